Context: an optimization exercise on an open-source flow, tuned for a short achievable clock period and few clock cycles. The choices shown serve that exercise and are no tape-out recipe.
Only simulation tests tie the RTL to the original design; equivalence was not proved.
Runs are listed by start time; runs that overlapped did not see each other's results, and the first one shown may already differ from the original design.
Some runs may be left out. An edit can pass the tests and still lose a function that they never use.
Power is estimated from default activity; no workload was simulated.

`flow/run.sh`:
```
#!/bin/bash
# synth_recipe.tcl (not shown) runs the flow's synth.tcl, then flattens the netlist and writes it again
# the make line also repeats each setting of config.mk as NAME=value (left out here)
make -C /OpenROAD-flow-scripts/flow DESIGN_CONFIG=/design/flow/config.mk WORK_HOME=/design/flow/orfs CLKGATE_MAP_FILE= SYNTH_SCRIPT=/design/flow/synth_recipe.tcl finish
```
`flow/config.mk`:
```
export PLATFORM = sky130hd
export DESIGN_NAME = cpuTop
export DESIGN_NICKNAME = cpuTop
export VERILOG_FILES = /design/flow/design.v
export SDC_FILE = /design/flow/constraint.sdc
export NUM_CORES = 4
export LEC_CHECK = 0
export CAP_MARGIN = 20
export CORE_MARGIN = 2
export CORE_UTILIZATION = 40
export SLEW_MARGIN = 20
```
`flow/constraint.sdc`:
```
create_clock -name core_clock -period 11.0 [get_ports {clk}]
set_input_delay 2.2000 -clock core_clock [delete_from_list [all_inputs] [get_ports {clk}]]
set_output_delay 2.2000 -clock core_clock [all_outputs]
set_load 0.01 [all_outputs]
```
`flow/design.v`:
```
package isaPkg;
  typedef enum logic [3:0] {
    RTYPE  = 4'b0000,   
    ANDI   = 4'b0001,
    ORI    = 4'b0010,
    XORI   = 4'b0011,
    SCOND  = 4'b0100,   
    ADDI   = 4'b0101,
    JRA    = 4'b0110,   
    LOAD   = 4'b0111,
    RTYPE2 = 4'b1000,   
    SUBI   = 4'b1001,
    STR    = 4'b1010,
    CMPI   = 4'b1011,
    BCOND  = 4'b1100,
    J      = 4'b1101,
    MULTI  = 4'b1110,
    JAL    = 4'b1111
  } opCodeE;
  typedef enum logic [3:0] {
    AND  = 4'b0001,
    OR   = 4'b0010,
    XOR  = 4'b0011,
    NOT  = 4'b0100,
    ADD  = 4'b0101,
    ADDU = 4'b0110,   
    SUB  = 4'b1001,
    CMP  = 4'b1011,
    MULT = 4'b1110
  } functCodeE;
  parameter functCodeE LSH  = functCodeE'(4'b0100);   
  parameter functCodeE LSHI = functCodeE'(4'b0000);   
  parameter functCodeE ASH  = functCodeE'(4'b0110);
  parameter functCodeE ASHI = functCodeE'(4'b0011);   
  typedef enum logic [3:0] {
    EQ = 4'd0, NE = 4'd1, CS = 4'd2, CC = 4'd3, HI = 4'd4,
    LS = 4'd5, GT = 4'd6, LE = 4'd7, FS = 4'd8, FC = 4'd9,
    UC = 4'd14   
  } condCodeE;
  typedef struct packed {
    opCodeE     opCode;
    logic [3:0] rDest;   
    functCodeE  funct;
    logic [3:0] rSrc;
  } rFormT;
  typedef struct packed {
    opCodeE     opCode;
    logic [3:0] rDest;
    logic [7:0] imm;     
  } iFormT;
  typedef union packed {
    rFormT rView;
    iFormT iView;
  } instrWord;
endpackage
package ctrlPkg;
  typedef enum logic [2:0] {
    ALU_ADD  = 3'b000,
    ALU_SUB  = 3'b001,
    ALU_OR   = 3'b010,
    ALU_AND  = 3'b011,
    ALU_XOR  = 3'b100,
    ALU_NOT  = 3'b101,
    ALU_MULT = 3'b110,
    ALU_CMP  = 3'b111
  } aluOpE;
  typedef struct packed {
    logic  branch;       
    logic  jump;         
    logic  jumpRa;       
    logic  cfWrite;      
    logic  lznWrite;     
    logic  wbPsr;        
    logic  rtSrcReg;     
    logic  wbSrc;        
    logic  memSrc;       
    logic  shiftSrc;     
    logic  aluSrcB;      
    logic  regWriteEn;
    logic  raWrite;      
    logic  shiftType;    
    logic  memWrite;
    logic  enRam;        
    aluOpE aluOp;
  } ctrlSignals;
  typedef struct packed {
    logic c;   
    logic l;   
    logic f;   
    logic z;
    logic n;   
  } psrFlags;
endpackage
`timescale 1ns/10ps
module regFile (
  input  logic                          clk,
  input  logic                          reset,
  input  logic [$clog2(16)-1:0] rdAddrA,
  input  logic [$clog2(16)-1:0] rdAddrB,
  input  logic [$clog2(16)-1:0] wrAddr,
  input  logic                          wrEn,
  input  logic [16-1:0]        wrData,
  output logic [16-1:0]        rdA,
  output logic [16-1:0]        rdB,
  output logic [16-1:0]        rdLink   
);
  logic [16-1:0] regs [16];
  assign rdA = regs[rdAddrA];   
  assign rdB = regs[rdAddrB];
  assign rdLink = regs[15];
  always_ff @(posedge clk)
  begin
    if (reset)
    begin
      for (int i = 0; i < 16; i++)
        regs[i] <= '0;
    end
    else if (wrEn)
      regs[wrAddr] <= wrData;
  end
endmodule
`timescale 1ns/10ps
module shiftUnit (
  input  logic [16-1:0] src,      
  input  logic signed [4:0]      amount,   
  input  logic                   arith,    
  output logic [16-1:0] result
);
  logic [4:0] mag;   
  assign mag = -amount;
  always_comb
  begin
    if (!amount[4])
      result = src << amount[3:0];
    else if (arith)
      result = $signed(src) >>> mag;
    else
      result = src >> mag;   
  end
endmodule
`timescale 1ns/10ps
module cpuTop (
  input  logic                   clk,
  input  logic                   reset,
  input  logic [15:0]            instr,     
  input  logic [16-1:0] memRdata,
  output logic [16-1:0]   pc,
  output logic [16-1:0] memAddr,
  output logic [16-1:0] memWdata,
  output logic                   memWrite,
  output logic                   memEn
);
  localparam int S_ADD = 0, S_SUB = 1, S_AND = 2, S_OR = 3, S_XOR = 4, S_NOT = 5,
                 S_MUL = 6, S_SHF = 7, S_LD = 8, S_SCD = 9, S_PASS = 10, NSEL = 11;
  logic [3:0]  op, rd, fn, rs;
  logic [15:0] simm;
  assign op   = instr[15:12];
  assign rd   = instr[11:8];
  assign fn   = instr[7:4];
  assign rs   = instr[3:0];
  assign simm = {{8{instr[7]}}, instr[7:0]};
  logic [NSEL-1:0] dSel;
  logic        dWen, dCf, dLzn, dLoad, dStore, dArith, dRegB, dUseA, dUseB;
  logic        dBranch, dJump, dJal, dJra;
  always_comb
  begin
    dSel    = '0;
    dWen    = 1'b0;
    dCf     = 1'b0;
    dLzn    = 1'b0;
    dLoad   = 1'b0;
    dStore  = 1'b0;
    dArith  = 1'b0;
    dRegB   = 1'b0;   
    dUseA   = 1'b0;
    dUseB   = 1'b0;
    dBranch = 1'b0;
    dJump   = 1'b0;
    dJal    = 1'b0;
    dJra    = 1'b0;
    case (op)
      4'd0:   
      begin
        dRegB = 1'b1;
        dUseA = 1'b1;
        dUseB = 1'b1;
        dWen  = 1'b1;
        case (fn)
          4'd1:  dSel[S_AND] = 1'b1;
          4'd2:  dSel[S_OR]  = 1'b1;
          4'd3:  dSel[S_XOR] = 1'b1;
          4'd4:  dSel[S_NOT] = 1'b1;
          4'd6:  dSel[S_ADD] = 1'b1;
          4'd9:  begin dSel[S_SUB] = 1'b1; dCf = 1'b1; end
          4'd11: begin dWen = 1'b0; dLzn = 1'b1; end
          4'd14: dSel[S_MUL] = 1'b1;
          default: begin dSel[S_ADD] = 1'b1; dCf = 1'b1; end
        endcase
      end
      4'd1:  begin dSel[S_AND] = 1'b1; dWen = 1'b1; dUseA = 1'b1; end
      4'd2:  begin dSel[S_OR]  = 1'b1; dWen = 1'b1; dUseA = 1'b1; end
      4'd3:  begin dSel[S_XOR] = 1'b1; dWen = 1'b1; dUseA = 1'b1; end
      4'd4:  begin dSel[S_SCD] = 1'b1; dWen = 1'b1; end
      4'd5:  begin dSel[S_ADD] = 1'b1; dWen = 1'b1; dUseA = 1'b1; dCf = 1'b1; end
      4'd6:  dJra = 1'b1;
      4'd7:  begin dSel[S_LD] = 1'b1; dWen = 1'b1; dLoad = 1'b1; dRegB = 1'b1; dUseB = 1'b1; end
      4'd8:   
      begin
        dSel[S_SHF] = 1'b1;
        dWen   = 1'b1;
        dUseA  = 1'b1;
        dRegB  = (fn[3:2] != 2'b00);   
        dUseB  = (fn[3:2] != 2'b00);
        dArith = (fn == 4'b0110) || (fn[3:1] == 3'b001);
      end
      4'd9:  begin dSel[S_SUB] = 1'b1; dWen = 1'b1; dUseA = 1'b1; dCf = 1'b1; end
      4'd10: begin dStore = 1'b1; dRegB = 1'b1; dUseA = 1'b1; dUseB = 1'b1; end
      4'd11: begin dLzn = 1'b1; dUseA = 1'b1; end
      4'd12: dBranch = 1'b1;
      4'd13: begin dJump = 1'b1; end
      4'd14: begin dSel[S_MUL] = 1'b1; dWen = 1'b1; dUseA = 1'b1; end
      4'd15: begin dJump = 1'b1; dJal = 1'b1; dSel[S_PASS] = 1'b1; dWen = 1'b1; end
      default: ;
    endcase
  end
  logic [15:0] rA, rB, r15;
  logic        wEn;
  logic [3:0]  wAddr;
  logic [15:0] wData;
  regFile u_regs (
    .clk(clk), .reset(reset),
    .rdAddrA(rd), .rdAddrB(rs),
    .wrAddr(wAddr), .wrEn(wEn), .wrData(wData),
    .rdA(rA), .rdB(rB), .rdLink(r15)
  );
  logic [NSEL-1:0] xSel;
  logic        xWen, xCf, xLzn, xLoad, xStore, xArith;
  logic        xFwdA, xFwdB;
  logic [3:0]  xDst, xCond;
  logic [15:0] xA, xB;        
  logic [15:0] lastRes;       
  logic [4:0]  flags;         
  logic        fC, fL, fF, fZ, fN;
  assign {fC, fL, fF, fZ, fN} = flags;
  logic [15:0] opA, opB;
  assign opA = xFwdA ? lastRes : xA;
  assign opB = xFwdB ? lastRes : xB;
  logic [16:0] sum, diff;
  logic [15:0] prod, shf;
  logic        nC, nF, nZ, nL, nN;
  logic        xSub;
  assign sum  = {1'b0, opA} + {1'b0, opB};
  assign diff = {1'b0, opA} - {1'b0, opB};
  assign prod = opA * opB;
  assign xSub = xSel[S_SUB];
  shiftUnit u_shift (.src(opA), .amount(opB[4:0]), .arith(xArith), .result(shf));
  assign nC = xSub ? diff[16] : sum[16];
  assign nF = xSub ? ((opA[15] != opB[15]) && (diff[15] != opA[15]))
                   : ((opA[15] == opB[15]) && (sum[15] != opA[15]));
  assign nZ = (opA == opB);
  assign nL = diff[16];                          
  assign nN = ($signed(opB) > $signed(opA));
  function automatic logic condOf(input logic [3:0] k, input logic c, input logic l,
                                  input logic f, input logic z, input logic n);
    case (k)
      4'd0:  condOf = z;
      4'd1:  condOf = !z;
      4'd2:  condOf = c;
      4'd3:  condOf = !c;
      4'd4:  condOf = l;
      4'd5:  condOf = !l;
      4'd6:  condOf = n;
      4'd7:  condOf = !n;
      4'd8:  condOf = f;
      4'd9:  condOf = !f;
      4'd14: condOf = 1'b1;
      default: condOf = 1'b0;
    endcase
  endfunction
  logic        xCondTrue;
  assign xCondTrue = condOf(xCond, fC, fL, fF, fZ, fN);
  logic [15:0] fastRes, xRes;
  always_comb
  begin
    fastRes = '0;
    if (xSel[S_ADD])  fastRes = fastRes | sum[15:0];
    if (xSel[S_SUB])  fastRes = fastRes | diff[15:0];
    if (xSel[S_AND])  fastRes = fastRes | (opA & opB);
    if (xSel[S_OR])   fastRes = fastRes | (opA | opB);
    if (xSel[S_XOR])  fastRes = fastRes | (opA ^ opB);
    if (xSel[S_NOT])  fastRes = fastRes | ~opB;
    if (xSel[S_SHF])  fastRes = fastRes | shf;
    if (xSel[S_LD])   fastRes = fastRes | memRdata;
    if (xSel[S_SCD])  fastRes = fastRes | {15'b0, xCondTrue};
    if (xSel[S_PASS]) fastRes = fastRes | xA;   
  end
  assign xRes = xSel[S_MUL] ? prod : fastRes;
  assign wEn   = xWen && !reset;
  assign wAddr = xDst;
  assign wData = xRes;
  assign memAddr  = opB;
  assign memWdata = opA;
  assign memEn    = (xLoad || xStore) && !reset;
  assign memWrite = xStore && !reset;
  logic eC, eL, eF, eZ, eN, dCondTrue;
  assign eC = xCf  ? nC : fC;
  assign eF = xCf  ? nF : fF;
  assign eL = xLzn ? nL : fL;
  assign eZ = xLzn ? nZ : fZ;
  assign eN = xLzn ? nN : fN;
  assign dCondTrue = condOf(rd, eC, eL, eF, eZ, eN);
  logic        hitB, hitL, stall;
  logic [15:0] jTarget, rTarget, pcNext, pcInc;
  assign hitB  = xWen && (xDst == rs);
  assign hitL  = xWen && (xDst == 4'd15);
  assign stall = xSel[S_MUL] && ((dJump && hitB) || (dJra && hitL));
  assign jTarget = hitB ? fastRes : rB;
  assign rTarget = hitL ? fastRes : r15;
  assign pcInc   = pc + 16'd1;
  always_comb
  begin
    if (dBranch && dCondTrue)
      pcNext = pc + simm;
    else if (dJump)
      pcNext = jTarget;
    else if (dJra)
      pcNext = rTarget;
    else
      pcNext = pcInc;
  end
  always_ff @(posedge clk)
  begin
    if (reset)
      pc <= '0;
    else if (!stall)
      pc <= pcNext;
  end
  always_ff @(posedge clk)
  begin
    if (reset)
    begin
      xSel   <= '0;
      xWen   <= 1'b0;
      xCf    <= 1'b0;
      xLzn   <= 1'b0;
      xLoad  <= 1'b0;
      xStore <= 1'b0;
      xFwdA  <= 1'b0;
      xFwdB  <= 1'b0;
    end
    else if (stall)
    begin   
      xSel   <= '0;
      xWen   <= 1'b0;
      xCf    <= 1'b0;
      xLzn   <= 1'b0;
      xLoad  <= 1'b0;
      xStore <= 1'b0;
      xFwdA  <= 1'b0;
      xFwdB  <= 1'b0;
    end
    else
    begin
      xSel   <= dSel;
      xWen   <= dWen;
      xCf    <= dCf;
      xLzn   <= dLzn;
      xLoad  <= dLoad;
      xStore <= dStore;
      xFwdA  <= dUseA && xWen && (xDst == rd);
      xFwdB  <= dUseB && hitB;
    end
  end
  always_ff @(posedge clk)
  begin
    xArith  <= dArith;
    xDst    <= dJal ? 4'd15 : rd;
    xCond   <= rd;
    xA      <= dJal ? pcInc : rA;
    xB      <= dRegB ? rB : simm;
    lastRes <= xRes;
  end
  always_ff @(posedge clk)
  begin
    if (reset)
      flags <= '0;
    else
    begin
      if (xCf)
      begin
        flags[4] <= nC;
        flags[2] <= nF;
      end
      if (xLzn)
      begin
        flags[3] <= nL;
        flags[1] <= nZ;
        flags[0] <= nN;
      end
    end
  end
endmodule
```
==> summary.txt, run 1 <==
Worst setup path
  – Req. time, crit path: 11.25 ns
  – Max FO, Critical Path: 22
  – Kind of critical path: reg -> reg
  – Critical path endpoint category: register
  – Critical path launch point type: register
  – Crit path arrival time: 7.77 ns

Synthesis
  – Syn avg cell area: 10.2 sq um
  – Synth cell types: 104
  – Syn Std Cell Area: 27100 sq um
  – Cell count after synthesis: 2649
  – Yosys Warn Count: 3
  – Yosys reg bits: 351
  – Asr flop ratio synth: 0%
  – Mapped Nets: 2898
  – Main synth FF type: edfxtp_1
  – EDFF count, synth: 256
  – Seq/Total Area, Yosys: 35.3%

Placement
  – Dpl cell area: 28800 sq um
  – Post-Place Cells: 3504
  – GPL Wtd Cong: 1.00
  – Final HPWL DP: 72500 um
  – PortBufs: 83

CTS
  – Root buffer cell: clkbuf_16
  – # hold bufs at CTS: 0
  – Max clock buf depth: 3
  – TritonCTS clock tree: done
  – Setup bufs post-CTS: 0
  – Total CTS buffers: 39
  – Skew-Pair Late Insertion Delay: 0.56 ns
  – H-tree level count: 2
  – Post-CTS sizing: 0
  – # clock sinks: 351
  – CTS clk-pin slew, worst paths: 0.06 ns

Floorplanning
  – Area of the die: 69900 sq um
  – Row Count: 95
  – Floorplan core area: 67200 sq um
  – DIE HEIGHT: 264 um
  – Die X: 264 um
  – Initial Util: 40.4%
  – I/O pins: 84

Detailed routing
  – Total Wirelength: 102000 um
  – 1st-iter DRT viols: 2814
  – DR WL/cell: 28.7 um
  – DR pass1 iterations: 6
  – Post-DR vias/cell: 6.37
  – Vias post-DR: 22700
  – ANT nets after route: 0
  – DR DRC count: 0

Finish
  – Area delta synth->final: 10.7%
  – Final #Nets: 2921
  – Post-route insts no fill: 3573
  – Most common cell after layout, fill and taps aside: nor2_1
  – Util after Layout: 44.8%
  – Antenna diodes: 0
  – Fillers: 6295
  – Most frequent cells in the layout: 437 x nor2_1, 256 x edfxtp_1, 236 x nand2_1
  – Fraction of layout cells with a size suffix above 1: 14.8%
  – Post-route cell area: 30100 sq um

Outcome
  – Status: timing/DRC/antenna clean

STA
  – Clock skew: 0.0372 ns
  – Total Neg Setup Slack: 0 ns
  – Final Hold Viols: 0
  – RSZ-0062 raised after global routing: false
  – Actual slew at the worst max-slew pin: 1.27 ns
  – Worst slew margin: 14.7%
  – Final setup fails: 0
  – Minimum clock period: 7.52 ns
  – Max frequency: 133 MHz
  – Final Cycle Share: 68.4%
  – Count of pins over their slew limit: 0

Global route
  – GRT overflow: 0
  – Number of global-route vias before repair: 22600
  – First-pass GRT wire length: 150000 um
  – GRT Util Overall: 29.0%
  – Initial antenna violation count: 3
  – Largest net degree at the start of global routing: 67

Hold path
  – Hold WC Path Type: reg -> reg

Pwr
  – Leakage: 11.5 nW
  – PD cells: 178 nW/um^2
  – Worst vdd ir: 180 uV

Flow run
  – # Max-Cap Violations: 0
[cell usage after synthesis, types with 11 or more instances]
| cell type | number | area share (%) |
|---|---|---|
| a211oi_1 | 27 | 0.75 |
| a21o_1 | 13 | 0.36 |
| a21oi_1 | 102 | 1.9 |
| a221oi_1 | 18 | 0.58 |
| a22oi_1 | 13 | 0.36 |
| a31oi_1 | 15 | 0.35 |
| and3_1 | 12 | 0.28 |
| buf_1 | 24 | 0.33 |
| buf_2 | 37 | 0.68 |
| clkbuf_1 | 96 | 1.3 |
| dfxtp_1 | 95 | 7.0 |
| edfxtp_1 | 256 | 28 |
| fa_1 | 83 | 6.1 |
| ha_1 | 132 | 6.1 |
| inv_1 | 208 | 2.9 |
| mux2i_1 | 47 | 1.7 |
| mux2i_4 | 11 | 0.91 |
| mux4_2 | 170 | 14 |
| nand2_1 | 239 | 3.3 |
| nand2b_1 | 17 | 0.39 |
| nand3_1 | 47 | 0.87 |
| nand4_1 | 15 | 0.35 |
| nor2_1 | 438 | 6.1 |
| nor2_2 | 11 | 0.25 |
| nor2b_1 | 13 | 0.30 |
| nor3_1 | 41 | 0.76 |
| o211ai_1 | 18 | 0.50 |
| o21ai_0 | 101 | 1.9 |
| o21bai_1 | 14 | 0.39 |
| o31ai_1 | 12 | 0.33 |
| or3_1 | 14 | 0.32 |
| xnor2_1 | 63 | 2.0 |
| xor2_1 | 25 | 0.81 |
[power by group]
group	internal, mW	total [mW]	leakage (nW)	switching (mW)
combinational	0.942	2.48	7.46	1.54
sequential	1.50	1.57	3.43	0.0755
clock	0.735	1.28	0.602	0.547
total	3.17	5.34	11.5	2.16
[metrics by stage]
stage | hold slack, ns | setup WS, ns | power (mW)
4_1_cts | 0.589 | 3.50 | 5.32
3_5_place_dp | 0.565 | 3.54 | 4.03
6_report | 0.589 | 3.48 | 5.34
5_1_grt | 0.633 | 2.99 | 5.63
2_1_floorplan | 0.474 | 4.66 | 3.28
3_3_place_gp | 0.564 | 3.74 | 4.02
[sequential cells by signal (all words and copies together), names as in the netlist, 5 cells and up]
name and flops:
u_regs.regs 256, lastRes 16, pc 16, xA 16
xB 16, xSel 11, flags 5
[worst max-delay path, cell delays in order (launching register included)]
cell and delay [ns]:
dfxtp_1 0.30, buf_4 0.38, mux2i_1 0.77, clkinv_1 0.56, ha_1 0.44, inv_1 0.14, fa_1 0.42, inv_1 0.08
fa_1 0.42, inv_1 0.09, fa_1 0.41, inv_1 0.07, ha_1 0.23, fa_1 0.49, inv_1 0.05, fa_1 0.48
inv_1 0.04, ha_1 0.31, and2_1 0.17, o21ai_0 0.16, o21ai_0 0.18, o41ai_1 0.38, xor2_1 0.22, mux2_4 0.32
nor2_1 0.08
[logic make-up (layout without fill, tap and decap cells)]
kind of cell / Yosys count / in the layout / share of synthesized area (%)
DFF: 351 / 351 / 35.3
muxes: 244 / 244 / 17.5
and+or+nand+nor: 889 / 889 / 14.0
buffers and inverters: 398 / 449 / 6.06
adders and majority gates: 215 / 215 / 12.2
xor gates and xnor gates: 88 / 88 / 2.84
AOI/OAI and AO/OA: 464 / 464 / 12.0
[metal layers]
layer | up-vias | wire length (um) | global-route usage [%]
met5 | - | 13 | 0
met4 | 2 | 5300 | 13.8
met3 | 313 | 9770 | 4.27
met2 | 1466 | 48800 | 48.3
met1 | 11400 | 38600 | 37.2
li1 | 9589 | - | -
[final cells by class]
| type | instances | area [sq um] | share of cell area [%] |
|---|---|---|---|
| clock inverter | 21 | 168 | 0.558 |
| tap | 873 | 1090 | 3.63 |
| timing repair buffer | 157 | 1360 | 4.54 |
| multi-input combinational | 1900 | 15900 | 53.0 |
| sequential | 351 | 9590 | 31.9 |
| inverter | 223 | 840 | 2.79 |
| clock buffer | 48 | 1060 | 3.54 |
[worst paths after layout]
kind              startpoint                   to  slack [ns]  depth (start not counted)
hold reg to reg         xWen                xFwdA        0.59                          2
hold / removal          xWen                xFwdA        0.59                          2
setup reg to reg       xFwdB  u_regs.regs[12][14]        3.48                         24
setup / recovery       xFwdB  u_regs.regs[12][14]        3.48                         24
Testbench counts, summed over its fixed seeds: cycles 104,566.
==> run 2, diff against run 1 <==
--- a/flow/design.v
+++ b/flow/design.v
@@ -252,5 +252,17 @@
   assign sum  = {1'b0, opA} + {1'b0, opB};
   assign diff = {1'b0, opA} - {1'b0, opB};
-  assign prod = opA * opB;
+  logic        xMul2;         
+  logic [15:0] pp0;
+  logic [11:0] pp1;
+  logic [7:0]  pp2;
+  logic [3:0]  pp3;
+  always_ff @(posedge clk)
+  begin
+    pp0 <= opA * opB[3:0];
+    pp1 <= opA[11:0] * opB[7:4];
+    pp2 <= opA[7:0] * opB[11:8];
+    pp3 <= opA[3:0] * opB[15:12];
+  end
+  assign prod = pp0 + {pp1, 4'b0} + {pp2, 8'b0} + {pp3, 12'b0};
   assign xSub = xSel[S_SUB];
   shiftUnit u_shift (.src(opA), .amount(opB[4:0]), .arith(xArith), .result(shf));
@@ -296,5 +308,5 @@
   end
   assign xRes = xSel[S_MUL] ? prod : fastRes;
-  assign wEn   = xWen && !reset;
+  assign wEn   = xWen && !(xSel[S_MUL] && !xMul2) && !reset;
   assign wAddr = xDst;
   assign wData = xRes;
@@ -314,7 +326,7 @@
   assign hitB  = xWen && (xDst == rs);
   assign hitL  = xWen && (xDst == 4'd15);
-  assign stall = xSel[S_MUL] && ((dJump && hitB) || (dJra && hitL));
-  assign jTarget = hitB ? fastRes : rB;
-  assign rTarget = hitL ? fastRes : r15;
+  assign stall = xSel[S_MUL] && !xMul2;   
+  assign jTarget = hitB ? xRes : rB;
+  assign rTarget = hitL ? xRes : r15;
   assign pcInc   = pc + 16'd1;
   always_comb
@@ -351,12 +363,4 @@
     else if (stall)
     begin   
-      xSel   <= '0;
-      xWen   <= 1'b0;
-      xCf    <= 1'b0;
-      xLzn   <= 1'b0;
-      xLoad  <= 1'b0;
-      xStore <= 1'b0;
-      xFwdA  <= 1'b0;
-      xFwdB  <= 1'b0;
     end
     else
@@ -374,9 +378,19 @@
   always_ff @(posedge clk)
   begin
-    xArith  <= dArith;
-    xDst    <= dJal ? 4'd15 : rd;
-    xCond   <= rd;
-    xA      <= dJal ? pcInc : rA;
-    xB      <= dRegB ? rB : simm;
+    if (reset)
+      xMul2 <= 1'b0;
+    else
+      xMul2 <= stall;
+  end
+  always_ff @(posedge clk)
+  begin
+    if (!stall)
+    begin
+      xArith <= dArith;
+      xDst   <= dJal ? 4'd15 : rd;
+      xCond  <= rd;
+      xA     <= dJal ? pcInc : rA;
+      xB     <= dRegB ? rB : simm;
+    end
     lastRes <= xRes;
   end
--- a/flow/config.mk
+++ b/flow/config.mk
@@ -6,6 +6,8 @@
 export NUM_CORES = 4
 export LEC_CHECK = 0
+export ABC_CLOCK_PERIOD_IN_PS = 4000
 export CAP_MARGIN = 20
 export CORE_MARGIN = 2
 export CORE_UTILIZATION = 40
+export SETUP_SLACK_MARGIN = 5
 export SLEW_MARGIN = 20
==> run 2 against run 1 <==
  * Clock-buffer cell count up 7
  * Clock skew increased by 0.020 ns
  * Still clean
  * Register-to-register slack gained 2.0 ns
  * Critical path depth fell by 20
  * Cell count is 4.4% higher
  * First-iteration DRC count fell by 11%
  * Critical path type is now in -> out
  * Highest routed layer unchanged
==> summary.txt, run 2 <==
Global route
  – Largest net degree at the start of global routing: 66
  – First-pass GRT wire length: 159000 um
  – Initial antenna violation count: 1
  – Met2 usage: 48.7%
  – GRT overflow: 0
  – Met1 Use GR: 36.4%
  – GRT Util Overall: 29.5%
  – Most Crowded Layer GR: met2
  – GRT met3 Usage: 4.96%
  – Number of global-route vias before repair: 23000

Synthesis
  – Asr flop ratio synth: 0%
  – Mapped Nets: 2991
  – Post-synthesis mux area share: 16.4%
  – Synth cell types: 94
  – Main synth FF type: edfxtp_1
  – EDFF count, synth: 297
  – Cell count after synthesis: 2747
  – Main combinational cell family by area after synthesis: multiplexers
  – Post-synthesis xor/xnor area fraction: 3.95%
  – Post-synthesis simple-gate area fraction: 14.0%
  – Seq/Total Area, Yosys: 37.7%
  – Most frequent cell after synthesis: nor2_1
  – Dominant cells by area after synthesis: edfxtp_1 31%, mux4_2 13%, dfxtp_1 6.6%
  – Yosys reg bits: 392
  – Syn Std Cell Area: 28700 sq um
  – Syn avg cell area: 10.4 sq um
  – Yosys Warn Count: 3
  – Adder-cell share of the synthesized area: 10.8%
  – Area leader, netlist: edfxtp_1
  – Yosys top cell area share: 31.1%
  – Post-synth top cells: 469 x nor2_1, 297 x edfxtp_1, 238 x nand2_1
  – Compound-gate portion of the synthesized area: 12.0%

Detailed routing
  – 1st-iter DRT viols: 2501
  – ANT nets after route: 0
  – DR pass1 iterations: 7
  – Total Wirelength: 110000 um
  – DR DRC count: 0
  – Post-DR vias/cell: 6.23
  – Vias post-DR: 23200
  – DR WL/cell: 29.5 um

Floorplanning
  – Initial Util: 40.3%
  – Area of the die: 73900 sq um
  – Floorplan core area: 71200 sq um
  – Row Count: 98
  – DIE HEIGHT: 272 um
  – Die X: 272 um
  – I/O pins: 84

Worst setup path
  – Max FO, Critical Path: 50
  – Req. time, crit path: 8.80 ns
  – Max incr delay on CP: 0.50 ns
  – Cell breakdown of the critical path: buf_2, buf_4, nor2_1, clkdlybuf4s50_1
  – Kind of critical path: in -> out
  – Slowest library cell on the worst path: clkdlybuf4s50_1
  – R2R Setup Slk: 5.47 ns
  – Critical path endpoint category: output pin
  – Crit path arrival time: 3.40 ns
  – Critical path launch point type: input port

Finish
  – Reg with most FFs: u_regs.regs
  – Multi-input gate area: 16500 sq um
  – Most common cell after layout, fill and taps aside: nor2_1
  – Max reg flops: 256
  – Area delta synth->final: 10.9%
  – FF+latch area: 10800 sq um
  – Fillers: 6703
  – Antenna diodes: 0
  – Util after Layout: 44.7%
  – Fraction of layout cells with a size suffix above 1: 13.9%
  – Final #Nets: 2985
  – Most frequent cells in the layout: 468 x nor2_1, 297 x edfxtp_1, 238 x nand2_1

STA
  – RSZ-0062 raised after global routing: false
  – Count of pins over their slew limit: 0
  – Max frequency: 179 MHz
  – Worst slew margin: 23.6%
  – Final Cycle Share: 50.9%
  – Final setup fails: 0
  – Final Hold Viols: 0
  – Actual slew at the worst max-slew pin: 1.14 ns
  – Minimum clock period: 5.60 ns
  – Total Neg Setup Slack: 0 ns
  – Clock skew: 0.0574 ns
  – Hold Slack: 0.455 ns

Placement
  – Final HPWL DP: 81400 um
  – GPL Wtd Cong: 1.03
  – PortBufs: 83

CTS
  – Total CTS buffers: 46
  – H-tree level count: 2
  – TritonCTS clock tree: done
  – # hold bufs at CTS: 0
  – Skew-Pair Late Insertion Delay: 0.63 ns
  – Root buffer cell: clkbuf_16
  – Max clock buf depth: 3
  – CTS clk-pin slew, worst paths: 0.06 ns
  – # clock sinks: 392

Pwr
  – PD cells: 188 nW/um^2
  – Leakage: 11.9 nW
  – Worst vdd ir: 214 uV

Hold path
  – Hold WC Path Type: reg -> reg

Outcome
  – Status: timing/DRC/antenna clean

Flow run
  – # Max-Cap Violations: 0
[run 2: path summary, 6_finish.rpt]
kind	startpoint	end	cells past startpoint
max	reset	memEn	4
min	xSel[3]	xSel[3]	2
max reg2reg	xFwdB	u_regs.regs[13][7]	12
min reg2reg	xSel[3]	xSel[3]	2
[run 2: logic make-up after synthesis]
logic type	count (synthesis)
AOI/OAI and AO/OA	504
xor gates and xnor gates	127
adders and majority gates	210
buffers and inverters	345
DFF	392
muxes	241
and+or+nand+nor	928
[run 2: stage by stage]
stage | instance area (sq um) | setup WS, ns | std cells | power [mW]
2_1_floorplan | 28700 | 5.97 | 2747 | 3.43
3_3_place_gp | 30300 | 4.83 | 3643 | 4.38
3_5_place_dp | 30300 | 4.91 | 3643 | 4.40
4_1_cts | 31800 | 5.14 | 3729 | 5.96
5_1_grt | 31800 | 5.23 | 3729 | 6.23
6_report | 31800 | 5.40 | 3729 | 5.97
[run 2: critical path: cells and delay by family]
kind,cells,cell delay [ns]
AND/OR/NAND/NOR,1,0.11
buffers and inverters,3,1.05
[run 2: layout make-up]
| cell class | count | share of cell area [%] |
|---|---|---|
| Multi-Input combinational cell | 2010 | 51.8 |
| Clock inverter | 31 | 1.06 |
| Sequential cell | 392 | 34.0 |
| Clock buffer | 55 | 3.72 |
| Timing Repair Buffer | 136 | 3.81 |
| Inverter | 155 | 1.84 |
| Tap cell | 950 | 3.74 |
[run 2: power by group]
group          leakage [nW]  total [mW]  switching, mW  internal, mW
sequential             3.88        1.86          0.123          1.74
clock                 0.726        1.55          0.675         0.875
combinational          7.34        2.56           1.67         0.893
total                  11.9        5.97           2.46          3.51
[run 2: per-layer routing]
layer / vias to the layer above / wire length (um)
li1: 9982 / -
met5: - / 8
met4: 2 / 7450
met3: 308 / 9490
met1: 11600 / 40800
met2: 1372 / 52300
[run 2: repair_timing]
item | in CTS | in global routing
resized for setup | 0 | 3
endpoints found under the setup margin | 0 | 7
setup buffers | 0 | 0
Testbench counts for the RTL of run 2, summed over its fixed seeds: cycles 109,049.
==> run 3, diff against run 2 <==
==> flow/flow/run.sh (new file) <==
#!/bin/bash
set -euo pipefail
cd "$(dirname "$0")/.."
bash standard.sh \
  "BUFFER_PORTS_ARGS=-buffer_cell sky130_fd_sc_hd__buf_4" \
  SETUP_SLACK_MARGIN=6.5 \
  MATCH_CELL_FOOTPRINT=0 \
  finish > flow_make.log 2>&1
==> flow/standard.sh (new file) <==
#!/bin/bash
# synth_recipe.tcl (not shown) runs the flow's synth.tcl, then flattens the netlist and writes it again
# the make line also repeats each setting of config.mk as NAME=value (left out here)
make -C /OpenROAD-flow-scripts/flow DESIGN_CONFIG=/design/flow/config.mk WORK_HOME=/design/flow/orfs CLKGATE_MAP_FILE= SYNTH_SCRIPT=/design/flow/synth_recipe.tcl "${@:-finish}"
removed: flow/run.sh
==> run 3 against run 2 <==
  * Still clean on timing, DRC and antenna
  * Critical path depth down 1
  * Die area unchanged
  * Final area rose by 3.7%
  * First-iteration DRC count increased by 12%
  * Setup slack improved by 0.88 ns
  * Area after synthesis stayed put
  * Global-route usage is 1.1 points higher
  * Total power rose by 4.1%
  * Worst hold slack worse by 0.0022 ns
  * Core utilization increased by 1.7 points
  * Critical path type unchanged
  * Highest routed layer unchanged
==> summary.txt, run 3 <==
CTS
  – H-tree level count: 2
  – # hold bufs at CTS: 0
  – TritonCTS clock tree: done
  – Max clock buf depth: 3
  – Skew-Pair Late Insertion Delay: 0.63 ns
  – Total CTS buffers: 45
  – Root buffer cell: clkbuf_16
  – # clock sinks: 392
  – CTS clk-pin slew, worst paths: 0.06 ns

Global route
  – GRT Util Overall: 30.6%
  – Largest net degree at the start of global routing: 69
  – Number of global-route vias before repair: 23400
  – First-pass GRT wire length: 165000 um
  – Initial antenna violation count: 4
  – GRT overflow: 0

Detailed routing
  – Total Wirelength: 115000 um
  – DR WL/cell: 30.3 um
  – DR DRC count: 0
  – Post-DR vias/cell: 6.33
  – Vias post-DR: 24000
  – ANT nets after route: 0
  – DR pass1 iterations: 5
  – 1st-iter DRT viols: 2809

STA
  – Final Cycle Share: 42.9%
  – RSZ-0062 raised after global routing: true
  – Worst slew margin: 28.9%
  – Max frequency: 212 MHz
  – Actual slew at the worst max-slew pin: 1.05 ns
  – Clock skew: 0.0487 ns
  – Minimum clock period: 4.72 ns
  – Final WS setup: 6.28 ns
  – Final Hold Viols: 0
  – Total Neg Setup Slack: 0 ns
  – Final setup fails: 0
  – Count of pins over their slew limit: 0

Placement
  – Dpl cell area: 30100 sq um
  – Final HPWL DP: 82300 um
  – PortBufs: 83
  – Place WS: 4.79 ns
  – GPL Wtd Cong: 1.05

Finish
  – Antenna diodes: 0
  – Fillers: 6659
  – Max reg flops: 256
  – Most common cell after layout, fill and taps aside: nor2_1
  – Util after Layout: 46.3%
  – Most frequent cells in the layout: 465 x nor2_1, 297 x edfxtp_1, 228 x nand2_1
  – Fraction of layout cells with a size suffix above 1: 21.8%
  – Final #Nets: 3051
  – Area delta synth->final: 15.0%
  – Reg with most FFs: u_regs.regs
  – Post-route cell area: 33000 sq um

Pwr
  – Leakage: 12.6 nW
  – PD cells: 188 nW/um^2
  – Worst vdd ir: 253 uV

Worst setup path
  – Critical path endpoint category: output pin
  – Req. time, crit path: 8.80 ns
  – Max FO, Critical Path: 4
  – Reg2reg start: xFwdB
  – Critical path launch point type: input port
  – Reg2Reg Depth: 16
  – Crit path arrival time: 2.52 ns
  – Kind of critical path: in -> out
  – Worst setup endpoint: memWrite
  – Worst Setup SP: reset
  – Reg-to-Reg End: pc[6]
  – R2R Setup Slk: 6.53 ns

Synthesis
  – Syn avg cell area: 10.4 sq um
  – Most frequent cell after synthesis: nor2_1
  – Dominant cells by area after synthesis: edfxtp_1 31%, mux4_2 13%, dfxtp_1 6.6%
  – Yosys Warn Count: 3
  – Cell count after synthesis: 2747
  – EDFF count, synth: 297
  – Seq/Total Area, Yosys: 37.7%
  – Synth cell types: 94
  – Yosys top cell area share: 31.1%
  – Main synth FF type: edfxtp_1
  – Syn Std Cell Area: 28700 sq um
  – Area leader, netlist: edfxtp_1
  – Asr flop ratio synth: 0%
  – Mapped Nets: 2991
  – Yosys reg bits: 392
  – Post-synth top cells: 469 x nor2_1, 297 x edfxtp_1, 238 x nand2_1

Hold path
  – Hold WC Path Type: reg -> reg
  – Min-delay src: xSel[3]

Floorplanning
  – DIE HEIGHT: 272 um
  – Row Count: 98
  – Area of the die: 73900 sq um
  – Initial Util: 40.3%
  – Die X: 272 um
  – Floorplan core area: 71200 sq um
  – I/O pins: 84

Outcome
  – Status: timing/DRC/antenna clean

Flow run
  – # Max-Cap Violations: 0
-- run 3: how the worst min path moves through the flow --
stage	to	slack, ns	cells past startpoint
final	xSel[3]	0.45	2
after global routing	xSel[3]	0.49	2
after CTS	xSel[3]	0.45	2
after detailed placement	xSel[3]	0.45	2
after global placement	xSel[3]	0.44	2
after floorplan	xSel[9]	0.43	2
-- run 3: layer usage --
metal / global-route usage [%] / wire length [um]
met2: 49.7 / 53300
met5: 0 / 42
met3: 4.71 / 10200
met4: 17.7 / 8210
met1: 38.9 / 43300
-- run 3: final cells by class --
type | count | area, sq um | share of cell area [%]
Clock buffer | 48 | 1140 | 3.45
Tap cell | 950 | 1190 | 3.60
Clock inverter | 34 | 480 | 1.46
Timing Repair Buffer | 203 | 1850 | 5.62
Inverter | 155 | 628 | 1.90
Multi-Input combinational cell | 2010 | 16900 | 51.2
Sequential cell | 392 | 10800 | 32.8
-- run 3: logic make-up after synthesis --
| group | share of synthesized area (%) |
|---|---|
| flops | 37.7 |
| buf+inv | 5.17 |
| mux | 16.4 |
| xor+xnor | 3.95 |
| compound gates | 12.0 |
| fa+ha+maj | 10.8 |
| simple gates | 14.0 |
-- run 3: what timing repair did --
item,in CTS,in global routing
gates cloned,4,2
pin swaps,4,10
setup endpoints to repair,590,272
gates resized for setup,96,83
setup buffers,32,27
-- run 3: stage by stage --
step	hold WS (ns)	std cells	total power [mW]
2_1_floorplan	0.432	2747	3.43
3_3_place_gp	0.444	3645	4.35
3_5_place_dp	0.446	3645	4.39
4_1_cts	0.452	3763	6.13
5_1_grt	0.491	3792	6.48
6_report	0.452	3792	6.22
-- run 3: worst max-delay path, cell delays in order --
cell	delay (ns)
buf_16	0.12
nor2b_4	0.10
buf_6	0.10
-- run 3: where the power goes --
part           switching, mW  internal, mW
Combinational           1.72         0.966
Clock                  0.690         0.974
Sequential             0.133          1.74
==> run 4, diff against run 3 <==
--- a/flow/design.v
+++ b/flow/design.v
@@ -101,4 +101,7 @@
   input  logic                          wrEn,
   input  logic [16-1:0]        wrData,
+  input  logic [$clog2(16)-1:0] wrAddr2,
+  input  logic                          wrEn2,
+  input  logic [16-1:0]        wrData2,
   output logic [16-1:0]        rdA,
   output logic [16-1:0]        rdB,
@@ -106,6 +109,6 @@
 );
   logic [16-1:0] regs [16];
-  assign rdA = regs[rdAddrA];   
-  assign rdB = regs[rdAddrB];
+  assign rdA    = regs[rdAddrA];   
+  assign rdB    = regs[rdAddrB];
   assign rdLink = regs[15];
   always_ff @(posedge clk)
@@ -116,6 +119,12 @@
         regs[i] <= '0;
     end
-    else if (wrEn)
-      regs[wrAddr] <= wrData;
+    else
+    begin
+      for (int i = 0; i < 16; i++)
+        if (wrEn && wrAddr == i[$clog2(16)-1:0])
+          regs[i] <= wrData;
+        else if (wrEn2 && wrAddr2 == i[$clog2(16)-1:0])
+          regs[i] <= wrData2;
+    end
   end
 endmodule
@@ -218,5 +227,5 @@
       4'd11: begin dLzn = 1'b1; dUseA = 1'b1; end
       4'd12: dBranch = 1'b1;
-      4'd13: begin dJump = 1'b1; end
+      4'd13: dJump = 1'b1;
       4'd14: begin dSel[S_MUL] = 1'b1; dWen = 1'b1; dUseA = 1'b1; end
       4'd15: begin dJump = 1'b1; dJal = 1'b1; dSel[S_PASS] = 1'b1; dWen = 1'b1; end
@@ -225,45 +234,36 @@
   end
   logic [15:0] rA, rB, r15;
-  logic        wEn;
-  logic [3:0]  wAddr;
-  logic [15:0] wData;
+  logic        wEn, mwEn;
+  logic [15:0] xRes, prod;
+  logic [NSEL-1:0] xSel;
+  logic        xWen, xCf, xLzn, xLoad, xStore, xArith;
+  logic [1:0]  xFwdA, xFwdB;   
+  logic [3:0]  xDst, xCond;
+  logic [15:0] xA, xB;         
+  logic [15:0] lastRes;        
+  logic        mV;             
+  logic [3:0]  mDst;
+  logic [15:0] mulRes;         
   regFile u_regs (
     .clk(clk), .reset(reset),
     .rdAddrA(rd), .rdAddrB(rs),
-    .wrAddr(wAddr), .wrEn(wEn), .wrData(wData),
+    .wrAddr(xDst), .wrEn(wEn), .wrData(xRes),
+    .wrAddr2(mDst), .wrEn2(mwEn), .wrData2(prod),
     .rdA(rA), .rdB(rB), .rdLink(r15)
   );
-  logic [NSEL-1:0] xSel;
-  logic        xWen, xCf, xLzn, xLoad, xStore, xArith;
-  logic        xFwdA, xFwdB;
-  logic [3:0]  xDst, xCond;
-  logic [15:0] xA, xB;        
-  logic [15:0] lastRes;       
   logic [4:0]  flags;         
   logic        fC, fL, fF, fZ, fN;
   assign {fC, fL, fF, fZ, fN} = flags;
   logic [15:0] opA, opB;
-  assign opA = xFwdA ? lastRes : xA;
-  assign opB = xFwdB ? lastRes : xB;
+  assign opA = xFwdA[0] ? lastRes : xFwdA[1] ? mulRes : xA;
+  assign opB = xFwdB[0] ? lastRes : xFwdB[1] ? mulRes : xB;
   logic [16:0] sum, diff;
-  logic [15:0] prod, shf;
+  logic [15:0] shf;
   logic        nC, nF, nZ, nL, nN;
-  logic        xSub;
+  logic        xSub, xMul;
   assign sum  = {1'b0, opA} + {1'b0, opB};
   assign diff = {1'b0, opA} - {1'b0, opB};
-  logic        xMul2;         
-  logic [15:0] pp0;
-  logic [11:0] pp1;
-  logic [7:0]  pp2;
-  logic [3:0]  pp3;
-  always_ff @(posedge clk)
-  begin
-    pp0 <= opA * opB[3:0];
-    pp1 <= opA[11:0] * opB[7:4];
-    pp2 <= opA[7:0] * opB[11:8];
-    pp3 <= opA[3:0] * opB[15:12];
-  end
-  assign prod = pp0 + {pp1, 4'b0} + {pp2, 8'b0} + {pp3, 12'b0};
   assign xSub = xSel[S_SUB];
+  assign xMul = xSel[S_MUL];
   shiftUnit u_shift (.src(opA), .amount(opB[4:0]), .arith(xArith), .result(shf));
   assign nC = xSub ? diff[16] : sum[16];
@@ -291,28 +291,37 @@
   endfunction
   logic        xCondTrue;
-  assign xCondTrue = condOf(xCond, fC, fL, fF, fZ, fN);
-  logic [15:0] fastRes, xRes;
+  assign xCondTrue = condOf(xCond, fC, fL, fF, fZ, fN);   
   always_comb
   begin
-    fastRes = '0;
-    if (xSel[S_ADD])  fastRes = fastRes | sum[15:0];
-    if (xSel[S_SUB])  fastRes = fastRes | diff[15:0];
-    if (xSel[S_AND])  fastRes = fastRes | (opA & opB);
-    if (xSel[S_OR])   fastRes = fastRes | (opA | opB);
-    if (xSel[S_XOR])  fastRes = fastRes | (opA ^ opB);
-    if (xSel[S_NOT])  fastRes = fastRes | ~opB;
-    if (xSel[S_SHF])  fastRes = fastRes | shf;
-    if (xSel[S_LD])   fastRes = fastRes | memRdata;
-    if (xSel[S_SCD])  fastRes = fastRes | {15'b0, xCondTrue};
-    if (xSel[S_PASS]) fastRes = fastRes | xA;   
+    xRes = '0;
+    if (xSel[S_ADD])  xRes = xRes | sum[15:0];
+    if (xSel[S_SUB])  xRes = xRes | diff[15:0];
+    if (xSel[S_AND])  xRes = xRes | (opA & opB);
+    if (xSel[S_OR])   xRes = xRes | (opA | opB);
+    if (xSel[S_XOR])  xRes = xRes | (opA ^ opB);
+    if (xSel[S_NOT])  xRes = xRes | ~opB;
+    if (xSel[S_SHF])  xRes = xRes | shf;
+    if (xSel[S_LD])   xRes = xRes | memRdata;
+    if (xSel[S_SCD])  xRes = xRes | {15'b0, xCondTrue};
+    if (xSel[S_PASS]) xRes = xRes | xA;   
   end
-  assign xRes = xSel[S_MUL] ? prod : fastRes;
-  assign wEn   = xWen && !(xSel[S_MUL] && !xMul2) && !reset;
-  assign wAddr = xDst;
-  assign wData = xRes;
+  assign wEn = xWen && !xMul && !reset;
   assign memAddr  = opB;
   assign memWdata = opA;
   assign memEn    = (xLoad || xStore) && !reset;
   assign memWrite = xStore && !reset;
+  logic [15:0] pp0;
+  logic [11:0] pp1;
+  logic [7:0]  pp2;
+  logic [3:0]  pp3;
+  always_ff @(posedge clk)
+  begin
+    pp0 <= opA * opB[3:0];
+    pp1 <= opA[11:0] * opB[7:4];
+    pp2 <= opA[7:0] * opB[11:8];
+    pp3 <= opA[3:0] * opB[15:12];
+  end
+  assign prod = pp0 + {pp1, 4'b0} + {pp2, 8'b0} + {pp3, 12'b0};
+  assign mwEn = mV && !(xWen && !xMul && (xDst == mDst)) && !reset;
   logic eC, eL, eF, eZ, eN, dCondTrue;
   assign eC = xCf  ? nC : fC;
@@ -322,11 +331,15 @@
   assign eN = xLzn ? nN : fN;
   assign dCondTrue = condOf(rd, eC, eL, eF, eZ, eN);
-  logic        hitB, hitL, stall;
+  logic        xwA, xwB, xwL, mwA, mwB, mwL, stall;
   logic [15:0] jTarget, rTarget, pcNext, pcInc;
-  assign hitB  = xWen && (xDst == rs);
-  assign hitL  = xWen && (xDst == 4'd15);
-  assign stall = xSel[S_MUL] && !xMul2;   
-  assign jTarget = hitB ? xRes : rB;
-  assign rTarget = hitL ? xRes : r15;
+  assign xwA = xWen && (xDst == rd);
+  assign xwB = xWen && (xDst == rs);
+  assign xwL = xWen && (xDst == 4'd15);
+  assign mwA = mV && (mDst == rd);
+  assign mwB = mV && (mDst == rs);
+  assign mwL = mV && (mDst == 4'd15);
+  assign stall = xMul && ((dUseA && xwA) || ((dUseB || dJump) && xwB) || (dJra && xwL));
+  assign jTarget = xwB ? xRes : mwB ? prod : rB;
+  assign rTarget = xwL ? xRes : mwL ? prod : r15;
   assign pcInc   = pc + 16'd1;
   always_comb
@@ -350,6 +363,6 @@
   always_ff @(posedge clk)
   begin
-    if (reset)
-    begin
+    if (reset || stall)
+    begin   
       xSel   <= '0;
       xWen   <= 1'b0;
@@ -358,9 +371,6 @@
       xLoad  <= 1'b0;
       xStore <= 1'b0;
-      xFwdA  <= 1'b0;
-      xFwdB  <= 1'b0;
-    end
-    else if (stall)
-    begin   
+      xFwdA  <= '0;
+      xFwdB  <= '0;
     end
     else
@@ -372,6 +382,6 @@
       xLoad  <= dLoad;
       xStore <= dStore;
-      xFwdA  <= dUseA && xWen && (xDst == rd);
-      xFwdB  <= dUseB && hitB;
+      xFwdA  <= {dUseA && mwA && !xwA, dUseA && xwA};
+      xFwdB  <= {dUseB && mwB && !xwB, dUseB && xwB};
     end
   end
@@ -379,19 +389,18 @@
   begin
     if (reset)
-      xMul2 <= 1'b0;
+      mV <= 1'b0;
     else
-      xMul2 <= stall;
+      mV <= xMul;
   end
   always_ff @(posedge clk)
   begin
-    if (!stall)
-    begin
-      xArith <= dArith;
-      xDst   <= dJal ? 4'd15 : rd;
-      xCond  <= rd;
-      xA     <= dJal ? pcInc : rA;
-      xB     <= dRegB ? rB : simm;
-    end
+    xArith  <= dArith;
+    xDst    <= dJal ? 4'd15 : rd;
+    xCond   <= rd;
+    xA      <= dJal ? pcInc : rA;
+    xB      <= dRegB ? rB : simm;
     lastRes <= xRes;
+    mDst    <= xDst;
+    mulRes  <= prod;
   end
   always_ff @(posedge clk)
==> run 4 against run 3 <==
  * Critical endpoint is now pc[3]
  * First-iteration DRC count rose by 110%
  * Core utilization up 2.6 points
  * Clock-buffer cell count increased by 21
  * Still clean
==> summary.txt, run 4 <==
Synthesis
  – Main synth FF type: dfxtp_1
  – Cell count after synthesis: 3733
  – Most frequent cell after synthesis: nand2_1
  – Syn Std Cell Area: 29700 sq um
  – Seq/Total Area, Yosys: 27.9%
  – EDFF count, synth: 0
  – Area leader, netlist: dfxtp_1
  – Yosys Warn Count: 4
  – Post-synth top cells: 477 x nand2_1, 414 x dfxtp_1, 399 x a21oi_1
  – Yosys top cell area share: 27.9%
  – Syn avg cell area: 7.96 sq um
  – Asr flop ratio synth: 0%
  – Dominant cells by area after synthesis: dfxtp_1 28%, a22oi_1 9.7%, a21oi_1 6.7%
  – Yosys reg bits: 414
  – Synth cell types: 98
  – Mapped Nets: 3982

Pwr
  – Worst vdd ir: 118 uV
  – P_int: 3.05 mW
  – Comb pwr share: 29.3%
  – Clock share of power: 36.2%
  – NetSw: 1.73 mW
  – Leakage: 13.4 nW
  – Sw Share: 36.3%
  – PD cells: 134 nW/um^2
  – Part of the power in registers: 34.5%

Detailed routing
  – DR WL met2: 63700 um
  – Max Used Layer: met5
  – Post-DR vias/cell: 6.97
  – ANT nets after route: 0
  – DR WL/cell: 32.1 um
  – DR WL met3: 21200 um
  – DR DRC count: 0
  – 1st-iter DRT viols: 5804
  – Vias post-DR: 33600
  – M1 WL: 56600 um
  – DR pass1 iterations: 10
  – Total Wirelength: 155000 um

Floorplanning
  – Row Count: 99
  – Die X: 276 um
  – DIE HEIGHT: 276 um
  – I/O pins: 84
  – Initial Util: 40.6%
  – Area of the die: 76400 sq um
  – Floorplan core area: 73200 sq um

STA
  – Count of pins over their slew limit: 0
  – Minimum clock period: 4.74 ns
  – Worst slew margin: 26.4%
  – Final Cycle Share: 43.1%
  – Max frequency: 211 MHz
  – Actual slew at the worst max-slew pin: 1.10 ns
  – Final Hold Viols: 0
  – RSZ-0062 raised after global routing: true
  – Clock skew: 0.0384 ns
  – Final setup fails: 0
  – Total Neg Setup Slack: 0 ns
  – Final WS setup: 6.26 ns

Outcome
  – Status: timing/DRC/antenna clean

Worst setup path
  – Crit path arrival time: 5.24 ns
  – Kind of critical path: reg -> reg
  – Req. time, crit path: 11.50 ns
  – Critical path launch point type: register
  – Critical path endpoint category: register
  – Max FO, Critical Path: 7

Finish
  – Util after Layout: 48.9%
  – Final #Nets: 4070
  – Reg with most FFs: u_regs.regs
  – Fillers: 7175
  – Post-route insts no fill: 4819
  – Area delta synth->final: 20.5%
  – FF+latch area: 8300 sq um
  – Fraction of layout cells with a size suffix above 1: 18.3%
  – Max reg flops: 256
  – Multi-input gate area: 20700 sq um
  – Most common cell after layout, fill and taps aside: nand2_1
  – Most frequent cells in the layout: 474 x nand2_1, 411 x dfxtp_1, 385 x a22oi_1

Global route
  – GRT Util Overall: 38.4%
  – Number of global-route vias before repair: 31200
  – First-pass GRT wire length: 218000 um
  – Initial antenna violation count: 8
  – GRT overflow: 0
  – Largest net degree at the start of global routing: 89

Placement
  – Place WS: 4.78 ns
  – Post-Place Cells: 4584
  – PortBufs: 83
  – GPL Wtd Cong: 1.03
  – Final HPWL DP: 99100 um

CTS
  – # clock sinks: 414
  – # hold bufs at CTS: 0
  – Skew-Pair Late Insertion Delay: 0.65 ns
  – Root buffer cell: clkbuf_16
  – TritonCTS clock tree: done
  – Max clock buf depth: 3
  – Total CTS buffers: 48
  – CTS clk-pin slew, worst paths: 0.06 ns
  – H-tree level count: 2

Hold path
  – Hold WC Path Type: reg -> reg

Flow run
  – # Max-Cap Violations: 0
[run 4: cell count changes after synthesis, sizes merged, moves of 23 or more]
cell    before  now
clkbuf     110  250
mux4       166   10
a221oi      16   48
edfxtp     297    0
a22o         2   37
nand2      238  486
a22oi       17  386
nor2       469  262
mux2i       65   96
nand4       16   39
dfxtp       95  414
a21oi      138  406
[run 4: critical path: stages, from the launching register on]
cell and delay, ns:
dfxtp_4 0.39, clkbuf_16 0.15, mux2i_1 0.18, o21a_1 0.19, buf_12 0.14, clkinvlp_4 0.17
ha_4 0.22, fa_2 0.37, a21oi_4 0.18, o2111ai_4 0.16, a21o_1 0.23, a311o_1 0.43
a221oi_2 0.37, a2111oi_2 0.08, a311oi_2 0.33, a31oi_4 0.22, buf_6 0.17, clkbuf_16 0.15
buf_8 0.13, a211oi_1 0.21, o32ai_1 0.12
[run 4: worst paths after layout]
check	cells after the start	from	to	slack, ns
worst max register to register	20	xFwdA[1]	pc[3]	6.26
worst min-delay path	0	xDst[0]	mDst[0]	0.48
worst max-delay path	20	xFwdA[1]	pc[3]	6.26
worst min register to register	0	xDst[0]	mDst[0]	0.48
[run 4: timing repair]
action / CTS / global route
gates resized for setup: 176 / 106
endpoints found under the setup margin: 357 / 97
gates cloned: 13 / 4
endpoints found under the hold margin: 0 / 0
pin swaps: 26 / 49
setup buffers: 81 / 48
[run 4: routing by layer]
layer / vias to the layer above / global-route usage [%]
met4: 12 / 27.2
met3: 822 / 12.9
met5: - / 0
met2: 2891 / 56.3
li1: 13900 / -
met1: 16000 / 47.0
[run 4: layout make-up]
type	count	share of cell area, %
clock inverter	15	0.731
clock buffer	69	3.88
timing repair buffer	348	8.96
multi-input combinational	2858	57.9
inverter	150	1.88
sequential	414	23.2
antenna	5	0.0350
timing repair inverter	1	0.0315
tap	959	3.35
[run 4: power by group through the flow]
stage	logic (mW)	registers, mW	clock network, mW
finish	1.40	1.65	1.73
global route	1.44	1.66	1.79
CTS	1.27	1.65	1.72
detailed placement	1.17	1.68	0
global placement	1.18	1.68	0
floorplan	0.735	1.64	0
[run 4: per-stage QoR]
stage	hold WS, ns	power, mW	cell area [sq um]
final	0.483	4.78	35800
after global routing	0.492	4.88	35800
after floorplan	0.329	2.37	29900
after global placement	0.471	2.85	31500
after CTS	0.476	4.64	34800
after detailed placement	0.469	2.84	31500
[run 4: cell families (layout without fill, tap and decap cells)]
logic type      count (synthesis)  count (layout)  share of synthesized area, %
flops                         414             414                          27.9
buf+inv                       463             583                          6.18
simple gates                 1072            1072                          16.1
mux                           128             129                          4.88
compound gates               1320            1320                          30.5
fa+ha+maj                     215             215                          10.7
other cells                     0               5                             0
xor+xnor                      121             122                          3.69
Testbench counts for the RTL of run 4, summed over its fixed seeds: cycles 104,901.
==> run 5, diff against run 4 <==
--- a/flow/design.v
+++ b/flow/design.v
@@ -238,11 +238,8 @@
   logic [NSEL-1:0] xSel;
   logic        xWen, xCf, xLzn, xLoad, xStore, xArith;
-  logic [1:0]  xFwdA, xFwdB;   
   logic [3:0]  xDst, xCond;
   logic [15:0] xA, xB;         
-  logic [15:0] lastRes;        
   logic        mV;             
   logic [3:0]  mDst;
-  logic [15:0] mulRes;         
   regFile u_regs (
     .clk(clk), .reset(reset),
@@ -256,6 +253,6 @@
   assign {fC, fL, fF, fZ, fN} = flags;
   logic [15:0] opA, opB;
-  assign opA = xFwdA[0] ? lastRes : xFwdA[1] ? mulRes : xA;
-  assign opB = xFwdB[0] ? lastRes : xFwdB[1] ? mulRes : xB;
+  assign opA = xA;
+  assign opB = xB;
   logic [16:0] sum, diff;
   logic [15:0] shf;
@@ -332,5 +329,5 @@
   assign dCondTrue = condOf(rd, eC, eL, eF, eZ, eN);
   logic        xwA, xwB, xwL, mwA, mwB, mwL, stall;
-  logic [15:0] jTarget, rTarget, pcNext, pcInc;
+  logic [15:0] aVal, bVal, lVal, pcNext, pcInc, pcBr, pcSeq;
   assign xwA = xWen && (xDst == rd);
   assign xwB = xWen && (xDst == rs);
@@ -340,18 +337,19 @@
   assign mwL = mV && (mDst == 4'd15);
   assign stall = xMul && ((dUseA && xwA) || ((dUseB || dJump) && xwB) || (dJra && xwL));
-  assign jTarget = xwB ? xRes : mwB ? prod : rB;
-  assign rTarget = xwL ? xRes : mwL ? prod : r15;
-  assign pcInc   = pc + 16'd1;
+  assign aVal  = xwA ? xRes : mwA ? prod : rA;
+  assign bVal  = xwB ? xRes : mwB ? prod : rB;
+  assign lVal  = xwL ? xRes : mwL ? prod : r15;
+  assign pcInc = pc + 16'd1;
+  assign pcBr  = pc + simm;
   always_comb
   begin
-    if (dBranch && dCondTrue)
-      pcNext = pc + simm;
-    else if (dJump)
-      pcNext = jTarget;
+    if (dJump)
+      pcSeq = bVal;
     else if (dJra)
-      pcNext = rTarget;
+      pcSeq = lVal;
     else
-      pcNext = pcInc;
+      pcSeq = pcInc;
   end
+  assign pcNext = (dBranch && dCondTrue) ? pcBr : pcSeq;
   always_ff @(posedge clk)
   begin
@@ -371,6 +369,4 @@
       xLoad  <= 1'b0;
       xStore <= 1'b0;
-      xFwdA  <= '0;
-      xFwdB  <= '0;
     end
     else
@@ -382,6 +378,4 @@
       xLoad  <= dLoad;
       xStore <= dStore;
-      xFwdA  <= {dUseA && mwA && !xwA, dUseA && xwA};
-      xFwdB  <= {dUseB && mwB && !xwB, dUseB && xwB};
     end
   end
@@ -398,9 +392,7 @@
     xDst    <= dJal ? 4'd15 : rd;
     xCond   <= rd;
-    xA      <= dJal ? pcInc : rA;
-    xB      <= dRegB ? rB : simm;
-    lastRes <= xRes;
+    xA      <= dJal ? pcInc : aVal;
+    xB      <= dRegB ? bVal : simm;
     mDst    <= xDst;
-    mulRes  <= prod;
   end
   always_ff @(posedge clk)
==> run 5 against run 4 <==
  * Clock skew is 0.042 ns higher
  * Critical endpoint is now memWrite
  * Area after synthesis down 3.2%
  * Fmax up 0.20%
  * First-iteration DRC count decreased by 7.8%
  * Setup slack better by 0.0095 ns
  * Final area down 7.2%
  * Sequential power is 8% lower
  * Core utilization down 2.4 points
  * Global-route usage down 1.5 points
==> summary.txt, run 5 <==
STA
  – RSZ-0062 raised after global routing: true
  – Count of pins over their slew limit: 0
  – Minimum clock period: 4.73 ns
  – Clock skew: 0.0803 ns
  – Final Hold Viols: 0
  – Final Cycle Share: 43.0%
  – Worst slew margin: 22.6%
  – Total Neg Setup Slack: 0 ns
  – Max frequency: 211 MHz
  – Actual slew at the worst max-slew pin: 1.16 ns
  – Final WS setup: 6.27 ns
  – Final setup fails: 0

Synthesis
  – Mapped Nets: 3971
  – Syn avg cell area: 7.72 sq um
  – Cell count after synthesis: 3722
  – Dominant cells by area after synthesis: dfxtp_1 26%, a22oi_1 9.7%, a21oi_1 6.9%
  – Synth cell types: 80
  – Area leader, netlist: dfxtp_1
  – Syn Std Cell Area: 28700 sq um
  – Yosys Warn Count: 4
  – Yosys reg bits: 378
  – Yosys top cell area share: 26.3%
  – EDFF count, synth: 0
  – Post-synth top cells: 488 x nand2_1, 398 x a21oi_1, 378 x dfxtp_1
  – Asr flop ratio synth: 0%
  – Seq/Total Area, Yosys: 26.3%
  – Most frequent cell after synthesis: nand2_1
  – Main synth FF type: dfxtp_1

Finish
  – Most common cell after layout, fill and taps aside: nand2_1
  – Area delta synth->final: 15.6%
  – Most frequent cells in the layout: 484 x nand2_1, 396 x a21oi_1, 373 x a22oi_1
  – Fraction of layout cells with a size suffix above 1: 14.0%
  – Final #Nets: 3947
  – Max reg flops: 256
  – Reg with most FFs: u_regs.regs
  – Post-route cell area: 33200 sq um

Placement
  – Dpl cell area: 30600 sq um
  – Final HPWL DP: 96500 um
  – Place WS: 5.08 ns
  – PortBufs: 83
  – GPL Wtd Cong: 1.02

Detailed routing
  – Post-DR vias/cell: 6.83
  – DR pass1 iterations: 9
  – DR WL/cell: 30.4 um
  – Total Wirelength: 143000 um
  – DR DRC count: 0
  – Vias post-DR: 32000
  – ANT nets after route: 0
  – 1st-iter DRT viols: 5350

Flow run
  – # Max-Cap Violations: 0

Worst setup path
  – Critical path launch point type: input port
  – Critical path endpoint category: output pin
  – Max FO, Critical Path: 4
  – Req. time, crit path: 8.80 ns
  – Crit path arrival time: 2.53 ns
  – Kind of critical path: in -> out

Outcome
  – Status: timing/DRC/antenna clean

Global route
  – GRT Util Overall: 36.8%
  – Initial antenna violation count: 7
  – First-pass GRT wire length: 204000 um
  – Largest net degree at the start of global routing: 91
  – GRT overflow: 0
  – Number of global-route vias before repair: 29600

CTS
  – CTS clk-pin slew, worst paths: 0.06 ns
  – Root buffer cell: clkbuf_16
  – Max clock buf depth: 3
  – TritonCTS clock tree: done
  – Skew-Pair Late Insertion Delay: 0.63 ns
  – H-tree level count: 2
  – # hold bufs at CTS: 0
  – Total CTS buffers: 44
  – # clock sinks: 378

Floorplanning
  – Initial Util: 40.3%
  – DIE HEIGHT: 272 um
  – Floorplan core area: 71400 sq um
  – Row Count: 98
  – Area of the die: 74000 sq um
  – Die X: 272 um
  – I/O pins: 84

Pwr
  – Leakage: 12.2 nW
  – Worst vdd ir: 137 uV
  – PD cells: 140 nW/um^2

Hold path
  – Hold WC Path Type: reg -> reg
==> run 5: worst max-delay path: stages <==
cell,delay [ns]
buf_16,0.12
nor2b_4,0.10
buf_6,0.10
==> run 5: worst paths after layout <==
kind	from	endpoint	slack (ns)	cells after the start
worst max register to register	xB[2]	pp0[15]	6.53	19
worst max-delay path	reset	memWrite	6.27	3
worst min-delay path	u_regs.regs[10][3]	u_regs.regs[10][3]	0.52	2
worst min register to register	u_regs.regs[10][3]	u_regs.regs[10][3]	0.52	2
==> run 5: kinds of logic (layout without fill, tap and decap cells) <==
group,after synthesis,count (layout),synth area share [%]
buffers and inverters,462,471,6.15
flip-flops,378,378,26.3
multiplexers,113,113,4.62
adder cells (fa/ha/maj),215,215,11.0
other,0,3,0
AO/OA/AOI/OAI,1311,1313,30.6
XOR/XNOR,128,128,3.90
AND/OR/NAND/NOR,1115,1115,17.4
==> run 5: repair_timing <==
action                     in CTS  in global routing
gates resized for setup        84                 86
cloned                          5                  2
setup endpoints to repair     157                 57
pin swaps                       5                  3
setup buffers                  14                 21
==> run 5: final cells by class <==
class | instances | area, sq um
multi-input cells | 2884 | 20100
clock inverters | 21 | 355
repair buffers | 250 | 2140
inverters | 140 | 571
clock buffers | 60 | 1250
flip-flops and latches | 378 | 7610
fillers | 7220 | 38200
diodes | 3 | 7.51
well taps | 950 | 1190
==> run 5: routing by layer <==
layer	share of wire, %	vias up	track usage [%]
li1	-	13600	-
met1	38	15200	47.5
met2	42	2549	55.3
met3	12	683	9.18
met5	0.076	-	1.03
met4	7.4	2	22.4
==> run 5: metrics by stage <==
step	hold slack [ns]	instances	total power [mW]	utilization, %
2_1_floorplan	0.329	3722	2.33	-
3_3_place_gp	0.503	4560	2.90	42.8
3_5_place_dp	0.503	4560	2.89	42.8
4_1_cts	0.510	4660	4.55	45.7
5_1_grt	0.524	4683	4.76	46.5
6_report	0.515	4686	4.64	46.5
==> run 5: power by group <==
part	switching, mW	leakage, nW	internal, mW	total, mW
Clock	0.651	0.790	0.992	1.64
Sequential	0.0932	3.07	1.42	1.51
Combinational	1.02	8.32	0.465	1.48
Testbench counts for the RTL of run 5, summed over its fixed seeds: cycles 104,901.
==> run 6, diff against run 5 <==
--- a/flow/config.mk
+++ b/flow/config.mk
@@ -9,5 +9,5 @@
 export CAP_MARGIN = 20
 export CORE_MARGIN = 2
-export CORE_UTILIZATION = 40
+export CORE_UTILIZATION = 30
 export SETUP_SLACK_MARGIN = 5
 export SLEW_MARGIN = 20
==> run 6 against run 5 <==
  * Area after synthesis unchanged
  * Die area increased by 33%
  * Wire length rose by 2.5%
  * Combinational power about the same
  * Non-clock buffer count increased by 23
  * Highest routed layer is now met4
  * Clock power is essentially flat
  * Fmax about the same
==> summary.txt, run 6 <==
Detailed routing
  – DR DRC count: 0
  – Vias post-DR: 32100
  – Total Wirelength: 146000 um
  – ANT nets after route: 0
  – DR pass1 iterations: 9
  – 1st-iter DRT viols: 5152
  – Post-DR vias/cell: 6.39
  – DR WL/cell: 29.1 um

Floorplanning
  – I/O pins: 84
  – Area of the die: 98300 sq um
  – Initial Util: 30.2%
  – Die X: 313 um
  – Row Count: 113
  – DIE HEIGHT: 313 um
  – Floorplan core area: 95000 sq um

Global route
  – Largest net degree at the start of global routing: 88
  – GRT Util Overall: 28.1%
  – Most Crowded Layer GR: met2
  – Met2 usage: 42.3%
  – GRT met3 Usage: 6.74%
  – GRT overflow: 0
  – Met1 Use GR: 36.7%
  – Initial antenna violation count: 1
  – First-pass GRT wire length: 207000 um
  – Number of global-route vias before repair: 29700

CTS
  – # hold bufs at CTS: 0
  – Root buffer cell: clkbuf_16
  – CTS clk-pin slew, worst paths: 0.07 ns
  – Skew-Pair Late Insertion Delay: 0.62 ns
  – TritonCTS clock tree: done
  – Max clock buf depth: 3
  – H-tree level count: 2
  – # clock sinks: 378
  – Total CTS buffers: 43

Synthesis
  – Main synth FF type: dfxtp_1
  – Seq/Total Area, Yosys: 26.3%
  – EDFF count, synth: 0
  – Syn Std Cell Area: 28700 sq um
  – Asr flop ratio synth: 0%
  – Syn avg cell area: 7.72 sq um
  – Most frequent cell after synthesis: nand2_1
  – Area leader, netlist: dfxtp_1
  – Yosys top cell area share: 26.3%
  – Yosys reg bits: 378
  – Synth cell types: 80
  – Yosys Warn Count: 4
  – Dominant cells by area after synthesis: dfxtp_1 26%, a22oi_1 9.7%, a21oi_1 6.9%
  – Post-synth top cells: 488 x nand2_1, 398 x a21oi_1, 378 x dfxtp_1
  – Mapped Nets: 3971
  – Cell count after synthesis: 3722

Pwr
  – P_int: 2.90 mW
  – NetSw: 1.78 mW
  – Leakage: 12.3 nW
  – Worst vdd ir: 102 uV
  – PD cells: 138 nW/um^2
  – Part of the power in registers: 32.5%
  – Sw Share: 38.0%
  – Clock share of power: 35.3%
  – Comb pwr share: 32.2%

Worst setup path
  – Cell breakdown of the critical path: buf_16, nor2b_4, buf_6
  – Max FO, Critical Path: 4
  – Max incr delay on CP: 0.12 ns
  – Critical path launch point type: input port
  – Req. time, crit path: 8.80 ns
  – Critical path endpoint category: output pin
  – Crit path arrival time: 2.53 ns
  – Slowest library cell on the worst path: buf_16
  – Kind of critical path: in -> out

Finish
  – Most common cell after layout, fill and taps aside: nand2_1
  – Final #Nets: 3970
  – Reg with most FFs: u_regs.regs
  – Post-route insts no fill: 5024
  – Most frequent cells in the layout: 484 x nand2_1, 394 x a21oi_1, 372 x a22oi_1
  – Max reg flops: 256
  – Area delta synth->final: 18.3%
  – Fraction of layout cells with a size suffix above 1: 14.8%

Placement
  – Post-Place Cells: 4874
  – PortBufs: 83
  – GPL Wtd Cong: 1.01
  – Final HPWL DP: 98200 um

STA
  – Worst slew margin: 15.3%
  – Final setup fails: 0
  – Actual slew at the worst max-slew pin: 1.27 ns
  – Clock skew: 0.0448 ns
  – Total Neg Setup Slack: 0 ns
  – RSZ-0062 raised after global routing: true
  – Final Hold Viols: 0
  – Max frequency: 211 MHz
  – Count of pins over their slew limit: 0
  – Final Cycle Share: 43.0%
  – Minimum clock period: 4.73 ns

Flow run
  – # Max-Cap Violations: 0

Hold path
  – Hold WC Path Type: reg -> reg

Outcome
  – Status: timing/DRC/antenna clean
-- run 6: routing by layer --
| metal | share of wire, % | vias to the layer above |
|---|---|---|
| met3 | 12 | 641 |
| met1 | 39 | 15400 |
| met2 | 42 | 2406 |
| li1 | - | 13700 |
| met4 | 7.0 | 0 |
| met5 | 0 | - |
-- run 6: kinds of logic after synthesis --
| group | Yosys count | synth area share, % |
|---|---|---|
| adder cells (fa/ha/maj) | 215 | 11.0 |
| buffers and inverters | 462 | 6.15 |
| multiplexers | 113 | 4.62 |
| AO/OA/AOI/OAI | 1311 | 30.6 |
| AND/OR/NAND/NOR | 1115 | 17.4 |
| XOR/XNOR | 128 | 3.90 |
| flip-flops | 378 | 26.3 |
-- run 6: power by group through the flow --
| stage | clock network, mW | registers (mW) | logic [mW] |
|---|---|---|---|
| floorplan | 0 | 1.49 | 0.838 |
| global placement | 0 | 1.54 | 1.36 |
| detailed placement | 0 | 1.54 | 1.35 |
| CTS | 1.66 | 1.51 | 1.40 |
| global route | 1.71 | 1.52 | 1.57 |
| finish | 1.65 | 1.52 | 1.51 |
-- run 6: what timing repair did --
action / in CTS / in global routing
resized for setup: 99 / 118
setup endpoints to repair: 138 / 29
cloned: 6 / 6
pin swaps: 5 / 11
setup buffers: 20 / 35
-- run 6: path summary, 6_finish.rpt --
check                                         end               from  slack (ns)  cells past startpoint
worst min-delay path            u_regs.regs[9][3]  u_regs.regs[9][3]        0.49                      2
worst max register to register              pc[5]              xB[1]        6.57                     14
worst max-delay path                     memWrite              reset        6.27                      3
worst min register to register  u_regs.regs[9][3]  u_regs.regs[9][3]        0.49                      2
-- run 6: cell type report --
| type | count | area, sq um |
|---|---|---|
| well taps | 1265 | 1580 |
| multi-input cells | 2884 | 20200 |
| flip-flops and latches | 378 | 7630 |
| repair inverters | 1 | 5.00 |
| clock buffers | 59 | 1230 |
| fillers | 9960 | 61000 |
| repair buffers | 273 | 2450 |
| inverters | 140 | 589 |
| clock inverters | 19 | 358 |
| diodes | 5 | 12.5 |
-- run 6: critical path: cells and delay by family --
kind                   cells  cell delay [ns]
AND/OR/NAND/NOR            1             0.11
buffers and inverters      2             0.22
-- run 6: per-stage QoR --
step	power [mW]	hold slack, ns	instance area (sq um)	utilization (%)	worst slack (ns)
finish	4.68	0.491	34000	35.8	6.27
global route	4.81	0.508	34000	35.8	6.26
CTS	4.56	0.488	33100	34.9	6.23
detailed placement	2.89	0.480	31000	32.6	5.16
global placement	2.90	0.473	31000	32.6	5.17
floorplan	2.33	0.329	29000	-	6.15
==> run 7, diff against run 6 <==
==> flow/design.v (replaced) <==
package isaPkg;
  typedef enum logic [3:0] {
    RTYPE  = 4'b0000,   
    ANDI   = 4'b0001,
    ORI    = 4'b0010,
    XORI   = 4'b0011,
    SCOND  = 4'b0100,   
    ADDI   = 4'b0101,
    JRA    = 4'b0110,   
    LOAD   = 4'b0111,
    RTYPE2 = 4'b1000,   
    SUBI   = 4'b1001,
    STR    = 4'b1010,
    CMPI   = 4'b1011,
    BCOND  = 4'b1100,
    J      = 4'b1101,
    MULTI  = 4'b1110,
    JAL    = 4'b1111
  } opCodeE;
  typedef enum logic [3:0] {
    AND  = 4'b0001,
    OR   = 4'b0010,
    XOR  = 4'b0011,
    NOT  = 4'b0100,
    ADD  = 4'b0101,
    ADDU = 4'b0110,   
    SUB  = 4'b1001,
    CMP  = 4'b1011,
    MULT = 4'b1110
  } functCodeE;
  parameter functCodeE LSH  = functCodeE'(4'b0100);   
  parameter functCodeE LSHI = functCodeE'(4'b0000);   
  parameter functCodeE ASH  = functCodeE'(4'b0110);
  parameter functCodeE ASHI = functCodeE'(4'b0011);   
  typedef enum logic [3:0] {
    EQ = 4'd0, NE = 4'd1, CS = 4'd2, CC = 4'd3, HI = 4'd4,
    LS = 4'd5, GT = 4'd6, LE = 4'd7, FS = 4'd8, FC = 4'd9,
    UC = 4'd14   
  } condCodeE;
  typedef struct packed {
    opCodeE     opCode;
    logic [3:0] rDest;   
    functCodeE  funct;
    logic [3:0] rSrc;
  } rFormT;
  typedef struct packed {
    opCodeE     opCode;
    logic [3:0] rDest;
    logic [7:0] imm;     
  } iFormT;
  typedef union packed {
    rFormT rView;
    iFormT iView;
  } instrWord;
endpackage
package ctrlPkg;
  typedef enum logic [2:0] {
    ALU_ADD  = 3'b000,
    ALU_SUB  = 3'b001,
    ALU_OR   = 3'b010,
    ALU_AND  = 3'b011,
    ALU_XOR  = 3'b100,
    ALU_NOT  = 3'b101,
    ALU_MULT = 3'b110,
    ALU_CMP  = 3'b111
  } aluOpE;
  typedef struct packed {
    logic  branch;       
    logic  jump;         
    logic  jumpRa;       
    logic  cfWrite;      
    logic  lznWrite;     
    logic  wbPsr;        
    logic  rtSrcReg;     
    logic  wbSrc;        
    logic  memSrc;       
    logic  shiftSrc;     
    logic  aluSrcB;      
    logic  regWriteEn;
    logic  raWrite;      
    logic  shiftType;    
    logic  memWrite;
    logic  enRam;        
    aluOpE aluOp;
  } ctrlSignals;
  typedef struct packed {
    logic c;   
    logic l;   
    logic f;   
    logic z;
    logic n;   
  } psrFlags;
endpackage
`timescale 1ns/10ps
module logicController (
  input  logic [15:0] instr,
  output logic [10:0] sel,
  output logic        wen,      
  output logic        cf,       
  output logic        lzn,      
  output logic        load,
  output logic        store,
  output logic        arith,    
  output logic        regB,     
  output logic        useA,     
  output logic        useB,     
  output logic        branch,
  output logic        jump,     
  output logic        jal,
  output logic        jra,      
  output logic        mul
);
  localparam int S_ADD = 0, S_SUB = 1, S_AND = 2, S_OR = 3, S_XOR = 4, S_NOT = 5,
                 S_MUL = 6, S_SHF = 7, S_LD = 8, S_SCD = 9, S_PASS = 10;
  logic [3:0] op, fn;
  assign op = instr[15:12];
  assign fn = instr[7:4];
  always_comb
  begin
    sel    = '0;
    wen    = 1'b0;
    cf     = 1'b0;
    lzn    = 1'b0;
    load   = 1'b0;
    store  = 1'b0;
    arith  = 1'b0;
    regB   = 1'b0;
    useA   = 1'b0;
    useB   = 1'b0;
    branch = 1'b0;
    jump   = 1'b0;
    jal    = 1'b0;
    jra    = 1'b0;
    case (op)
      4'd0:   
      begin
        regB = 1'b1;
        useA = 1'b1;
        useB = 1'b1;
        wen  = 1'b1;
        case (fn)
          4'd1:  sel[S_AND] = 1'b1;
          4'd2:  sel[S_OR]  = 1'b1;
          4'd3:  sel[S_XOR] = 1'b1;
          4'd4:  sel[S_NOT] = 1'b1;
          4'd6:  sel[S_ADD] = 1'b1;
          4'd9:  begin sel[S_SUB] = 1'b1; cf = 1'b1; end
          4'd11: begin wen = 1'b0; lzn = 1'b1; end
          4'd14: sel[S_MUL] = 1'b1;
          default: begin sel[S_ADD] = 1'b1; cf = 1'b1; end
        endcase
      end
      4'd1:  begin sel[S_AND] = 1'b1; wen = 1'b1; useA = 1'b1; end
      4'd2:  begin sel[S_OR]  = 1'b1; wen = 1'b1; useA = 1'b1; end
      4'd3:  begin sel[S_XOR] = 1'b1; wen = 1'b1; useA = 1'b1; end
      4'd4:  begin sel[S_SCD] = 1'b1; wen = 1'b1; end
      4'd5:  begin sel[S_ADD] = 1'b1; wen = 1'b1; useA = 1'b1; cf = 1'b1; end
      4'd6:  jra = 1'b1;
      4'd7:  begin sel[S_LD] = 1'b1; wen = 1'b1; load = 1'b1; regB = 1'b1; useB = 1'b1; end
      4'd8:   
      begin
        sel[S_SHF] = 1'b1;
        wen   = 1'b1;
        useA  = 1'b1;
        regB  = (fn[3:2] != 2'b00);   
        useB  = (fn[3:2] != 2'b00);
        arith = (fn == 4'b0110) || (fn[3:1] == 3'b001);
      end
      4'd9:  begin sel[S_SUB] = 1'b1; wen = 1'b1; useA = 1'b1; cf = 1'b1; end
      4'd10: begin store = 1'b1; regB = 1'b1; useA = 1'b1; useB = 1'b1; end
      4'd11: begin lzn = 1'b1; useA = 1'b1; end
      4'd12: branch = 1'b1;
      4'd13: jump = 1'b1;
      4'd14: begin sel[S_MUL] = 1'b1; wen = 1'b1; useA = 1'b1; end
      4'd15: begin jump = 1'b1; jal = 1'b1; sel[S_PASS] = 1'b1; wen = 1'b1; end
      default: ;
    endcase
  end
  assign mul = sel[S_MUL];
endmodule
`timescale 1ns/10ps
module regFile (
  input  logic                          clk,
  input  logic                          reset,
  input  logic [$clog2(16)-1:0] rdAddr0,
  input  logic [$clog2(16)-1:0] rdAddr1,
  input  logic [$clog2(16)-1:0] rdAddr2,
  input  logic [$clog2(16)-1:0] rdAddr3,
  input  logic                          wrEn0,
  input  logic [$clog2(16)-1:0] wrAddr0,
  input  logic [16-1:0]        wrData0,
  input  logic                          wrEn1,
  input  logic [$clog2(16)-1:0] wrAddr1,
  input  logic [16-1:0]        wrData1,
  input  logic                          wrEn2,
  input  logic [$clog2(16)-1:0] wrAddr2,
  input  logic [16-1:0]        wrData2,
  output logic [16-1:0]        rdData0,
  output logic [16-1:0]        rdData1,
  output logic [16-1:0]        rdData2,
  output logic [16-1:0]        rdData3,
  output logic [16-1:0]        rdLink    
);
  localparam int AW = $clog2(16);
  logic [16-1:0] regs [16];
  assign rdData0 = regs[rdAddr0];   
  assign rdData1 = regs[rdAddr1];
  assign rdData2 = regs[rdAddr2];
  assign rdData3 = regs[rdAddr3];
  assign rdLink  = regs[15];
  always_ff @(posedge clk)
  begin
    if (reset)
    begin
      for (int i = 0; i < 16; i++)
        regs[i] <= '0;
    end
    else
    begin
      for (int i = 0; i < 16; i++)
        if (wrEn0 && wrAddr0 == i[AW-1:0])
          regs[i] <= wrData0;
        else if (wrEn1 && wrAddr1 == i[AW-1:0])
          regs[i] <= wrData1;
        else if (wrEn2 && wrAddr2 == i[AW-1:0])
          regs[i] <= wrData2;
    end
  end
endmodule
`timescale 1ns/10ps
module aluUnit (
  input  logic [16-1:0] opA,        
  input  logic [16-1:0] opB,        
  input  logic [10:0]            sel,
  input  logic                   arith,      
  input  logic                   condTrue,   
  input  logic [16-1:0] memRdata,   
  output logic [16-1:0] result
);
  localparam int S_ADD = 0, S_SUB = 1, S_AND = 2, S_OR = 3, S_XOR = 4, S_NOT = 5,
                 S_MUL = 6, S_SHF = 7, S_LD = 8, S_SCD = 9, S_PASS = 10;
  logic [16-1:0] sum, diff, shf;
  assign sum  = opA + opB;
  assign diff = opA - opB;
  shiftUnit u_shift (.src(opA), .amount(opB[4:0]), .arith(arith), .result(shf));
  always_comb
  begin
    result = '0;
    if (sel[S_ADD])  result = result | sum;
    if (sel[S_SUB])  result = result | diff;
    if (sel[S_AND])  result = result | (opA & opB);
    if (sel[S_OR])   result = result | (opA | opB);
    if (sel[S_XOR])  result = result | (opA ^ opB);
    if (sel[S_NOT])  result = result | ~opB;
    if (sel[S_SHF])  result = result | shf;
    if (sel[S_LD])   result = result | memRdata;
    if (sel[S_SCD])  result = result | {{(16-1){1'b0}}, condTrue};
    if (sel[S_PASS]) result = result | opA;
  end
endmodule
`timescale 1ns/10ps
module shiftUnit (
  input  logic [16-1:0] src,      
  input  logic signed [4:0]      amount,   
  input  logic                   arith,    
  output logic [16-1:0] result
);
  logic [4:0] mag;   
  assign mag = -amount;
  always_comb
  begin
    if (!amount[4])
      result = src << amount[3:0];
    else if (arith)
      result = $signed(src) >>> mag;
    else
      result = src >> mag;   
  end
endmodule
`timescale 1ns/10ps
module iCache #(
  parameter int IDX = 4,
  parameter int W   = 16
) (
  input  logic                 clk,
  input  logic                 reset,
  input  logic [16-1:0] pc,
  input  logic [W-1:0]         fillData,   
  output logic                 hit,        
  output logic [W-1:0]         lookData
);
  localparam int N = 1 << IDX;
  logic [16-1:0]   key;
  logic                   valid [N];
  logic [16-1:IDX] tag   [N];
  logic [W-1:0]           data  [N];
  assign key = pc - 1'b1;
  always_ff @(posedge clk)
  begin
    for (int i = 0; i < N; i++)
    begin
      if (reset)
        valid[i] <= 1'b0;
      else if (key[IDX-1:0] == i[IDX-1:0])
        valid[i] <= 1'b1;
    end
  end
  always_ff @(posedge clk)
  begin
    for (int i = 0; i < N; i++)
      if (!reset && key[IDX-1:0] == i[IDX-1:0])
      begin
        tag[i]  <= key[16-1:IDX];
        data[i] <= fillData;
      end
  end
  assign hit      = valid[pc[IDX-1:0]] && (tag[pc[IDX-1:0]] == pc[16-1:IDX]);
  assign lookData = data[pc[IDX-1:0]];
endmodule
`timescale 1ns/10ps
module cpuTop (
  input  logic                   clk,
  input  logic                   reset,
  input  logic [15:0]            instr,     
  input  logic [16-1:0] memRdata,
  output logic [16-1:0]   pc,
  output logic [16-1:0] memAddr,
  output logic [16-1:0] memWdata,
  output logic                   memWrite,
  output logic                   memEn
);
  localparam int S_ADD = 0, S_SUB = 1, S_AND = 2, S_OR = 3, S_XOR = 4, S_NOT = 5,
                 S_MUL = 6, S_SHF = 7, S_LD = 8, S_SCD = 9, S_PASS = 10, NSEL = 11;
  logic [15:0] pcInc, pc2;
  logic        hit1;
  assign pcInc = pc + 16'd1;
  assign pc2   = pc + 16'd2;
  logic [3:0]  rd0, rs0, rd1, rs1;
  logic [7:0]  imm1;
  logic [15:0] simm0, simm1, pcBr0, pcBr1;
  assign rd0   = instr[11:8];
  assign rs0   = instr[3:0];
  assign simm0 = {{8{instr[7]}}, instr[7:0]};
  assign pcBr0 = pc + simm0;
  assign simm1 = {{8{imm1[7]}}, imm1};
  logic [NSEL-1:0] sel0, sel1;
  logic wen0, cf0, lzn0, ld0, st0, ar0, rb0, ua0, ub0, br0, jp0, jal0, jra0, mul0;
  logic wen1, cf1, lzn1, ld1, st1, ar1, rb1, ua1, ub1, br1, jp1, jal1, jra1, mul1;
  logicController u_dec0 (
    .instr(instr), .sel(sel0), .wen(wen0), .cf(cf0), .lzn(lzn0), .load(ld0), .store(st0),
    .arith(ar0), .regB(rb0), .useA(ua0), .useB(ub0), .branch(br0), .jump(jp0),
    .jal(jal0), .jra(jra0), .mul(mul0)
  );
  localparam int CW = NSEL + 14 + 4 + 4 + 8 + 16;
  iCache #(.IDX(4), .W(CW)) u_icache (
    .clk(clk), .reset(reset), .pc(pc),
    .fillData({sel0, wen0, cf0, lzn0, ld0, st0, ar0, rb0, ua0, ub0, br0, jp0, jal0, jra0, mul0,
               rd0, rs0, instr[7:0], pcBr0}),
    .hit(hit1),
    .lookData({sel1, wen1, cf1, lzn1, ld1, st1, ar1, rb1, ua1, ub1, br1, jp1, jal1, jra1, mul1,
               rd1, rs1, imm1, pcBr1})
  );
  logic [NSEL-1:0] xSel0, xSel1;
  logic        xWen0, xWen1;        
  logic [3:0]  xDst0, xDst1, xCond0, xCond1;
  logic [15:0] xA0, xB0, xA1, xB1;
  logic        xArith0, xArith1;
  logic        xCf, xLzn, fSub;
  logic [15:0] fA, fB;
  logic        xLoad, xStore;
  logic [15:0] xMemA, xMemD;
  logic        xMulV, mV;
  logic [3:0]  xMulDst, mDst;
  logic [15:0] mA, mB;
  logic [4:0]  flags;         
  logic        fC, fL, fF, fZ, fN;
  assign {fC, fL, fF, fZ, fN} = flags;
  logic [15:0] rA0, rB0, rA1, rB1, r15, xRes0, xRes1, prod;
  regFile u_regs (
    .clk(clk), .reset(reset),
    .rdAddr0(rd0), .rdAddr1(rs0), .rdAddr2(rd1), .rdAddr3(rs1),
    .wrEn0(xWen1 && !reset), .wrAddr0(xDst1), .wrData0(xRes1),   
    .wrEn1(xWen0 && !reset), .wrAddr1(xDst0), .wrData1(xRes0),
    .wrEn2(mV && !reset),    .wrAddr2(mDst),  .wrData2(prod),
    .rdData0(rA0), .rdData1(rB0), .rdData2(rA1), .rdData3(rB1), .rdLink(r15)
  );
  function automatic logic condOf(input logic [3:0] k, input logic c, input logic l,
                                  input logic f, input logic z, input logic n);
    case (k)
      4'd0:  condOf = z;
      4'd1:  condOf = !z;
      4'd2:  condOf = c;
      4'd3:  condOf = !c;
      4'd4:  condOf = l;
      4'd5:  condOf = !l;
      4'd6:  condOf = n;
      4'd7:  condOf = !n;
      4'd8:  condOf = f;
      4'd9:  condOf = !f;
      4'd14: condOf = 1'b1;
      default: condOf = 1'b0;
    endcase
  endfunction
  logic xCT0, xCT1;
  assign xCT0 = condOf(xCond0, fC, fL, fF, fZ, fN);   
  assign xCT1 = condOf(xCond1, fC, fL, fF, fZ, fN);
  aluUnit u_alu0 (
    .opA(xA0), .opB(xB0), .sel(xSel0), .arith(xArith0), .condTrue(xCT0),
    .memRdata(memRdata), .result(xRes0)
  );
  aluUnit u_alu1 (
    .opA(xA1), .opB(xB1), .sel(xSel1), .arith(xArith1), .condTrue(xCT1),
    .memRdata(memRdata), .result(xRes1)
  );
  logic [16:0] fsum, fdiff;
  logic        nC, nF, nZ, nL, nN;
  assign fsum  = {1'b0, fA} + {1'b0, fB};
  assign fdiff = {1'b0, fA} - {1'b0, fB};
  assign nC = fSub ? fdiff[16] : fsum[16];
  assign nF = fSub ? ((fA[15] != fB[15]) && (fdiff[15] != fA[15]))
                   : ((fA[15] == fB[15]) && (fsum[15] != fA[15]));
  assign nZ = (fA == fB);
  assign nL = fdiff[16];                        
  assign nN = ($signed(fB) > $signed(fA));
  assign memAddr  = xMemA;
  assign memWdata = xMemD;
  assign memEn    = (xLoad || xStore) && !reset;
  assign memWrite = xStore && !reset;
  logic [15:0] pp0;
  logic [11:0] pp1;
  logic [7:0]  pp2;
  logic [3:0]  pp3;
  always_ff @(posedge clk)
  begin
    pp0 <= mA * mB[3:0];
    pp1 <= mA[11:0] * mB[7:4];
    pp2 <= mA[7:0] * mB[11:8];
    pp3 <= mA[3:0] * mB[15:12];
  end
  assign prod = pp0 + {pp1, 4'b0} + {pp2, 8'b0} + {pp3, 12'b0};
  function automatic logic [15:0] fwd(input logic [3:0] r, input logic [15:0] rf,
                                      input logic w1, input logic [3:0] d1, input logic [15:0] v1,
                                      input logic w0, input logic [3:0] d0, input logic [15:0] v0,
                                      input logic wm, input logic [3:0] dm, input logic [15:0] vm);
    if (w1 && d1 == r)
      fwd = v1;
    else if (w0 && d0 == r)
      fwd = v0;
    else if (wm && dm == r)
      fwd = vm;
    else
      fwd = rf;
  endfunction
  logic [15:0] aVal0, bVal0, aVal1, bVal1, lVal, opB0, opB1;
  assign aVal0 = fwd(rd0,   rA0, xWen1, xDst1, xRes1, xWen0, xDst0, xRes0, mV, mDst, prod);
  assign bVal0 = fwd(rs0,   rB0, xWen1, xDst1, xRes1, xWen0, xDst0, xRes0, mV, mDst, prod);
  assign aVal1 = fwd(rd1,   rA1, xWen1, xDst1, xRes1, xWen0, xDst0, xRes0, mV, mDst, prod);
  assign bVal1 = fwd(rs1,   rB1, xWen1, xDst1, xRes1, xWen0, xDst0, xRes0, mV, mDst, prod);
  assign lVal  = fwd(4'd15, r15, xWen1, xDst1, xRes1, xWen0, xDst0, xRes0, mV, mDst, prod);
  assign opB0  = rb0 ? bVal0 : simm0;
  assign opB1  = rb1 ? bVal1 : simm1;
  logic haz0, haz1, stall, ctl0, raw, waw, issue2;
  logic [3:0] dst1;
  assign haz0 = xMulV && ((ua0 && xMulDst == rd0) || ((ub0 || jp0) && xMulDst == rs0) ||
                          (jra0 && xMulDst == 4'd15));
  assign haz1 = xMulV && ((ua1 && xMulDst == rd1) || ((ub1 || jp1) && xMulDst == rs1) ||
                          (jra1 && xMulDst == 4'd15));
  assign stall = haz0;
  assign ctl0 = br0 || jp0 || jra0;
  assign dst1 = jal1 ? 4'd15 : rd1;
  assign raw  = wen0 && ((ua1 && rd1 == rd0) || ((ub1 || jp1) && rs1 == rd0) ||
                         (jra1 && rd0 == 4'd15));
  assign waw  = wen0 && wen1 && (dst1 == rd0);
  assign issue2 = hit1 && !ctl0 && !raw && !waw && !haz1 &&
                  !((ld0 || st0) && (ld1 || st1)) &&        
                  !(mul0 && mul1) &&                        
                  !((cf0 || lzn0) && (cf1 || lzn1)) &&      
                  !((cf0 || lzn0) && (br1 || sel1[S_SCD]));   
  logic eC, eL, eF, eZ, eN, taken;
  logic [15:0] pcBr, pcSeq, pcNext;
  assign eC = xCf  ? nC : fC;
  assign eF = xCf  ? nF : fF;
  assign eL = xLzn ? nL : fL;
  assign eZ = xLzn ? nZ : fZ;
  assign eN = xLzn ? nN : fN;
  assign taken = (br0 && condOf(rd0, eC, eL, eF, eZ, eN)) ||
                 (issue2 && br1 && condOf(rd1, eC, eL, eF, eZ, eN));
  assign pcBr  = br0 ? pcBr0 : pcBr1;
  always_comb
  begin
    if (issue2)
    begin
      if (jp1)
        pcSeq = bVal1;
      else if (jra1)
        pcSeq = lVal;
      else
        pcSeq = pc2;
    end
    else
    begin
      if (jp0)
        pcSeq = bVal0;
      else if (jra0)
        pcSeq = lVal;
      else
        pcSeq = pcInc;
    end
  end
  assign pcNext = taken ? pcBr : pcSeq;
  always_ff @(posedge clk)
  begin
    if (reset)
      pc <= '0;
    else if (!stall)
      pc <= pcNext;
  end
  always_ff @(posedge clk)
  begin
    if (reset || stall)
    begin   
      xSel0  <= '0;
      xSel1  <= '0;
      xWen0  <= 1'b0;
      xWen1  <= 1'b0;
      xCf    <= 1'b0;
      xLzn   <= 1'b0;
      xLoad  <= 1'b0;
      xStore <= 1'b0;
      xMulV  <= 1'b0;
    end
    else
    begin
      xSel0  <= sel0;
      xSel1  <= issue2 ? sel1 : '0;
      xWen0  <= wen0 && !mul0;
      xWen1  <= issue2 && wen1 && !mul1;
      xCf    <= cf0 || (issue2 && cf1);
      xLzn   <= lzn0 || (issue2 && lzn1);
      xLoad  <= ld0 || (issue2 && ld1);
      xStore <= st0 || (issue2 && st1);
      xMulV  <= mul0 || (issue2 && mul1);
    end
  end
  always_ff @(posedge clk)
  begin
    xDst0   <= jal0 ? 4'd15 : rd0;
    xDst1   <= dst1;
    xCond0  <= rd0;
    xCond1  <= rd1;
    xArith0 <= ar0;
    xArith1 <= ar1;
    xA0     <= jal0 ? pcInc : aVal0;
    xA1     <= jal1 ? pc2 : aVal1;
    xB0     <= opB0;
    xB1     <= opB1;
    if (cf0 || lzn0)
    begin
      fA   <= aVal0;
      fB   <= opB0;
      fSub <= sel0[S_SUB];
    end
    else
    begin
      fA   <= aVal1;
      fB   <= opB1;
      fSub <= sel1[S_SUB];
    end
    if (ld0 || st0)
    begin
      xMemA <= bVal0;
      xMemD <= aVal0;
    end
    else
    begin
      xMemA <= bVal1;
      xMemD <= aVal1;
    end
    if (mul0)
    begin
      mA      <= aVal0;
      mB      <= opB0;
      xMulDst <= rd0;
    end
    else
    begin
      mA      <= aVal1;
      mB      <= opB1;
      xMulDst <= rd1;
    end
    mDst <= xMulDst;
  end
  always_ff @(posedge clk)
  begin
    if (reset)
      mV <= 1'b0;
    else
      mV <= xMulV;
  end
  always_ff @(posedge clk)
  begin
    if (reset)
      flags <= '0;
    else
    begin
      if (xCf)
      begin
        flags[4] <= nC;
        flags[2] <= nF;
      end
      if (xLzn)
      begin
        flags[3] <= nL;
        flags[1] <= nZ;
        flags[0] <= nN;
      end
    end
  end
endmodule
--- a/flow/config.mk
+++ b/flow/config.mk
@@ -9,5 +9,5 @@
 export CAP_MARGIN = 20
 export CORE_MARGIN = 2
-export CORE_UTILIZATION = 30
+export CORE_UTILIZATION = 40
 export SETUP_SLACK_MARGIN = 5
 export SLEW_MARGIN = 20
==> run 7 against run 6 <==
  * Sequential share of layout area is 15 points higher
  * Synthesized cell count is 140% higher
  * Area after synthesis grew to 3.0 times the previous value
  * First-iteration DRC count grew to 2.9 times the previous value
  * Core utilization is 14 points higher
  * Cell count is 140% higher
  * Flip-flop and latch count is 1146 higher
  * Still clean
  * Global-route usage is 16 points higher
  * Critical path type is now reg -> reg
  * Via count grew to 2.7 times the previous value
  * Critical path depth is 16 higher
  * Final area grew to 3.2 times the previous value
==> summary.txt, run 7 <==
Detailed routing
  – DR WL/cell: 42.2 um
  – Vias post-DR: 85800
  – Post-DR vias/cell: 7.05
  – DR DRC count: 0
  – 1st-iter DRT viols: 14900
  – Total Wirelength: 514000 um
  – DR pass1 iterations: 10
  – ANT nets after route: 0

CTS
  – Skew-Pair Late Insertion Delay: 0.89 ns
  – # hold bufs at CTS: 0
  – TritonCTS clock tree: done
  – # clock sinks: 1524
  – CTS clk-pin slew, worst paths: 0.06 ns
  – H-tree level count: 4
  – Max clock buf depth: 3
  – Total CTS buffers: 172
  – Root buffer cell: clkbuf_16

Pwr
  – Part of the power in registers: 32.0%
  – PD cells: 213 nW/um^2
  – Leakage: 37.8 nW
  – Comb pwr share: 42.7%
  – NetSw: 9.75 mW
  – Clock share of power: 25.3%
  – P_int: 13.4 mW
  – Sw Share: 42.1%
  – Worst vdd ir: 242 uV

Finish
  – Most frequent cells in the layout: 976 x edfxtp_1, 754 x nand2_1, 726 x nor2_1
  – Max reg flops: 784
  – Largest registers: u_icache.data x784, u_regs.regs x256, u_icache.tag x192
  – Final #Nets: 9492
  – Fraction of layout cells with a size suffix above 1: 22.2%
  – Area delta synth->final: 24.6%
  – Most common cell after layout, fill and taps aside: edfxtp_1
  – Post-route cell area: 109000 sq um
  – Reg with most FFs: u_icache.data

Synthesis
  – EDFF count, synth: 976
  – Syn Std Cell Area: 87100 sq um
  – Most frequent cell after synthesis: edfxtp_1
  – Post-synth top cells: 976 x edfxtp_1, 791 x nor2_1, 788 x nand2_1
  – Asr flop ratio synth: 0%
  – Yosys Warn Count: 10
  – Dominant cells by area after synthesis: edfxtp_1 34%, dfxtp_1 13%, nor2_1 3.4%
  – Seq/Total Area, Yosys: 46.2%
  – Main synth FF type: edfxtp_1
  – Yosys top cell area share: 33.7%
  – Synth cell types: 112
  – Mapped Nets: 9149
  – Syn avg cell area: 9.88 sq um
  – Area leader, netlist: edfxtp_1
  – Yosys reg bits: 1524
  – Cell count after synthesis: 8818

STA
  – Hold Slack: 0.476 ns
  – Count of pins over their slew limit: 0
  – Actual slew at the worst max-slew pin: 1.40 ns
  – Final Cycle Share: 45.2%
  – Final Hold Viols: 0
  – Final setup fails: 0
  – RSZ-0062 raised after global routing: true
  – Minimum clock period: 4.97 ns
  – Total Neg Setup Slack: 0 ns
  – Clock skew: 0.0828 ns
  – Max frequency: 201 MHz
  – Worst slew margin: 6.80%

Global route
  – Number of global-route vias before repair: 77400
  – GRT Util Overall: 44.1%
  – First-pass GRT wire length: 677000 um
  – Initial antenna violation count: 32
  – GRT overflow: 0
  – Largest net degree at the start of global routing: 74

Floorplanning
  – Initial Util: 40.2%
  – Row Count: 171
  – Floorplan core area: 217000 sq um
  – Die X: 471 um
  – Area of the die: 221000 sq um
  – DIE HEIGHT: 471 um
  – I/O pins: 84

Flow run
  – # Max-Cap Violations: 0

Hold path
  – Min-delay src: u_icache.valid[6]
  – Hold Crit Depth: 2
  – Hold EP: u_icache.valid[6]
  – Hold WC Path Type: reg -> reg

Worst setup path
  – Max incr delay on CP: 0.62 ns
  – Critical path endpoint category: register
  – Reg2Reg Depth: 19
  – R2R Setup Slk: 6.03 ns
  – Critical path launch point type: register
  – Cell breakdown of the critical path: buf_12, clkinvlp_4, buf_6, ha_4, buf_12, a22o_1, a222oi_1, or4b_4, mux2i_4, buf_12, buf_12, xnor2_4, or4_4, buf_4, a31oi_1, and3_4, a2111oi_4, o211ai_1, o211a_1
  – Crit path arrival time: 5.78 ns
  – Reg-to-Reg End: pc[3]
  – Req. time, crit path: 11.81 ns
  – Most frequent cell on the critical path: buf_12
  – Reg2reg start: pc[0]
  – Max FO, Critical Path: 6
  – Kind of critical path: reg -> reg
  – Slowest library cell on the worst path: or4_4

Placement
  – PortBufs: 83
  – GPL Wtd Cong: 1.05
  – Final HPWL DP: 329000 um
  – Dpl cell area: 92200 sq um

Outcome
  – Status: timing/DRC/antenna clean
run 7: kinds of logic (layout without fill, tap and decap cells):
group,after synthesis,after routing,share of synthesized area [%]
other,0,10,0
AND/OR/NAND/NOR,2475,2485,13.2
flip-flops,1524,1524,46.2
XOR/XNOR,215,216,2.16
multiplexers,390,390,5.41
adder cells (fa/ha/maj),297,297,4.84
AO/OA/AOI/OAI,2854,2856,23.2
buffers and inverters,1063,1541,4.97
run 7: power by group through the flow:
stage	combinational, mW	clock (mW)	sequential, mW
after floorplan	4.67	0	6.99
after global placement	7.60	0	7.45
after detailed placement	7.67	0	7.45
after CTS	8.90	5.87	7.34
after global routing	10.2	6.09	7.38
final	9.89	5.85	7.39
run 7: worst max-delay path by stage:
stage,from,to,slack (ns),depth (start not counted)
6_report,pc[0],pc[3],6.03,19
5_1_grt,pc[0],pc[3],6.03,21
4_1_cts,reset,memWrite,6.09,4
3_5_place_dp,pc[1],pc[2],3.94,18
3_3_place_gp,pc[1],fB[5],3.86,16
2_1_floorplan,reset,memEn,6.03,5
run 7: timing repair:
| item | 4_1_cts | 5_1_grt |
|---|---|---|
| pin swaps | 154 | 138 |
| endpoints found under the setup margin | 1029 | 615 |
| setup buffers | 269 | 148 |
| gates cloned | 45 | 24 |
| resized for setup | 821 | 371 |
run 7: metal layers:
metal,routed length (um),vias up,track usage (%)
li1,-,34300,-
met1,193000,42700,57.0
met2,211000,7024,63.7
met3,68200,1739,14.2
met4,42300,22,27.6
met5,162,-,0
run 7: per-stage QoR:
stage | setup slack, ns | utilization, % | instances | power (mW)
final | 6.03 | 50.1 | 12200 | 23.1
after CTS | 6.09 | 48.4 | 12000 | 22.1
after detailed placement | 3.94 | 42.6 | 11400 | 15.1
after global routing | 6.03 | 50.1 | 12200 | 23.7
after floorplan | 6.03 | - | 8818 | 11.7
after global placement | 3.86 | 42.5 | 11400 | 15.1
run 7: critical path, delay by kind of cell (launching register included):
kind                       cells  cell delay (ns)
AOI/OAI and AO/OA              6             1.57
and+or+nand+nor                3             1.47
buffers and inverters          7             1.05
DFF                            1             0.35
muxes                          1             0.20
adders and majority gates      1             0.18
xor gates and xnor gates       1             0.07
run 7: area by class of cell:
type	count	area, sq um
clock inverter	95	1070
fill	19600	108000
antenna	10	25.0
tap	2854	3570
timing repair inverter	2	22.5
inverter	279	1200
multi-input combinational	6244	47400
timing repair buffer	938	10300
sequential	1524	40300
clock buffer	227	4640
Testbench counts for the RTL of run 7, summed over its fixed seeds: cycles 92,551.
==> run 8, diff against run 7 <==
--- a/flow/design.v
+++ b/flow/design.v
@@ -287,13 +287,16 @@
   input  logic [16-1:0] pc,
   input  logic [W-1:0]         fillData,   
+  input  logic [1:0]           step,       
   output logic                 hit,        
   output logic [W-1:0]         lookData
 );
   localparam int N = 1 << IDX;
-  logic [16-1:0]   key;
+  logic [16-1:0]   key, k1, k2;
   logic                   valid [N];
   logic [16-1:IDX] tag   [N];
   logic [W-1:0]           data  [N];
   assign key = pc - 1'b1;
+  assign k1  = pc + 1'b1;
+  assign k2  = pc + 2'd2;
   always_ff @(posedge clk)
   begin
@@ -315,6 +318,15 @@
       end
   end
-  assign hit      = valid[pc[IDX-1:0]] && (tag[pc[IDX-1:0]] == pc[16-1:IDX]);
-  assign lookData = data[pc[IDX-1:0]];
+  logic         hit1q, hit2q;
+  logic [W-1:0] data1q, data2q;
+  always_ff @(posedge clk)
+  begin
+    hit1q  <= valid[k1[IDX-1:0]] && (tag[k1[IDX-1:0]] == k1[16-1:IDX]);
+    hit2q  <= valid[k2[IDX-1:0]] && (tag[k2[IDX-1:0]] == k2[16-1:IDX]);
+    data1q <= data[k1[IDX-1:0]];
+    data2q <= data[k2[IDX-1:0]];
+  end
+  assign hit      = (step[0] && hit1q) || (step[1] && hit2q);
+  assign lookData = step[1] ? data2q : data1q;
 endmodule
 `timescale 1ns/10ps
@@ -334,4 +346,5 @@
   logic [15:0] pcInc, pc2;
   logic        hit1;
+  logic [1:0]  step;   
   assign pcInc = pc + 16'd1;
   assign pc2   = pc + 16'd2;
@@ -354,5 +367,5 @@
   localparam int CW = NSEL + 14 + 4 + 4 + 8 + 16;
   iCache #(.IDX(4), .W(CW)) u_icache (
-    .clk(clk), .reset(reset), .pc(pc),
+    .clk(clk), .reset(reset), .pc(pc), .step(step),
     .fillData({sel0, wen0, cf0, lzn0, ld0, st0, ar0, rb0, ua0, ub0, br0, jp0, jal0, jra0, mul0,
                rd0, rs0, instr[7:0], pcBr0}),
@@ -517,4 +530,13 @@
   end
   always_ff @(posedge clk)
+  begin
+    if (reset || stall || taken)
+      step <= 2'b00;
+    else if (issue2)
+      step <= {!(jp1 || jra1), 1'b0};
+    else
+      step <= {1'b0, !(jp0 || jra0)};
+  end
+  always_ff @(posedge clk)
   begin
     if (reset || stall)
--- a/flow/flow/run.sh
+++ b/flow/flow/run.sh
@@ -4,4 +4,5 @@
 bash standard.sh \
   "BUFFER_PORTS_ARGS=-buffer_cell sky130_fd_sc_hd__buf_4" \
+  "PRE_IO_PLACEMENT_TCL=$PWD/flow/io.tcl" \
   SETUP_SLACK_MARGIN=6.5 \
   MATCH_CELL_FOOTPRINT=0 \
==> flow/flow/io.tcl (new file) <==
# Keep reset and the two memory strobes it gates side by side, so the
# reset -> memEn / memWrite paths stay short.
set_io_pin_constraint -group -order -pin_names {memEn reset memWrite}
==> run 8 against run 7 <==
  * Still clean
  * Global-route usage up 4.5 points
  * Worst hold slack worse by 0.019 ns
  * Sequential power up 6.4%
  * Clock skew down 0.0015 ns
  * Die area up 8.7%
  * Critical path depth down 16
  * Core utilization down 2.8 points
  * Area after synthesis up 8.8%
  * Clock power up 5.1%
  * Critical path type is now in -> out
==> summary.txt, run 8 <==
Detailed routing
  – 1st-iter DRT viols: 20300
  – DR WL/cell: 46.5 um
  – ANT nets after route: 0
  – Total Wirelength: 618000 um
  – DR DRC count: 0
  – Post-DR vias/cell: 7.53
  – DR pass1 iterations: 13
  – Vias post-DR: 100000

STA
  – Final setup fails: 0
  – Count of pins over their slew limit: 0
  – RSZ-0062 raised after global routing: true
  – Final Cycle Share: 42.9%
  – Minimum clock period: 4.72 ns
  – Final Hold Viols: 0
  – Total Neg Setup Slack: 0 ns
  – Max frequency: 212 MHz
  – Actual slew at the worst max-slew pin: 1.40 ns
  – Worst slew margin: 6.40%
  – Hold Slack: 0.457 ns
  – Clock skew: 0.0813 ns

Synthesis
  – Asr flop ratio synth: 0%
  – Cell count after synthesis: 9855
  – Yosys top cell area share: 30.9%
  – Mapped Nets: 10200
  – Yosys reg bits: 1626
  – Dominant cells by area after synthesis: edfxtp_1 31%, dfxtp_1 14%, a22oi_1 5.4%
  – Synth cell types: 112
  – Main synth FF type: edfxtp_1
  – Syn Std Cell Area: 94800 sq um
  – Syn avg cell area: 9.61 sq um
  – Seq/Total Area, Yosys: 44.7%
  – Most frequent cell after synthesis: nor2_1
  – Yosys Warn Count: 10
  – EDFF count, synth: 976
  – Post-synth top cells: 1039 x nor2_1, 976 x edfxtp_1, 747 x nand2_1
  – Area leader, netlist: edfxtp_1

Global route
  – First-pass GRT wire length: 808000 um
  – Initial antenna violation count: 81
  – Number of global-route vias before repair: 89600
  – GRT Util Overall: 48.6%
  – GRT overflow: 0
  – Largest net degree at the start of global routing: 162

CTS
  – Skew-Pair Late Insertion Delay: 0.92 ns
  – H-tree level count: 4
  – # hold bufs at CTS: 0
  – Total CTS buffers: 175
  – # clock sinks: 1626
  – CTS clk-pin slew, worst paths: 0.08 ns
  – Root buffer cell: clkbuf_16
  – TritonCTS clock tree: done
  – Max clock buf depth: 3

Finish
  – Fillers: 21800
  – Final #Nets: 10300
  – Most common cell after layout, fill and taps aside: nor2_1
  – Reg with most FFs: u_icache.data
  – Multi-input gate area: 51000 sq um
  – FF+latch area: 42400 sq um
  – Fraction of layout cells with a size suffix above 1: 16.7%
  – Post-route insts no fill: 13300
  – Most frequent cells in the layout: 1000 x nor2_1, 976 x edfxtp_1, 729 x nand2_1
  – Largest registers: u_icache.data x784, u_regs.regs x256, u_icache.tag x192
  – Area delta synth->final: 17.5%
  – Max reg flops: 784

Worst setup path
  – R2R Setup Slk: 6.33 ns
  – Worst Path Buf+Inv: 2
  – Cell breakdown of the critical path: buf_16, nor2b_4, buf_6
  – Critical path endpoint category: output pin
  – Reg2reg start: pc[1]
  – Kind of critical path: in -> out
  – Max FO, Critical Path: 4
  – Critical path launch point type: input port
  – Reg-to-Reg End: u_icache.hit2q
  – CP delay by family, top: buffers and inverters
  – Crit. path cell count: 3
  – Max incr delay on CP: 0.12 ns
  – Req. time, crit path: 8.80 ns
  – Slowest library cell on the worst path: buf_16
  – Crit path arrival time: 2.52 ns
  – Reg2Reg Depth: 14

Pwr
  – Leakage: 38.5 nW
  – Part of the power in registers: 33.9%
  – Worst vdd ir: 643 uV
  – PD cells: 208 nW/um^2
  – NetSw: 9.96 mW
  – Sw Share: 43.0%
  – Clock share of power: 26.5%
  – P_int: 13.2 mW
  – Comb pwr share: 39.6%

Placement
  – GPL Wtd Cong: 1.11
  – Post-Place Cells: 12700
  – PortBufs: 83
  – Final HPWL DP: 399000 um

Floorplanning
  – I/O pins: 84
  – Area of the die: 241000 sq um
  – Initial Util: 40.3%
  – Row Count: 178
  – DIE HEIGHT: 491 um
  – Die X: 491 um
  – Floorplan core area: 235000 sq um

Hold path
  – Hold WC Path Type: reg -> reg
  – Hold EP: xSel1[3]
  – Hold Crit Depth: 2
  – Min-delay src: u_icache.data2q[49]

Outcome
  – Status: timing/DRC/antenna clean

Flow run
  – # Max-Cap Violations: 0
==> run 8: changes by cell type after synthesis, sizes merged, moves of 85 or more <==
| cell | delta |
|---|---|
| a222oi | +85 |
| a221oi | +90 |
| nor2 | +249 |
| nor3 | +100 |
| a22o | +122 |
| dfxtp | +102 |
| a22oi | +297 |
==> run 8: final cells by class <==
type	count	share of cell area, %
sequential	1626	38.1
multi-input combinational	7130	45.8
antenna	72	0.162
inverter	268	0.958
clock inverter	90	0.982
clock buffer	232	4.32
tap	3150	3.54
timing repair buffer	727	6.20
==> run 8: worst max path at each step <==
stage | from | end | slack [ns]
2_1_floorplan | reset | memEn | 6.03
3_3_place_gp | instr[3] | mB[15] | 4.14
3_5_place_dp | instr[3] | mB[15] | 4.26
4_1_cts | pc[1] | u_icache.hit1q | 6.28
5_1_grt | reset | memWrite | 6.27
6_report | reset | memWrite | 6.28
==> run 8: cell families (layout without fill, tap and decap cells) <==
kind of cell,Yosys count,after routing,synth area share [%]
mux,343,343,4.35
flops,1626,1626,44.7
fa+ha+maj,297,297,4.45
xor+xnor,234,234,2.16
simple gates,2969,2996,14.5
buf+inv,1126,1317,4.71
compound gates,3260,3260,25.1
other cells,0,72,0
==> run 8: power groups by stage <==
stage | Clock, mW | Sequential [mW] | Combinational [mW]
final | 6.15 | 7.86 | 9.19
after global routing | 6.38 | 7.87 | 9.28
after CTS | 6.13 | 7.81 | 8.38
after detailed placement | 0 | 7.93 | 8.05
after global placement | 0 | 7.93 | 8.02
after floorplan | 0 | 7.50 | 4.57
==> run 8: tightest hold or removal path, stage by stage (launching register included) <==
cell,delay [ns]
dfxtp_1,0.31
mux2i_1,0.06
nor2_1,0.07
==> run 8: through the flow <==
stage	total power [mW]	util [%]	worst slack, ns	instance area, sq um
floorplan	12.1	-	6.03	95200
global placement	15.9	42.7	4.14	101000
detailed placement	16.0	42.8	4.26	101000
CTS	22.3	46.3	6.28	109000
global route	23.5	47.2	6.27	111000
finish	23.2	47.3	6.28	111000
==> run 8: layer usage <==
metal,global-route usage [%],vias up,routed length (um)
met5,0.0397,-,345
met1,58.9,48700,215000
li1,-,38300,-
met4,37.7,36,62100
met3,18.9,3015,91600
met2,68.9,10100,249000
==> run 8: repair_timing <==
action | 4_1_cts | 5_1_grt
resized for setup | 405 | 273
setup endpoints to repair | 871 | 366
cloned | 32 | 18
pin swaps | 51 | 48
setup buffers | 72 | 61
Testbench counts for the RTL of run 8, summed over its fixed seeds: cycles 94,376.

-- afterwards: timing with drivers on the ports --
Ports are ideal in the flow. The routed layouts listed here were re-timed in OpenROAD. Step 1, drivers: a clkbuf_16 drives clk and a buf_2 each remaining input, both assumed. Step 2 also shifts input and output timing later by t, the mid clock arrival at the registers, as if the neighbouring blocks saw the same clock. a / b / c = no drivers / after step 1 / after step 2; a / b = the first two.
| run | t (ns) | setup slack, ns | hold WS [ns] | worst setup path after step 2 | slew at the worst register clock pin (ns) |
|---|---|---|---|---|---|
| run 1 | 0.599 | 3.476 / 3.476 / 3.476 | 0.589 / 0.589 / 0.589 | register to register | 0.06 / 0.06 |
| run 2 | 0.661 | 5.404 / 5.382 / 4.890 | 0.455 / 0.455 / 0.455 | input to register | 0.07 / 0.07 |
| run 3 | 0.667 | 6.280 / 6.102 / 5.700 | 0.452 / 0.452 / 0.452 | input to register | 0.07 / 0.07 |
| run 4 | 0.694 | 6.261 / 5.984 / 5.633 | 0.483 / 0.483 / 0.483 | input to register | 0.07 / 0.07 |
| run 5 | 0.655 | 6.271 / 6.003 / 5.780 | 0.515 / 0.515 / 0.515 | input to register | 0.07 / 0.07 |
| run 6 | 0.663 | 6.270 / 6.013 / 5.583 | 0.491 / 0.491 / 0.491 | input to register | 0.07 / 0.07 |
| run 7 | 0.952 | 6.032 / 5.798 / 5.106 | 0.476 / 0.476 / 0.476 | input to register | 0.08 / 0.08 |
| run 8 | 0.974 | 6.278 / 5.897 / 5.027 | 0.457 / 0.457 / 0.457 | input to register | 0.08 / 0.08 |
After both steps setup and hold are still met in every run listed. For run 8, which loses most, drivers alone change the setup slack by -0.381 ns; drivers and shift together by -1.251 ns.
